Background: an optimization exercise with open tools, aiming at small area. Do not read the settings as production practice. Where RTL was checked, it was by simulation tests only, not by an equivalence proof against the original. The runs stand in the order in which they began. Some may have run side by side, so a run need not build on the results above it, and the first need not be the original design. Not every run is shown, and edits may drop behaviour that the tests do not exercise. Function not checked in runs 2 to 6 and 9 to 11: the RTL went through the layout flow alone. No activity file was given, so power comes from the tool's default toggle rates.

### design/flow/run.sh
#!/bin/bash
# synth_recipe.tcl (not shown) runs the flow's synth.tcl, then flattens the netlist and writes it again
# the make line also repeats each setting of config.mk as NAME=value (left out here)
make -C /OpenROAD-flow-scripts/flow DESIGN_CONFIG=/design/flow/config.mk WORK_HOME=/design/flow/orfs CLKGATE_MAP_FILE= SYNTH_SCRIPT=/design/flow/synth_recipe.tcl finish
### design/flow/config.mk
export PLATFORM = sky130hd
export DESIGN_NAME = envelope_bank
export DESIGN_NICKNAME = envelope_bank
export VERILOG_FILES = /design/flow/design.v
export SDC_FILE = /design/flow/constraint.sdc
export NUM_CORES = 4
export LEC_CHECK = 0
export CAP_MARGIN = 20
export CORE_MARGIN = 2
export CORE_UTILIZATION = 40
export SLEW_MARGIN = 20
### design/flow/constraint.sdc
create_clock -name core_clock -period 20.0 [get_ports {clock_50_000_000}]
set_input_delay 4.0000 -clock core_clock [delete_from_list [all_inputs] [get_ports {clock_50_000_000}]]
set_output_delay 4.0000 -clock core_clock [all_outputs]
set_load 0.01 [all_outputs]
### design/flow/design.v
module envelope_bank #(
  parameter int VOICES     = 8,
  parameter int OUT_WIDTH  = 16,
  parameter int FRAC_WIDTH = 8,
  parameter int TICK_DIV   = 1042,
  parameter int LEGATO     = 1,
  localparam int ACC_WIDTH = OUT_WIDTH + FRAC_WIDTH
) (
  input  logic                          clock_50_000_000,
  input  logic                          reset_l,
  input  logic [VOICES-1:0]             note_on,
  input  logic [VOICES-1:0]             note_off,
  input  logic [ACC_WIDTH-1:0]          attack_rate,
  input  logic [ACC_WIDTH-1:0]          decay_rate,
  input  logic [ACC_WIDTH-1:0]          release_rate,
  input  logic [OUT_WIDTH-1:0]          sustain_level,
  output logic [VOICES*OUT_WIDTH-1:0]   envelope,
  output logic [VOICES-1:0]             envelope_end,
  output logic [VOICES-1:0]             active
);
  localparam int CNT_W = 11;
  localparam logic [CNT_W-1:0] CNT_WRAP  = CNT_W'((1 << CNT_W) - TICK_DIV);
  localparam logic [CNT_W-1:0] SW_BASE   = CNT_W'((1 << CNT_W) - 16);
  localparam logic [CNT_W-1:0] CNT_RESET = CNT_W'((1 << CNT_W) - 16 - TICK_DIV);
  localparam logic [2:0] ST_IDLE    = 3'b000;
  localparam logic [2:0] ST_ATTACK  = 3'b001;
  localparam logic [2:0] ST_DECAY   = 3'b011;
  localparam logic [2:0] ST_SUSTAIN = 3'b111;
  localparam logic [2:0] ST_RELEASE = 3'b101;
  localparam logic [ACC_WIDTH-1:0] ACC_ONES = '1;
  logic [2:0]           state_q [8];
  logic [ACC_WIDTH-1:0] acc_q   [8];
  logic [CNT_W-1:0]     cnt_q;
  logic                 end_q;
  wire sweep = (cnt_q[CNT_W-1:3] == SW_BASE[CNT_W-1:3]);
  wire [2:0] idx = cnt_q[2:0];
  always_ff @(posedge clock_50_000_000 or negedge reset_l) begin
    if (!reset_l) cnt_q <= CNT_RESET;
    else if (&cnt_q) cnt_q <= CNT_WRAP;
    else cnt_q <= cnt_q + CNT_W'(1);
  end
  logic [2:0]           s;
  logic [ACC_WIDTH-1:0] a;
  assign s = state_q[idx];
  assign a = acc_q[idx];
  wire is_att = (s == ST_ATTACK);
  wire is_dec = (s == ST_DECAY);
  wire is_rel = (s == ST_RELEASE);
  wire is_sus = (s == ST_SUSTAIN);
  logic [ACC_WIDTH-1:0] r;
  always_comb begin
    if (is_att)      r = attack_rate;
    else if (is_dec) r = decay_rate;
    else             r = release_rate;
  end
  wire rz = (r == '0);
  wire sub = !is_att;
  wire [ACC_WIDTH-1:0] b = sub ? ~r : r;
  wire [ACC_WIDTH:0] sum = {1'b0, a} + {1'b0, b} + {{ACC_WIDTH{1'b0}}, sub};
  wire cout = sum[ACC_WIDTH];
  wire eq = &(a ^ b);
  wire [ACC_WIDTH-1:0] sus_floor = {sustain_level, {FRAC_WIDTH{1'b0}}};
  wire below = (sum[ACC_WIDTH-1:0] <= sus_floor);
  wire att_done = rz | cout | eq;
  wire dec_done = rz | !cout | below;
  wire rel_done = rz | !cout | eq;
  logic [2:0]           ns;
  logic [ACC_WIDTH-1:0] na;
  always_comb begin
    ns = s;
    na = a;
    if (is_att) begin
      if (att_done) begin na = ACC_ONES; ns = ST_DECAY; end
      else na = sum[ACC_WIDTH-1:0];
    end else if (is_dec) begin
      if (dec_done) begin na = sus_floor; ns = ST_SUSTAIN; end
      else na = sum[ACC_WIDTH-1:0];
    end else if (is_sus) begin
      na = sus_floor;
    end else if (is_rel) begin
      if (rel_done) begin na = '0; ns = ST_IDLE; end
      else na = sum[ACC_WIDTH-1:0];
    end
  end
  wire end_set = is_rel & rel_done;
  logic [7:0] we;
  for (genvar v = 0; v < 8; v++) begin : g_voice
    wire on_v  = note_on[v];
    wire off_v = note_off[v] & state_q[v][0] & (state_q[v] != ST_RELEASE);
    assign we[v] = sweep & (idx == 3'(v)) & !on_v & !off_v;
    always_ff @(posedge clock_50_000_000 or negedge reset_l) begin
      if (!reset_l) begin
        state_q[v] <= ST_IDLE;
        acc_q[v]   <= '0;
      end else begin
        if (on_v)       state_q[v] <= ST_ATTACK;
        else if (off_v) state_q[v] <= ST_RELEASE;
        else if (we[v]) state_q[v] <= ns;
        if (we[v]) acc_q[v] <= na;
      end
    end
    assign envelope[v*OUT_WIDTH +: OUT_WIDTH] = acc_q[v][ACC_WIDTH-1:FRAC_WIDTH];
    assign active[v] = state_q[v][0];
    assign envelope_end[v] = end_q & (idx == 3'((v + 1) % 8));
  end
  always_ff @(posedge clock_50_000_000 or negedge reset_l) begin
    if (!reset_l) end_q <= 1'b0;
    else end_q <= (|we) & end_set;
  end
endmodule
==> key figures, run 1 <==
Status
  – Status: finished clean

Power and ir drop
  – Sw Ratio: 27.13%
  – Pint: about 0.83 mW
  – Clk network pwr share: a little over two fifths
  – Leakage: between 7 and 8 nW
  – VDD IR-drop max: around 0.065 mV
  – Pwr Density: 63.26 nW/um2
  – Flop pwr share: 41.7%
  – Comb power frac: 14.8%
  – P_sw: 0.3099 mW

Synthesis
  – Area leader, netlist: dfrtp_1
  – Async SR Flop Fraction: 100.0%
  – Area share of and/or/nand/nor cells after synthesis: 15.06%
  – Count of unique library cells instantiated by Yosys: slightly above 80
  – XOR/XNOR Fraction of Synth Area: 1.094%
  – Sequential fraction of the synthesis area: a little under two fifths
  – Adder-cell share of the synthesized area: under 10%
  – Top post-synthesis cells by area: dfrtp_1 (36%), mux2_2 (11%), buf_4 (7.0%)
  – Mapped Cells: 1659
  – Post-synthesis compound-gate area fraction: 20.89%
  – Mux cell area share after synthesis: a little under an eighth
  – Flops & latches, synth: 228
  – Synth Area per Inst: around 9 um2
  – Main synth FF type: dfrtp_1
  – EDFF count, synth: 0
  – Main combinational cell family by area after synthesis: compound AO/OA/AOI/OAI gates
  – Post-Syn Nets: around 1800
  – Post-synthesis cell area: 15200 um2
  – Share of the synthesized area in the top cell type: between 30% and 40%
  – Synth warn: 3

Global routing
  – Vias in the first global route: 12950
  – Largest net degree at the start of global routing: ~120
  – Antenna violations before repair: 0
  – Total grt overflow: 0
  – First-pass GRT wire length: 82.88 mm
  – Total track usage: approximately 28%

Clocking
  – Hold buffer count at cts: 0
  – Htree depth: 1
  – Post-CTS Setup Repair Bufs: 0
  – Clock sinks: 228
  – CTS tree: built
  – CTS resizes: 0
  – Clock latency (worst-skew pair): roughly 540 ps
  – CTS clk-pin slew, worst paths: 60 ps
  – CTS root buf: clkbuf_16
  – Cts bufs inserted: 26
  – Clock buffer depth: 3

Layout
  – Share of layout cells above drive strength 1: 14.38%
  – Final core utilization: 48.04%
  – Commonest non-fill, non-tap cell in the layout: clkdlybuf4s50_1
  – N_diodes: 0
  – Area delta synth->final: 18.74%
  – Commonest cells after routing, fill and taps aside: clkdlybuf4s50_1 (248), nand2_1 (229), dfrtp_1 (220)
  – Fill count: roughly 3600
  – NumNets Final: roughly 1900

Drt
  – Remaining antenna violation count: 0
  – Total Wirelength: 56.66 mm
  – Residual DRC: 0
  – Post-DR vias/cell: 5.879
  – Vias: 13300
  – WL per Instance: 25.04 um
  – Initial drt markers: 1317
  – Drt first pass iters: 6

Worst setup path
  – Worst Path Max Fanout: 12
  – CP Data Arrival Time: about 11000 ps
  – Top cell by count, worst path: a21o_1
  – Worst-path cell chain: clkdlybuf4s50_1 > nor2_1 > a211oi_1 > a21oi_1 > ha_1 > nand2_1 > inv_1 > nand2_1 > nor4_1 > o41ai_1 > a31o_2 > a41o_1 > xnor2_1 > ha_1 > a21o_1 > a21o_1 > a21o_1 > a221oi_1 > o211ai_1 > and2_1 > nand4_1 > nand3_1 > a311oi_2 > o31ai_1
  – Crit end category: flip-flop
  – Slowest-stage cell, CP: a311oi_2
  – Crit Path Class: in -> reg
  – CP startpoint kind: input pin
  – Critical path's largest stage delay: 830 ps
  – Required time of the critical path: between 20000 and 25000 ps

Floorplanning
  – Die area: around 40000 um2
  – Initial Util: 40.46%
  – Core area: approximately 38000 um2
  – Die Y: 199.0 um
  – Row count: 71
  – Top Ports: 250
  – DIE WIDTH: 199.0 um

Placement
  – Routability cong.: 0.9760
  – Final HPWL from detailed placement: 40.56 mm
  – PortBufs: about 250

STA
  – Setup_tns: 0 ps
  – Tightest Pin Transition: between 1000 and 1500 ps
  – Worst rel slew slack: between 20% and 30%
  – Hold Fails Final Rpt: 0
  – Clock skew: roughly 20 ps
  – RSZ-0062 raised after global routing: no
  – Max frequency: 0.09282 GHz
  – Final setup fails: 0
  – Final Max Tran Viols: 0
  – Minimum clock period: 10770 ps
  – Tcrit/Tclk final: 53.87%

Hold path
  – Worst Hold Class: reg -> reg

Job
  – Max_cap viols: 0
[cell usage after synthesis, drive strengths merged (4+ instances only)]
library cell  count
a31o              6
and4              5
nor2b             7
a21o             26
or2               7
xor2             10
mux2            144
ha               45
nor3             31
a211oi           35
and2             17
nand4            15
buf             156
o21ai            66
clkbuf           69
o31ai            58
a222oi           24
a22oi            12
nand3            36
nand2b            9
or3               8
and3              7
nor2            105
a41oi            23
a221oi           14
inv              46
a21oi            89
nand2           229
dfstp             8
o211ai           10
a31oi             9
o2111ai           4
xnor2             9
nor4             23
o21a              7
dfrtp           220
mux2i            10
[sequential cells by signal (all words and copies together) (netlist names)]
name,flops
end_q,1
cnt_q,11
state_q,24
acc_q,192
[stage by stage]
step,instance area [um2],total power [mW],setup WS (ps),cells,hold slack [ps]
2_1_floorplan,15200,0.5748,10970,1659,440.9
5_1_grt,18050,1.181,8683,2263,502.0
3_5_place_dp,17170,0.6514,8761,2217,463.1
6_report,18050,1.142,9227,2263,475.1
4_1_cts,18050,1.148,9301,2263,476.9
3_3_place_gp,17170,0.6515,8845,2217,455.1
[routing by layer]
layer | vias up | track usage, % | part of all wire, %
li1 | 6129 | - | -
met1 | 6537 | 37.22 | 42
met2 | 558 | 46.61 | 48
met3 | 80 | 5.527 | 7.1
met4 | 0 | 7.739 | 2.7
met5 | - | 0 | 0
[power by group through the flow]
stage          Clock (mW)  Sequential, mW  Combinational [mW]
4_1_cts             0.503           0.477               0.168
6_report            0.497           0.477               0.169
3_3_place_gp            0           0.485               0.167
5_1_grt             0.521           0.478               0.182
2_1_floorplan           0           0.482              0.0924
3_5_place_dp            0           0.485               0.167
[cell type report]
class                           count  area, um2  area share, %
Multi-Input combinational cell   1160       7973          44.16
Sequential cell                   228       5715          31.66
Timing Repair Buffer              272       2670          14.79
Clock buffer                       40      794.5          4.401
Tap cell                          511      639.4          3.541
Inverter                           46      172.7         0.9564
Clock inverter                      6      88.84         0.4921
[critical path: cells and delay by family]
family / cells / cell delay [ps]
AOI/OAI and AO/OA: 12 / 3230
xor gates and xnor gates: 1 / 560
buffers and inverters: 2 / 580
adders and majority gates: 2 / 780
and+or+nand+nor: 7 / 1980
[worst paths after layout]
path | startpoint | end | slack [ps] | cells after the start
setup / recovery | decay_rate[2] | acc_q[7][0] | 9230 | 24
hold / removal | acc_q[1][5] | acc_q[1][5] | 480 | 2
setup reg to reg | cnt_q[1] | acc_q[7][0] | 9930 | 30
hold reg to reg | acc_q[1][5] | acc_q[1][5] | 480 | 2
max in group asynchronous | reset_l | acc_q[1][10] | 15070 | 2
min in group asynchronous | reset_l | cnt_q[5] | 3580 | 1
[kinds of logic (layout without fill, tap and decap cells)]
| family | after synthesis | count (layout) |
|---|---|---|
| flops | 228 | 228 |
| xor+xnor | 19 | 19 |
| simple gates | 507 | 507 |
| mux | 154 | 154 |
| fa+ha+maj | 46 | 46 |
| compound gates | 434 | 434 |
| buf+inv | 271 | 364 |
==> inputs of run 2 (changes only) <==
--- a/design/flow/design.v
+++ b/design/flow/design.v
@@ -30,18 +30,26 @@
   localparam logic [ACC_WIDTH-1:0] ACC_ONES = '1;
   logic [2:0]           state_q [8];
-  logic [ACC_WIDTH-1:0] acc_q   [8];
+  logic [OUT_WIDTH-1:0] acc_q   [8];
   logic [CNT_W-1:0]     cnt_q;
   logic                 end_q;
   wire sweep = (cnt_q[CNT_W-1:3] == SW_BASE[CNT_W-1:3]);
   wire [2:0] idx = cnt_q[2:0];
+  logic [CNT_W-1:0] cnt_t;
+  assign cnt_t[0] = 1'b1;
+  for (genvar i = 1; i < CNT_W; i++) begin : g_inc
+    assign cnt_t[i] = cnt_t[i-1] & cnt_q[i-1];
+  end
   always_ff @(posedge clock_50_000_000 or negedge reset_l) begin
     if (!reset_l) cnt_q <= CNT_RESET;
     else if (&cnt_q) cnt_q <= CNT_WRAP;
-    else cnt_q <= cnt_q + CNT_W'(1);
+    else cnt_q <= cnt_q ^ cnt_t;
   end
   logic [2:0]           s;
   logic [ACC_WIDTH-1:0] a;
   assign s = state_q[idx];
-  assign a = acc_q[idx];
+  logic [OUT_WIDTH-1:0]  ai;
+  logic [FRAC_WIDTH-1:0] frac_q [9];    
+  assign ai = acc_q[idx];
+  assign a  = {ai, frac_q[7]};
   wire is_att = (s == ST_ATTACK);
   wire is_dec = (s == ST_DECAY);
@@ -57,9 +65,22 @@
   wire sub = !is_att;
   wire [ACC_WIDTH-1:0] b = sub ? ~r : r;
-  wire [ACC_WIDTH:0] sum = {1'b0, a} + {1'b0, b} + {{ACC_WIDTH{1'b0}}, sub};
-  wire cout = sum[ACC_WIDTH];
-  wire eq = &(a ^ b);
+  wire [ACC_WIDTH-1:0] p = a ^ b;
+  logic [ACC_WIDTH:0]  cy;
+  logic [ACC_WIDTH:0]  sum;
+  assign cy[0] = sub;
+  for (genvar i = 0; i < ACC_WIDTH; i++) begin : g_add
+    assign sum[i]   = p[i] ^ cy[i];
+    assign cy[i+1]  = (a[i] & b[i]) | (p[i] & cy[i]);
+  end
+  assign sum[ACC_WIDTH] = cy[ACC_WIDTH];
+  wire cout = cy[ACC_WIDTH];
+  wire eq = &p;
   wire [ACC_WIDTH-1:0] sus_floor = {sustain_level, {FRAC_WIDTH{1'b0}}};
-  wire below = (sum[ACC_WIDTH-1:0] <= sus_floor);
+  logic [ACC_WIDTH:0] le;
+  assign le[FRAC_WIDTH] = ~|sum[FRAC_WIDTH-1:0];
+  for (genvar i = FRAC_WIDTH; i < ACC_WIDTH; i++) begin : g_cmp
+    assign le[i+1] = (~sum[i] & sus_floor[i]) | (~(sum[i] ^ sus_floor[i]) & le[i]);
+  end
+  wire below = le[ACC_WIDTH];
   wire att_done = rz | cout | eq;
   wire dec_done = rz | !cout | below;
@@ -97,10 +118,20 @@
         else if (off_v) state_q[v] <= ST_RELEASE;
         else if (we[v]) state_q[v] <= ns;
-        if (we[v]) acc_q[v] <= na;
+        if (we[v]) acc_q[v] <= na[ACC_WIDTH-1:FRAC_WIDTH];
       end
     end
-    assign envelope[v*OUT_WIDTH +: OUT_WIDTH] = acc_q[v][ACC_WIDTH-1:FRAC_WIDTH];
+    assign envelope[v*OUT_WIDTH +: OUT_WIDTH] = acc_q[v];
     assign active[v] = state_q[v][0];
     assign envelope_end[v] = end_q & (idx == 3'((v + 1) % 8));
+  end
+  wire ring9 = (cnt_q[CNT_W-1:5] == 6'b100000) & (!cnt_q[4] | (cnt_q[3:1] == 3'b000));
+  wire ring_clr = (cnt_q < CNT_WRAP);
+  always_ff @(posedge clock_50_000_000) begin
+    for (int j = 1; j < 8; j++) frac_q[j] <= frac_q[j-1];
+    frac_q[8] <= frac_q[7];
+    if (ring_clr)   frac_q[0] <= '0;
+    else if (ring9) frac_q[0] <= frac_q[8];
+    else if (|we)   frac_q[0] <= na[FRAC_WIDTH-1:0];
+    else            frac_q[0] <= frac_q[7];
   end
   always_ff @(posedge clock_50_000_000 or negedge reset_l) begin
==> key figures, run 2 <==
Status
  – Status: finished clean

STA
  – RSZ-0062 raised after global routing: no
  – Final Max Tran Viols: 0
  – Final setup fails: 0
  – Final setup margin: 2143 ps
  – Clock skew: 14.09 ps
  – Setup_tns: 0 ps
  – Max frequency: 0.05600 GHz
  – Tcrit/Tclk final: 89.29%
  – Minimum clock period: 17860 ps
  – Hold Fails Final Rpt: 0
  – Worst rel slew slack: 31.97%
  – Tightest Pin Transition: 1020 ps

Floorplanning
  – DIE WIDTH: 183.3 um
  – Top Ports: 250
  – Initial Util: 40.67%
  – Die area: 33620 um2
  – Die Y: 183.3 um
  – Row count: 65
  – Core area: about 32000 um2

Power and ir drop
  – Comb power frac: 13.4%
  – Pwr Density: 69.22 nW/um2
  – VDD IR-drop max: 0.06416 mV
  – Leakage: 6.915 nW
  – Pint: between 0.8 and 0.9 mW
  – Sw Ratio: between 20% and 30%
  – Flop pwr share: 43.3%
  – P_sw: roughly 0.29 mW
  – Clk network pwr share: 43.3%

Synthesis
  – Main combinational cell family by area after synthesis: compound AO/OA/AOI/OAI gates
  – Mux cell area share after synthesis: between 5 and 6%
  – Sequential fraction of the synthesis area: 43.18%
  – Mapped Cells: 1374
  – XOR/XNOR Fraction of Synth Area: 0.2042%
  – Flops & latches, synth: 236
  – Synth Area per Inst: between 9 and 10 um2
  – Synth warn: 4
  – Main synth FF type: dfrtp_1
  – Count leader, synth: nand2_1
  – Commonest cells in the netlist: nand2_1 (244), dfrtp_1 (156), o31ai_1 (121)
  – Share of the synthesized area in the top cell type: a little under a third
  – Post-synthesis compound-gate area fraction: 22.11%
  – Area share of and/or/nand/nor cells after synthesis: 15.72%
  – Async SR Flop Fraction: 69.49%
  – Top post-synthesis cells by area: dfrtp_1 (30%), dfxtp_1 (11%), nand2_1 (7.1%)
  – Adder-cell share of the synthesized area: 8.636%
  – Count of unique library cells instantiated by Yosys: 77
  – Area leader, netlist: dfrtp_1
  – EDFF count, synth: 0
  – Post-Syn Nets: 1555
  – Post-synthesis cell area: 12870 um2

Worst setup path
  – Worst path bufs/invs: 2
  – CP Data Arrival Time: 18270 ps
  – Worst Path Max Fanout: 13
  – Critical path's largest stage delay: 950 ps
  – Top cell by count, worst path: fa_1
  – Slowest-stage cell, CP: a2111oi_4
  – CP startpoint kind: input pin
  – Cell family with most CP delay: adder cells
  – Crit Path Class: in -> reg
  – Cell depth of the worst setup path: 34
  – Crit end category: flip-flop
  – Required time of the critical path: 20410 ps
  – R2R cell count: 42

Placement
  – Total placed cells including tap cells: 1966
  – Final HPWL from detailed placement: roughly 33 mm
  – Routability cong.: 0.8835
  – Pre-CTS setup slack: around 1700 ps
  – PortBufs: 249

Drt
  – Remaining antenna violation count: 0
  – Total Wirelength: 46.11 mm
  – Drt first pass iters: 7
  – WL per Instance: 22.89 um
  – Post-DR vias/cell: between 5 and 6
  – Residual DRC: 0
  – Vias: 11770
  – Initial drt markers: 1036

Global routing
  – Vias in the first global route: 11470
  – Total track usage: 27.08%
  – First-pass GRT wire length: 69.77 mm
  – Total grt overflow: 0
  – Largest net degree at the start of global routing: 87
  – Antenna violations before repair: 1

Clocking
  – Clock latency (worst-skew pair): 520 ps
  – CTS clk-pin slew, worst paths: about 60 ps
  – Hold buffer count at cts: 0
  – Htree depth: 1
  – CTS resizes: 0
  – Cts bufs inserted: 26
  – CTS root buf: clkbuf_16
  – Clock buffer depth: 3
  – CTS tree: built
  – Post-CTS Setup Repair Bufs: 0
  – Clock sinks: 236

Hold path
  – Worst Hold Class: reg -> reg
  – Hold path cells: 0

Layout
  – Area delta synth->final: 29.46%
  – Commonest non-fill, non-tap cell in the layout: clkdlybuf4s50_1
  – NumNets Final: 1773
  – Share of layout cells above drive strength 1: 9.367%
  – Largest regs: acc_q: 128 flops, frac_q: 72 flops, state_q: 24 flops
  – Largest Register: acc_q
  – Post-route non-filler standard cell count: 2015
  – Max reg flops: 128
  – Commonest cells after routing, fill and taps aside: clkdlybuf4s50_1 (248), nand2_1 (244), dfrtp_1 (156)

Job
  – Max_cap viols: 0
-- run 2: changes by cell type in the layout (fill, tap and decap cells not counted), moves of 19 or more --
cell | before | now
mux2_2 | 144 | 24
dfxtp_1 | 0 | 72
dfrtp_1 | 220 | 156
o31ai_1 | 58 | 121
nor2_1 | 105 | 49
a21oi_1 | 89 | 54
a211oi_1 | 35 | 4
mux2i_1 | 10 | 40
nor3_1 | 26 | 50
fa_1 | 1 | 23
nand3_1 | 36 | 16
a21o_1 | 25 | 6
-- run 2: logic make-up after synthesis --
family / count (synthesis)
compound gates: 394
buf+inv: 154
mux: 65
fa+ha+maj: 75
flops: 236
simple gates: 447
xor+xnor: 3
-- run 2: path summary, 6_finish.rpt --
path | startpoint | endpoint | slack (ps)
setup / recovery | attack_rate[0] | acc_q[6][8] | 2140
hold / removal | frac_q[5][4] | frac_q[6][4] | 320
setup reg to reg | cnt_q[2] | acc_q[6][8] | 2980
hold reg to reg | frac_q[5][4] | frac_q[6][4] | 320
max in group asynchronous | reset_l | cnt_q[5] | 15200
min in group asynchronous | reset_l | acc_q[4][8] | 3540
-- run 2: area by class of cell --
type | count | area, um2
Antenna cell | 1 | 2.502
Clock buffer | 39 | 814.5
Clock inverter | 9 | 95.09
Fill cell | 2836 | 14980
Inverter | 62 | 232.7
Multi-Input combinational cell | 984 | 6708
Sequential cell | 236 | 5555
Tap cell | 402 | 503.0
Timing Repair Buffer | 282 | 2745
-- run 2: power groups by stage --
stage,sequential [mW],clock [mW],combinational (mW)
finish,0.499,0.500,0.154
global route,0.500,0.529,0.168
CTS,0.499,0.509,0.154
detailed placement,0.508,0,0.153
global placement,0.508,0,0.151
floorplan,0.508,0,0.0698
-- run 2: layer usage --
metal	wire length [um]	vias up	part of all wire [%]	track usage (%)
li1	-	5451	-	-
met1	19480	5770	42	37.04
met2	21950	473	48	44.29
met3	3465	77	7.5	4.666
met4	1221	0	2.6	7.648
met5	0	-	0	0
-- run 2: metrics by stage --
stage / power [mW] / utilization (%) / area, um2 / hold slack (ps)
6_report: 1.153 / 52.65 / 16660 / 319.1
5_1_grt: 1.197 / 52.65 / 16660 / 330.1
4_1_cts: 1.161 / 52.63 / 16650 / 323.4
3_5_place_dp: 0.6602 / 49.75 / 15740 / 312.1
3_3_place_gp: 0.6586 / 49.75 / 15740 / 310.2
2_1_floorplan: 0.5778 / - / 12870 / 309.6
==> inputs of run 3 (changes only) <==
==> design/flow/flow/run.sh (new file) <==
#!/bin/bash
# Own layout flow: the standard synthesis, then an area re-mapping of its
# combinational logic (flip-flops untouched), then the standard layout steps with
# small port buffers and a clock tree without dummy loads.
set -euo pipefail
W=$PWD
R=$W/orfs/results/$FLOW_PLATFORM/envelope_bank/base
YOSYS=$(command -v yosys || echo "$FLOW_HOME/../tools/install/yosys/bin/yosys")

bash standard.sh synth > $W/log_1_standard_synth.log 2>&1
cp $R/1_2_yosys.v $W/standard_synth.v

DONT_USE=$(sed -n '/^export DONT_USE_CELLS/,/^$/p' $FLOW_HOME/platforms/$FLOW_PLATFORM/config.mk | grep -o 'sky130_fd_sc_hd__[a-z0-9_]*' | tr '\n' ' ')
REMAP_LIB=$FLOW_HOME/platforms/$FLOW_PLATFORM/lib/sky130_fd_sc_hd__tt_025C_1v80.lib \
REMAP_IN=$W/standard_synth.v REMAP_OUT=$W/remapped.v REMAP_TOP=$FLOW_TOP \
REMAP_ABC=$W/flow/remap.abc REMAP_DONT_USE="$DONT_USE" \
  $YOSYS -c $W/flow/remap.tcl > $W/log_2_remap.log 2>&1

cp $W/remapped.v $R/1_2_yosys.v
rm -f $R/1_synth.odb $R/1_synth.sdc

bash standard.sh \
  "BUFFER_PORTS_ARGS=-buffer_cell sky130_fd_sc_hd__buf_1" \
  "CTS_ARGS=-sink_clustering_enable -repair_clock_nets -dont_use_dummy_load -buf_list {sky130_fd_sc_hd__clkbuf_4 sky130_fd_sc_hd__clkbuf_8}" \
  finish > $W/log_3_layout.log 2>&1
==> design/flow/flow/remap.abc (new file) <==
strash
&get -n
&deepsyn -T 30
&put
&get -n
&dch -f
&nf -R 1000
&put
==> design/flow/flow/remap.tcl (new file) <==
# Re-map the combinational logic of the standard synthesis netlist for area.
# Every flip-flop instance of the standard synthesis is kept as it is (same names,
# same cells); only the gates between them are re-optimised and re-mapped.
yosys -import
set lib $::env(REMAP_LIB)
read_liberty -overwrite -ignore_miss_func -setattr liberty_cell $lib
# sequential, tie and physical cells stay black boxes
foreach m [split [exec sh -c "grep -o 'cell (\"sky130_fd_sc_hd__\[a-z0-9_\]*' $lib | sed 's/cell (\"//' | grep -E '__(df|sdf|edf|sedf|dl|conb|tap|fill|decap|diode)'"] "\n"] {
  blackbox $m
}
read_verilog $::env(REMAP_IN)
hierarchy -top $::env(REMAP_TOP)
flatten
delete t:\$scopeinfo
opt_clean -purge
opt -full
set dont {}
foreach c $::env(REMAP_DONT_USE) {
  lappend dont -dont_use $c
}
abc -script $::env(REMAP_ABC) -liberty $lib {*}$dont
read_liberty -lib -ignore_redef $lib
opt_clean -purge
hilomap -singleton -hicell sky130_fd_sc_hd__conb_1 HI -locell sky130_fd_sc_hd__conb_1 LO
splitnets
opt_clean -purge
insbuf -buf sky130_fd_sc_hd__buf_1 A X
hierarchy -top $::env(REMAP_TOP)
check -assert
tee -o $::env(REMAP_OUT).stat stat -liberty $lib
write_verilog -noattr -noexpr -nohex -nodec $::env(REMAP_OUT)
==> design/flow/standard.sh (new file) <==
#!/bin/bash
# synth_recipe.tcl (not shown) runs the flow's synth.tcl, then flattens the netlist and writes it again
# the make line also repeats each setting of config.mk as NAME=value (left out here)
make -C /OpenROAD-flow-scripts/flow DESIGN_CONFIG=/design/flow/config.mk WORK_HOME=/design/flow/orfs CLKGATE_MAP_FILE= SYNTH_SCRIPT=/design/flow/synth_recipe.tcl "${@:-finish}"
--- a/design/flow/config.mk
+++ b/design/flow/config.mk
@@ -8,4 +8,4 @@
 export CAP_MARGIN = 20
 export CORE_MARGIN = 2
-export CORE_UTILIZATION = 40
+export CORE_UTILIZATION = 55
 export SLEW_MARGIN = 20
removed: design/flow/run.sh
==> key figures, run 3 <==
Clocking
  – Post-CTS Setup Repair Bufs: 0
  – Clock sinks: 236
  – CTS resizes: 0
  – Hold buffer count at cts: 0
  – CTS tree: built
  – Cts bufs inserted: 39
  – Clock latency (worst-skew pair): 540 ps
  – Clock buffer depth: 3
  – Htree depth: 2
  – CTS clk-pin slew, worst paths: 50 ps
  – CTS root buf: clkbuf_8

Status
  – Status: finished clean

STA
  – Tightest Pin Transition: 1095 ps
  – Max frequency: 0.07361 GHz
  – Clock skew: 35.09 ps
  – Hold Fails Final Rpt: 0
  – Final setup fails: 0
  – Final Max Tran Viols: 0
  – RSZ-0062 raised after global routing: no
  – Minimum clock period: 13580 ps
  – Tcrit/Tclk final: 67.92%
  – Final setup margin: 6415 ps
  – Worst rel slew slack: 27.02%
  – Setup_tns: 0 ps

Placement
  – Placed Area: between 10000 and 15000 um2
  – Final HPWL from detailed placement: around 26 mm
  – Pre-CTS setup slack: 6060 ps
  – Total placed cells including tap cells: 1623
  – PortBufs: 249
  – Routability cong.: about 0.95

Hold path
  – Worst Hold Class: reg -> reg
  – Hold path cells: 0

Drt
  – Initial drt markers: 870
  – WL per Instance: 21.92 um
  – Drt first pass iters: 7
  – Post-DR vias/cell: ~6.0
  – Remaining antenna violation count: 0
  – Total Wirelength: 36.45 mm
  – Residual DRC: 0
  – Vias: ~10000

Worst setup path
  – Slowest-stage cell, CP: or2_0
  – R2R cell count: 45
  – Required time of the critical path: ~20000 ps
  – Worst path bufs/invs: 1
  – CP startpoint kind: input pin
  – Cell depth of the worst setup path: 35
  – Critical path's largest stage delay: roughly 830 ps
  – Crit Path Class: in -> reg
  – CP Data Arrival Time: 13980 ps
  – Worst Path Max Fanout: 17
  – Crit end category: flip-flop
  – Top cell by count, worst path: maj3_1
  – Cell family with most CP delay: adder cells

Floorplanning
  – Top Ports: between 200 and 300
  – DIE WIDTH: 144.3 um
  – Die Y: 144.3 um
  – Row count: 51
  – Initial Util: around 56%
  – Core area: between 15000 and 20000 um2
  – Die area: 20830 um2

Power and ir drop
  – Leakage: 4.950 nW
  – VDD IR-drop max: 0.04993 mV
  – Total power: 0.9086 mW
  – Pwr Density: 73.76 nW/um2

Layout
  – Post-route non-filler standard cell count: 1663
  – Largest regs: acc_q: 128 flops, frac_q: 72 flops, state_q: 24 flops
  – Commonest cells after routing, fill and taps aside: buf_1 (248), nand2_1 (204), o21ai_0 (167)
  – Max reg flops: ~130
  – NumNets Final: between 1500 and 2000
  – Area delta synth->final: 13.72%
  – Largest Register: acc_q
  – Finished Cell Area: 12320 um2
  – Commonest non-fill, non-tap cell in the layout: buf_1
  – Share of layout cells above drive strength 1: ~5.7%
  – Fill count: 1762

Synthesis
  – Post-Syn Nets: 1334
  – Synth Area per Inst: between 8 and 9 um2
  – Post-synthesis cell area: 10830 um2
  – Mapped Cells: 1228
  – Synth warn: 4

Job
  – Max_cap viols: 0

Global routing
  – Vias in the first global route: 9370
  – Largest net degree at the start of global routing: 81
  – First-pass GRT wire length: ~54 mm
  – Antenna violations before repair: 2
  – Total grt overflow: 0
  – Total track usage: 34.50%
## run 3: final timing paths
path,slack [ps],end,from
max in group asynchronous,14760,acc_q[4][9],reset_l
min in group asynchronous,3330,state_q[0][2],reset_l
setup reg to reg,6820,acc_q[6][15],cnt_q[2]
hold reg to reg,320,frac_q[2][7],frac_q[1][7]
hold / removal,320,frac_q[2][7],frac_q[1][7]
setup / recovery,6420,acc_q[6][15],decay_rate[0]
## run 3: layer usage
metal	part of all wire (%)	global-route usage [%]	vias up
met5	0.036	0	-
met4	3.5	13.59	2
met3	9.0	8.278	100
met2	46	53.21	449
met1	41	47.25	4871
li1	-	-	4619
## run 3: report_power, final
part,switching (mW),internal [mW]
registers,0.00293,0.479
logic,0.0581,0.0274
clock network,0.169,0.172
total,0.230,0.678
## run 3: cell type report
class,instances,area (um2),share of cell area [%]
flip-flops and latches,236,5555,45.10
multi-input cells,828,4687,38.05
repair buffers,274,1130,9.172
clock buffers,39,536.8,4.358
well taps,265,331.6,2.692
inverters,20,75.07,0.6094
diodes,1,2.502,0.02031
## run 3: worst register-to-register path: cells and delay by family (launching register included)
| family | cells | cell delay (ps) |
|---|---|---|
| AO/OA/AOI/OAI | 15 | 3140 |
| XOR/XNOR | 2 | 360 |
| buffers and inverters | 4 | 1210 |
| adder cells (fa/ha/maj) | 14 | 5100 |
| AND/OR/NAND/NOR | 9 | 2140 |
| flip-flops | 1 | 710 |
| multiplexers | 1 | 390 |
## run 3: per-stage QoR
stage	hold WS, ps	utilization (%)
2_1_floorplan	309.6	-
3_3_place_gp	310.5	60.70
3_5_place_dp	312.1	60.70
4_1_cts	315.8	63.47
5_1_grt	327.6	63.49
6_report	316.7	63.50
==> inputs of run 4 (changes only) <==
--- a/design/flow/flow/run.sh
+++ b/design/flow/flow/run.sh
@@ -22,4 +22,4 @@
 bash standard.sh \
   "BUFFER_PORTS_ARGS=-buffer_cell sky130_fd_sc_hd__buf_1" \
-  "CTS_ARGS=-sink_clustering_enable -repair_clock_nets -dont_use_dummy_load -buf_list {sky130_fd_sc_hd__clkbuf_4 sky130_fd_sc_hd__clkbuf_8}" \
+  "CTS_ARGS=-sink_clustering_enable -repair_clock_nets -dont_use_dummy_load -buf_list sky130_fd_sc_hd__clkbuf_8 -sink_clustering_size 15 -sink_clustering_max_diameter 80" \
   finish > $W/log_3_layout.log 2>&1
--- a/design/flow/config.mk
+++ b/design/flow/config.mk
@@ -9,3 +9,4 @@
 export CORE_MARGIN = 2
 export CORE_UTILIZATION = 55
+export GPL_TIMING_DRIVEN = 0
 export SLEW_MARGIN = 20
==> key figures, run 4 <==
Status
  – Status: finished clean

Worst setup path
  – CP startpoint kind: flip-flop
  – Slowest-stage cell, CP: nor2_2
  – Worst Path Max Fanout: 24
  – Top cell by count, worst path: maj3_1
  – Required time of the critical path: ~20000 ps
  – CP Data Arrival Time: 15130 ps
  – Crit Path Class: reg -> reg
  – Crit end category: flip-flop
  – Critical path's largest stage delay: 850 ps

Power and ir drop
  – VDD IR-drop max: 0.06385 mV
  – Leakage: 5.079 nW
  – Total power: 0.8091 mW
  – Pwr Density: about 63 nW/um2

Clocking
  – CTS clk-pin slew, worst paths: approximately 90 ps
  – Clock buffer depth: 3
  – CTS tree: built
  – Clock latency (worst-skew pair): 530 ps
  – Post-CTS Setup Repair Bufs: 0
  – CTS resizes: 0
  – Clock sinks: 236
  – Htree depth: 1
  – CTS root buf: clkbuf_8
  – Hold buffer count at cts: 0
  – Cts bufs inserted: 20

Floorplanning
  – Die Y: ~140 um
  – Row count: 51
  – Top Ports: 250
  – Initial Util: 55.84%
  – Core area: 19400 um2
  – Die area: 20830 um2
  – DIE WIDTH: ~140 um

Layout
  – Share of layout cells above drive strength 1: 4.545%
  – Largest regs: acc_q: 128 flops, frac_q: 72 flops, state_q: 24 flops
  – Commonest non-fill, non-tap cell in the layout: buf_1
  – Max reg flops: between 100 and 150
  – Final core utilization: 66.52%
  – Area delta synth->final: 19.14%
  – Commonest cells after routing, fill and taps aside: buf_1 (392), nand2_1 (202), o21ai_0 (167)
  – Largest Register: acc_q
  – NumNets Final: 1626

Global routing
  – Vias in the first global route: roughly 9700
  – First-pass GRT wire length: 54.81 mm
  – Total track usage: approximately a third
  – Total grt overflow: 0
  – Largest net degree at the start of global routing: 34
  – Met1 Usage GRT: between 40% and 50%
  – Antenna violations before repair: 3
  – GR Util met3: 6.325%
  – GRT Max-Usage Layer: met2
  – Met2 global-route usage: 55.55%

Hold path
  – Worst Hold Class: reg -> reg

Placement
  – PortBufs: between 200 and 250
  – Final HPWL from detailed placement: 27.11 mm
  – Routability cong.: 0.9117
  – Pre-CTS setup slack: ~5500 ps

Drt
  – Initial drt markers: 874
  – Residual DRC: 0
  – Post-DR vias/cell: 5.868
  – Drt first pass iters: 5
  – Total Wirelength: between 30 and 40 mm
  – WL per Instance: 20.65 um
  – Vias: 10470
  – Remaining antenna violation count: 0

STA
  – Max frequency: between 0.06 and 0.07 GHz
  – Final Max Tran Viols: 0
  – Final setup fails: 0
  – Setup_tns: 0 ps
  – Clock skew: 42.24 ps
  – Hold Slack: 304.4 ps
  – Tcrit/Tclk final: 73.62%
  – Tightest Pin Transition: 1106 ps
  – Final setup margin: 5275 ps
  – Worst rel slew slack: 26.27%
  – Hold Fails Final Rpt: 0
  – RSZ-0062 raised after global routing: no
  – Minimum clock period: 14720 ps

Synthesis
  – Mapped Cells: ~1200
  – Synth Area per Inst: 8.821 um2
  – Post-Syn Nets: between 1000 and 1500
  – Post-synthesis cell area: between 10000 and 15000 um2
  – Synth warn: 4

Job
  – Max_cap viols: 0
==> run 4: critical path, delay by kind of cell (launching register included) <==
| family | cells | cell delay (ps) |
|---|---|---|
| adder cells (fa/ha/maj) | 14 | 5210 |
| multiplexers | 1 | 420 |
| buffers and inverters | 4 | 1180 |
| AND/OR/NAND/NOR | 9 | 3710 |
| AO/OA/AOI/OAI | 14 | 3170 |
| flip-flops | 1 | 770 |
| XOR/XNOR | 1 | 150 |
==> run 4: power breakdown <==
part	total (mW)	leakage, nW	switching [mW]	internal [mW]
Clock	0.239	0.144	0.149	0.0900
Combinational	0.0891	2.16	0.0591	0.0300
Sequential	0.481	2.77	0.00279	0.478
Total	0.809	5.08	0.211	0.598
==> run 4: worst paths after layout <==
kind	startpoint	endpoint	slack, ps	cells past startpoint
worst max-delay path	cnt_q[1]	acc_q[5][15]	5280	43
worst min-delay path	frac_q[1][2]	frac_q[2][2]	300	0
worst max register to register	cnt_q[1]	acc_q[5][15]	5280	43
worst min register to register	frac_q[1][2]	frac_q[2][2]	300	0
max in group asynchronous	reset_l	acc_q[4][9]	15810	3
min in group asynchronous	reset_l	acc_q[6][10]	3410	1
==> run 4: area by class of cell <==
type	instances	area (um2)
tap	265	331.6
clock buffer	20	275.3
inverter	20	75.07
buffer	144	540.5
multi-input combinational	828	4750
sequential	236	5555
timing repair buffer	270	1373
fill	1752	6494
antenna	2	5.005
==> run 4: through the flow <==
stage / instance area [um2] / instances
finish: 12900 / 1785
global route: 12900 / 1783
floorplan: 10830 / 1228
global placement: 12100 / 1742
CTS: 12900 / 1783
detailed placement: 12620 / 1763
==> run 4: layer usage <==
| metal | part of all wire, % | up-vias |
|---|---|---|
| met2 | 47 | 488 |
| met1 | 41 | 5039 |
| li1 | - | 4864 |
| met5 | 0.038 | - |
| met3 | 8.2 | 81 |
| met4 | 3.3 | 2 |
==> inputs of run 5 (changes only) <==
==> design/flow/flow/run.sh (replaced) <==
#!/bin/bash
# Own layout flow: the standard synthesis, then an area re-mapping of its
# combinational logic (flip-flops untouched), then the standard layout steps with
# small port buffers and a clock tree of small clusters without dummy loads.
set -euo pipefail
W=$PWD
R=$W/orfs/results/$FLOW_PLATFORM/envelope_bank/base
YOSYS=$(command -v yosys || echo "$FLOW_HOME/../tools/install/yosys/bin/yosys")

bash standard.sh synth > $W/log_1_standard_synth.log 2>&1
cp $R/1_2_yosys.v $W/standard_synth.v

# Re-map with a few ABC seeds in parallel; keep the smallest result.
DONT_USE=$(sed -n '/^export DONT_USE_CELLS/,/^$/p' $FLOW_HOME/platforms/$FLOW_PLATFORM/config.mk | grep -o 'sky130_fd_sc_hd__[a-z0-9_]*' | tr '\n' ' ')
for s in 1 2 3 4; do
  sed "s/@SEED@/$s/" $W/flow/remap.abc.in > $W/remap_$s.abc
  REMAP_LIB=$FLOW_HOME/platforms/$FLOW_PLATFORM/lib/sky130_fd_sc_hd__tt_025C_1v80.lib \
  REMAP_IN=$W/standard_synth.v REMAP_OUT=$W/remapped_$s.v REMAP_TOP=$FLOW_TOP \
  REMAP_ABC=$W/remap_$s.abc REMAP_DONT_USE="$DONT_USE" \
    $YOSYS -c $W/flow/remap.tcl > $W/log_2_remap_$s.log 2>&1 &
done
wait
best=$(for s in 1 2 3 4; do
  a=$(grep "Chip area" $W/remapped_$s.v.stat 2>/dev/null | awk '{print $NF}')
  [[ -n "$a" ]] && echo "$a $s"
done | sort -g | head -1 | awk '{print $2}')
echo "picked seed $best" > $W/log_2_remap_pick.log
cp $W/remapped_$best.v $R/1_2_yosys.v
rm -f $R/1_synth.odb $R/1_synth.sdc

bash standard.sh \
  "BUFFER_PORTS_ARGS=-buffer_cell sky130_fd_sc_hd__buf_1" \
  "CTS_ARGS=-sink_clustering_enable -repair_clock_nets -dont_use_dummy_load -buf_list sky130_fd_sc_hd__clkbuf_8 -sink_clustering_size 15 -sink_clustering_max_diameter 80" \
  finish > $W/log_3_layout.log 2>&1
==> design/flow/flow/remap.abc.in (new file) <==
strash
&get -n
&deepsyn -T 30 -S @SEED@
&put
&get -n
&dch -f
&nf -R 1000
&put
--- a/design/flow/config.mk
+++ b/design/flow/config.mk
@@ -6,7 +6,6 @@
 export NUM_CORES = 4
 export LEC_CHECK = 0
-export CAP_MARGIN = 20
+export CAP_MARGIN = 10
 export CORE_MARGIN = 2
 export CORE_UTILIZATION = 55
-export GPL_TIMING_DRIVEN = 0
-export SLEW_MARGIN = 20
+export SLEW_MARGIN = 10
removed: design/flow/flow/remap.abc
==> key figures, run 5 <==
Status
  – Status: finished clean

Layout
  – Commonest non-fill, non-tap cell in the layout: buf_1
  – NumNets Final: ~1500
  – Multi-input gate area: between 4000 and 5000 um2
  – Commonest cells after routing, fill and taps aside: buf_1 (248), nand2_1 (210), o21ai_0 (156), dfrtp_1 (156), a21oi_1 (74)
  – Final core utilization: about 62%
  – Area delta synth->final: 11.01%
  – N_diodes: 0
  – Fill count: 1730
  – Reg area: between 5000 and 6000 um2
  – Max reg flops: 128
  – Largest regs: acc_q: 128 flops, frac_q: 72 flops, state_q: 24 flops
  – Share of layout cells above drive strength 1: roughly 4.0%
  – Largest Register: acc_q
  – Finished Cell Area: 12060 um2

STA
  – Clock skew: around 36 ps
  – Tcrit/Tclk final: 66.76%
  – Hold Fails Final Rpt: 0
  – Worst rel slew slack: 24.08%
  – Minimum clock period: 13350 ps
  – Setup_tns: 0 ps
  – Final setup margin: 6648 ps
  – RSZ-0062 raised after global routing: no
  – Max frequency: 0.07490 GHz
  – Final setup fails: 0
  – Final Max Tran Viols: 0
  – Tightest Pin Transition: between 1000 and 1500 ps

Global routing
  – GRT Max-Usage Layer: met2
  – Met1 Usage GRT: 46.70%
  – Antenna violations before repair: 0
  – Vias in the first global route: approximately 9200
  – First-pass GRT wire length: 53.83 mm
  – Total track usage: roughly a third
  – GR Util met3: 6.523%
  – Met2 global-route usage: 56.35%
  – Largest net degree at the start of global routing: 76
  – Total grt overflow: 0

Clocking
  – Post-CTS Setup Repair Bufs: 0
  – Cts bufs inserted: 19
  – Clock latency (worst-skew pair): 540 ps
  – Hold buffer count at cts: 0
  – Htree depth: 1
  – CTS root buf: clkbuf_8
  – CTS clk-pin slew, worst paths: approximately 90 ps
  – CTS tree: built
  – Clock sinks: 236
  – Clock buffer depth: 3
  – CTS resizes: 0

Synthesis
  – Synth warn: 4
  – Post-Syn Nets: around 1300
  – Post-synthesis cell area: 10860 um2
  – Synth Area per Inst: slightly below 9 um2
  – Mapped Cells: 1240

Placement
  – Final HPWL from detailed placement: between 20 and 30 mm
  – Placed Area: 11790 um2
  – PortBufs: 249
  – Pre-CTS setup slack: 6221 ps
  – Routability cong.: ~0.90

Drt
  – Vias: 10040
  – Total Wirelength: 36.92 mm
  – Drt first pass iters: 9
  – Post-DR vias/cell: ~6
  – Remaining antenna violation count: 0
  – Residual DRC: 0
  – WL per Instance: 22.30 um
  – Initial drt markers: 911

Worst setup path
  – Crit end category: flip-flop
  – CP Data Arrival Time: around 14000 ps
  – Top cell by count, worst path: maj3_1
  – Slowest-stage cell, CP: or3_1
  – Worst Path Max Fanout: 16
  – Critical path's largest stage delay: 550 ps
  – CP startpoint kind: input pin
  – Crit Path Class: in -> reg
  – Required time of the critical path: approximately 20000 ps

Floorplanning
  – DIE WIDTH: between 100 and 150 um
  – Core area: 19400 um2
  – Die Y: about 140 um
  – Initial Util: between 50 and 60%
  – Die area: 20880 um2
  – Top Ports: 250
  – Row count: 51

Job
  – Max_cap viols: 0

Power and ir drop
  – Pwr Density: 72.30 nW/um2
  – VDD IR-drop max: between 0.06 and 0.07 mV
  – Leakage: 4.882 nW

Hold path
  – Worst Hold Class: reg -> reg
## run 5: critical path: cells and delay by family
kind	cells	cell delay (ps)
xor+xnor	2	330
buf+inv	2	210
simple gates	6	1500
compound gates	11	1880
fa+ha+maj	16	5830
## run 5: per-layer routing
layer / part of all wire [%] / vias up
met5: 0 / -
met4: 4.0 / 0
met3: 9.0 / 97
met2: 46 / 548
met1: 41 / 4783
li1: - / 4610
## run 5: final cells by class
cell class,instances,area share [%]
timing repair buffer,276,9.465
clock buffer,19,2.169
multi-input combinational,820,38.29
tap,265,2.750
inverter,40,1.245
sequential,236,46.08
## run 5: final timing paths
check / from / to / slack (ps) / cells past startpoint
max in group asynchronous: reset_l / acc_q[7][1] / 15300 / 2
min in group asynchronous: reset_l / acc_q[3][10] / 3390 / 1
max reg2reg: cnt_q[0] / acc_q[5][4] / 7220 / 46
max: release_rate[0] / acc_q[5][4] / 6650 / 37
min: frac_q[3][2] / frac_q[4][2] / 330 / 0
min reg2reg: frac_q[3][2] / frac_q[4][2] / 330 / 0
## run 5: through the flow
stage,instances,hold slack (ps),power [mW]
global route,1656,338.0,0.9063
finish,1656,326.8,0.8716
global placement,1637,311.5,0.6421
detailed placement,1637,312.1,0.6425
floorplan,1240,309.6,0.5868
CTS,1656,333.6,0.8724
## run 5: where the power goes
| group | switching, mW | internal (mW) |
|---|---|---|
| Clock | 0.150 | 0.0856 |
| Sequential | 0.00673 | 0.482 |
| Combinational | 0.100 | 0.0474 |
| Total | 0.256 | 0.615 |
==> inputs of run 6 (changes only) <==
--- a/design/flow/flow/run.sh
+++ b/design/flow/flow/run.sh
@@ -14,5 +14,5 @@
 DONT_USE=$(sed -n '/^export DONT_USE_CELLS/,/^$/p' $FLOW_HOME/platforms/$FLOW_PLATFORM/config.mk | grep -o 'sky130_fd_sc_hd__[a-z0-9_]*' | tr '\n' ' ')
 for s in 1 2 3 4; do
-  sed "s/@SEED@/$s/" $W/flow/remap.abc.in > $W/remap_$s.abc
+  sed "s/@SEED@/$s/" $W/flow/remap_$(( (s + 1) % 2 )).abc.in > $W/remap_$s.abc
   REMAP_LIB=$FLOW_HOME/platforms/$FLOW_PLATFORM/lib/sky130_fd_sc_hd__tt_025C_1v80.lib \
   REMAP_IN=$W/standard_synth.v REMAP_OUT=$W/remapped_$s.v REMAP_TOP=$FLOW_TOP \
--- a/design/flow/flow/remap.tcl
+++ b/design/flow/flow/remap.tcl
@@ -12,4 +12,6 @@
 hierarchy -top $::env(REMAP_TOP)
 flatten
+# only ports keep their names; this keeps output ports from becoming aliases (assigns)
+yosys rename -hide w:* i:* o:* %u %d
 delete t:\$scopeinfo
 opt_clean -purge
@@ -25,5 +27,4 @@
 splitnets
 opt_clean -purge
-insbuf -buf sky130_fd_sc_hd__buf_1 A X
 hierarchy -top $::env(REMAP_TOP)
 check -assert
==> design/flow/flow/remap_0.abc.in (new file) <==
strash
&get -n
&deepsyn -T 30 -S @SEED@
&put
&get -n
&dch -f
&nf -R 1000
&put
==> design/flow/flow/remap_1.abc.in (new file) <==
strash
&get -n
&deepsyn -T 30 -S @SEED@
&put
&get -n
&dch -f
&nf -p -F 10 -A 10 -C 32 -R 1000
&put
--- a/design/flow/config.mk
+++ b/design/flow/config.mk
@@ -6,6 +6,7 @@
 export NUM_CORES = 4
 export LEC_CHECK = 0
-export CAP_MARGIN = 10
+export CAP_MARGIN = 20
 export CORE_MARGIN = 2
 export CORE_UTILIZATION = 55
-export SLEW_MARGIN = 10
+export GPL_TIMING_DRIVEN = 0
+export SLEW_MARGIN = 20
removed: design/flow/flow/remap.abc.in
==> key figures, run 6 <==
Worst setup path
  – CP startpoint kind: flip-flop
  – Worst path bufs/invs: 2
  – Crit end category: flip-flop
  – Top cell by count, worst path: a21oi_1
  – CP Data Arrival Time: 13450 ps
  – Slowest-stage cell, CP: or2_0
  – Crit Path Class: reg -> reg
  – Critical path's largest stage delay: 900 ps
  – Cell family with most CP delay: compound AO/OA/AOI/OAI gates
  – Worst Path Max Fanout: 25
  – Required time of the critical path: just over 20000 ps

Drt
  – Initial drt markers: 997
  – Post-DR vias/cell: 6.177
  – Residual DRC: 0
  – Vias: 9920
  – Total Wirelength: approximately 36 mm
  – Remaining antenna violation count: 0
  – Drt first pass iters: 7
  – WL per Instance: 22.13 um

Global routing
  – Total grt overflow: 0
  – Largest net degree at the start of global routing: 36
  – Total track usage: a little over a third
  – First-pass GRT wire length: 53.77 mm
  – Antenna violations before repair: 0
  – Vias in the first global route: 9316

Clocking
  – Clock latency (worst-skew pair): 540 ps
  – CTS tree: built
  – Cts bufs inserted: 19
  – CTS root buf: clkbuf_8
  – Clock sinks: approximately 240
  – Post-CTS Setup Repair Bufs: 0
  – CTS clk-pin slew, worst paths: 100 ps
  – Htree depth: 1
  – Hold buffer count at cts: 0
  – CTS resizes: 0
  – Clock buffer depth: 3

Synthesis
  – Mapped Cells: 1087
  – Post-synthesis cell area: 10290 um2
  – Synth Area per Inst: ~9.5 um2
  – Post-Syn Nets: 1193
  – Synth warn: 4

Placement
  – Routability cong.: a little under 1
  – Placed Area: 11920 um2
  – Final HPWL from detailed placement: roughly 26 mm
  – PortBufs: 249
  – Total placed cells including tap cells: around 1600
  – Pre-CTS setup slack: roughly 6500 ps

Layout
  – Commonest non-fill, non-tap cell in the layout: buf_1
  – Area delta synth->final: 18.37%
  – N_diodes: 0
  – Commonest cells after routing, fill and taps aside: buf_1 (248), nand2_1 (195), o21ai_0 (162)
  – Finished Cell Area: about 12000 um2
  – Max reg flops: 128
  – Largest Register: acc_q
  – Share of layout cells above drive strength 1: 4.883%
  – Post-route non-filler standard cell count: between 1500 and 2000
  – Largest regs: acc_q: 128 flops, frac_q: 72 flops, state_q: 24 flops
  – NumNets Final: ~1500
  – Final core utilization: about two thirds

Floorplanning
  – Top Ports: 250
  – Die area: 19820 um2
  – Initial Util: 55.58%
  – DIE WIDTH: 140.8 um
  – Core area: ~19000 um2
  – Die Y: about 140 um
  – Row count: 50

STA
  – Hold Fails Final Rpt: 0
  – Max frequency: 0.07684 GHz
  – Setup_tns: 0 ps
  – Final setup fails: 0
  – Clock skew: around 41 ps
  – Worst rel slew slack: 23.52%
  – Tcrit/Tclk final: 65.07%
  – Final Max Tran Viols: 0
  – Minimum clock period: around 13000 ps
  – RSZ-0062 raised after global routing: no
  – Hold Slack: 324.2 ps
  – Tightest Pin Transition: 1147 ps
  – Final setup margin: ~7000 ps

Job
  – Max_cap viols: 0

Power and ir drop
  – Leakage: between 4 and 5 nW
  – Total power: 0.8806 mW
  – Pwr Density: 72.28 nW/um2
  – VDD IR-drop max: between 0.06 and 0.07 mV

Status
  – Status: finished clean

Hold path
  – Worst Hold Class: reg -> reg
run 6: power breakdown:
group / internal, mW / switching, mW
clock: 0.0857 / 0.149
combinational: 0.0495 / 0.103
sequential: 0.485 / 0.00896
total: 0.620 / 0.260
run 6: per-layer routing:
| metal | routed length (um) | GRT usage (%) | up-vias |
|---|---|---|---|
| li1 | - | - | 4584 |
| met1 | 14780 | 49.23 | 4766 |
| met2 | 16490 | 56.25 | 483 |
| met3 | 2862 | 5.265 | 87 |
| met4 | 1398 | 12.89 | 0 |
| met5 | 0 | 0 | - |
run 6: worst register-to-register path, delay by kind of cell (launching register included):
kind	cells	cell delay (ps)
flops	1	520
buf+inv	2	460
compound gates	29	7180
simple gates	12	3990
fa+ha+maj	2	800
run 6: worst paths after layout:
check                             start            to  slack, ps  cells after the start
min reg2reg                frac_q[1][1]  frac_q[2][1]        320                      0
min                        frac_q[1][1]  frac_q[2][1]        320                      0
min in group asynchronous       reset_l   acc_q[0][3]       3450                      1
max reg2reg                    cnt_q[0]   acc_q[3][3]       6990                     45
max                            cnt_q[0]   acc_q[3][3]       6990                     45
max in group asynchronous       reset_l   acc_q[2][7]      15250                      5
run 6: final cells by class:
| cell class | instances | area [um2] |
|---|---|---|
| sequential | 236 | 5555 |
| clock buffer | 19 | 261.5 |
| tap | 234 | 292.8 |
| multi-input combinational | 818 | 4681 |
| inverter | 33 | 123.9 |
| fill | 1558 | 6335 |
| timing repair buffer | 266 | 1269 |
==> inputs of run 7 (changes only) <==
--- a/design/flow/design.v
+++ b/design/flow/design.v
@@ -49,11 +49,11 @@
   assign s = state_q[idx];
   logic [OUT_WIDTH-1:0]  ai;
-  logic [FRAC_WIDTH-1:0] frac_q [9];    
+  logic [FRAC_WIDTH-1:0] frac_q [8];    
   assign ai = acc_q[idx];
   assign a  = {ai, frac_q[7]};
-  wire is_att = (s == ST_ATTACK);
-  wire is_dec = (s == ST_DECAY);
-  wire is_rel = (s == ST_RELEASE);
-  wire is_sus = (s == ST_SUSTAIN);
+  wire is_att = s[0] & !s[1] & !s[2];
+  wire is_dec = s[1] & !s[2];
+  wire is_rel = s[2] & !s[1];
+  wire is_sus = s[2] & s[1];
   logic [ACC_WIDTH-1:0] r;
   always_comb begin
@@ -108,5 +108,6 @@
   for (genvar v = 0; v < 8; v++) begin : g_voice
     wire on_v  = note_on[v];
-    wire off_v = note_off[v] & state_q[v][0] & (state_q[v] != ST_RELEASE);
+    wire [2:0] sv = state_q[v];
+    wire off_v = note_off[v] & (sv[0] & (sv[1] | !sv[2]));
     assign we[v] = sweep & (idx == 3'(v)) & !on_v & !off_v;
     always_ff @(posedge clock_50_000_000 or negedge reset_l) begin
@@ -125,11 +126,11 @@
     assign envelope_end[v] = end_q & (idx == 3'((v + 1) % 8));
   end
-  wire ring9 = (cnt_q[CNT_W-1:5] == 6'b100000) & (!cnt_q[4] | (cnt_q[3:1] == 3'b000));
+  wire park = (cnt_q[CNT_W-1:6] == 5'b11111) & (cnt_q[5:0] < 6'd42);
   wire ring_clr = (cnt_q < CNT_WRAP);
   always_ff @(posedge clock_50_000_000) begin
-    for (int j = 1; j < 8; j++) frac_q[j] <= frac_q[j-1];
-    frac_q[8] <= frac_q[7];
+    for (int j = 1; j < 7; j++) frac_q[j] <= frac_q[j-1];
+    if (!park) frac_q[7] <= frac_q[6];
     if (ring_clr)   frac_q[0] <= '0;
-    else if (ring9) frac_q[0] <= frac_q[8];
+    else if (park)  frac_q[0] <= frac_q[6];
     else if (|we)   frac_q[0] <= na[FRAC_WIDTH-1:0];
     else            frac_q[0] <= frac_q[7];
--- a/design/flow/config.mk
+++ b/design/flow/config.mk
@@ -9,4 +9,3 @@
 export CORE_MARGIN = 2
 export CORE_UTILIZATION = 55
-export GPL_TIMING_DRIVEN = 0
 export SLEW_MARGIN = 20
==> key figures, run 7 <==
Layout
  – Largest Register: acc_q
  – Fill count: around 1600
  – Area delta synth->final: 16.87%
  – Max reg flops: between 100 and 150
  – NumNets Final: 1538
  – Commonest non-fill, non-tap cell in the layout: buf_1
  – Share of layout cells above drive strength 1: under 10%
  – Largest regs: acc_q: 128 flops, frac_q: 64 flops, state_q: 24 flops
  – Finished Cell Area: 12110 um2
  – Final core utilization: 65.17%
  – Post-route non-filler standard cell count: 1665
  – Commonest cells after routing, fill and taps aside: buf_1 (248), a21oi_1 (228), nor2_1 (199)

Worst setup path
  – Critical path's largest stage delay: 640 ps
  – Crit Path Class: in -> reg
  – R2R cell count: 40
  – Required time of the critical path: ~20000 ps
  – Worst path bufs/invs: 1
  – Cell family with most CP delay: adder cells
  – Slowest-stage cell, CP: o21ai_2
  – Worst Path Max Fanout: 16
  – CP startpoint kind: input pin
  – Crit end category: flip-flop
  – CP Data Arrival Time: 12820 ps
  – Cell depth of the worst setup path: 32
  – Top cell by count, worst path: maj3_1

STA
  – Minimum clock period: 12460 ps
  – Hold Fails Final Rpt: 0
  – Setup_tns: 0 ps
  – Tightest Pin Transition: 1180 ps
  – Tcrit/Tclk final: 62.32%
  – Final Max Tran Viols: 0
  – RSZ-0062 raised after global routing: no
  – Final setup fails: 0
  – Hold Slack: 313.1 ps
  – Max frequency: 0.08023 GHz
  – Clock skew: 40.76 ps
  – Worst rel slew slack: between 20% and 30%

Job
  – Max_cap viols: 0

Global routing
  – Vias in the first global route: 9648
  – GRT Max-Usage Layer: met2
  – GR Util met3: 5.839%
  – Antenna violations before repair: 1
  – Met1 Usage GRT: between 50% and 60%
  – Met2 global-route usage: between 50% and 60%
  – Total track usage: 35.28%
  – Total grt overflow: 0
  – Largest net degree at the start of global routing: between 80 and 90
  – First-pass GRT wire length: roughly 54 mm

Clocking
  – CTS tree: built
  – Hold buffer count at cts: 0
  – Clock buffer depth: 3
  – Htree depth: 1
  – Clock sinks: 228
  – Post-CTS Setup Repair Bufs: 0
  – Cts bufs inserted: 19
  – Clock latency (worst-skew pair): 540 ps
  – CTS clk-pin slew, worst paths: 100 ps
  – CTS root buf: clkbuf_8
  – CTS resizes: 0

Placement
  – Total placed cells including tap cells: 1645
  – Final HPWL from detailed placement: 25.53 mm
  – Placed Area: between 10000 and 15000 um2
  – PortBufs: between 200 and 250
  – Routability cong.: about 1

Drt
  – Remaining antenna violation count: 0
  – Residual DRC: 0
  – Drt first pass iters: 5
  – Vias: between 10000 and 15000
  – WL per Instance: 21.60 um
  – Post-DR vias/cell: 6.291
  – Initial drt markers: 1047
  – Total Wirelength: 35.96 mm

Power and ir drop
  – VDD IR-drop max: 0.06290 mV
  – Pwr Density: 75.36 nW/um2
  – Leakage: 4.790 nW

Status
  – Status: finished clean

Synthesis
  – Synth Area per Inst: between 9 and 10 um2
  – Post-Syn Nets: 1244
  – Mapped Cells: 1138
  – Synth warn: 4
  – Post-synthesis cell area: 10360 um2

Hold path
  – Worst Hold Class: reg -> reg
  – Hold path cells: 0

Floorplanning
  – Initial Util: 55.76%
  – Die area: 19950 um2
  – Core area: 18580 um2
  – Die Y: 141.3 um
  – Top Ports: 250
  – DIE WIDTH: 141.3 um
  – Row count: 50
==> run 7: final timing paths <==
check	slack, ps	end	from
max	7540	acc_q[7][6]	release_rate[0]
min reg2reg	310	frac_q[3][2]	frac_q[2][2]
max reg2reg	7750	acc_q[7][6]	cnt_q[2]
min in group asynchronous	3280	state_q[2][1]	reset_l
min	310	frac_q[3][2]	frac_q[2][2]
max in group asynchronous	15730	acc_q[0][4]	reset_l
==> run 7: layout make-up <==
type / count / area, um2 / area share (%)
sequential: 228 / 5475 / 45.22
multi-input combinational: 883 / 4850 / 40.05
timing repair buffer: 273 / 1126 / 9.299
tap: 234 / 292.8 / 2.418
clock buffer: 19 / 261.5 / 2.160
inverter: 27 / 101.3 / 0.8369
antenna: 1 / 2.502 / 0.02067
==> run 7: power by group <==
part | switching, mW | total [mW] | internal, mW
combinational | 0.124 | 0.184 | 0.0595
clock | 0.146 | 0.231 | 0.0856
sequential | 0.0174 | 0.498 | 0.480
==> run 7: metal layers <==
layer	up-vias	share of wire (%)	routed length [um]
met4	0	4.2	1495
met3	99	10	3729
met5	-	0	0
met1	4994	41	14810
met2	617	44	15930
li1	4764	-	-
==> run 7: per-stage QoR <==
stage / setup slack (ps) / total power [mW]
2_1_floorplan: 6052 / 0.6141
3_3_place_gp: 6968 / 0.6835
3_5_place_dp: 6849 / 0.6865
4_1_cts: 7396 / 0.9137
5_1_grt: 7079 / 0.9530
6_report: 7535 / 0.9125
==> inputs of run 8 (changes only) <==
--- a/design/flow/design.v
+++ b/design/flow/design.v
@@ -86,21 +86,18 @@
   wire dec_done = rz | !cout | below;
   wire rel_done = rz | !cout | eq;
+  wire is_ri    = !s[1] & (s[2] | !s[0]);
+  wire done     = is_att ? att_done : is_dec ? dec_done : is_sus ? 1'b1 : rel_done;
+  wire sel_sum  = !done;
+  wire sel_ones = is_att & att_done;
+  wire sel_sf   = (is_dec & dec_done) | is_sus;
   logic [2:0]           ns;
   logic [ACC_WIDTH-1:0] na;
+  assign na = ({ACC_WIDTH{sel_sum}} & sum[ACC_WIDTH-1:0]) | ({ACC_WIDTH{sel_sf}} & sus_floor) |
+              {ACC_WIDTH{sel_ones}};
   always_comb begin
     ns = s;
-    na = a;
-    if (is_att) begin
-      if (att_done) begin na = ACC_ONES; ns = ST_DECAY; end
-      else na = sum[ACC_WIDTH-1:0];
-    end else if (is_dec) begin
-      if (dec_done) begin na = sus_floor; ns = ST_SUSTAIN; end
-      else na = sum[ACC_WIDTH-1:0];
-    end else if (is_sus) begin
-      na = sus_floor;
-    end else if (is_rel) begin
-      if (rel_done) begin na = '0; ns = ST_IDLE; end
-      else na = sum[ACC_WIDTH-1:0];
-    end
+    if (is_att & att_done)      ns = ST_DECAY;
+    else if (is_dec & dec_done) ns = ST_SUSTAIN;
+    else if (is_ri & rel_done)  ns = ST_IDLE;
   end
   wire end_set = is_rel & rel_done;
--- a/design/flow/flow/run.sh
+++ b/design/flow/flow/run.sh
@@ -13,19 +13,31 @@
 # Re-map with a few ABC seeds in parallel; keep the smallest result.
 DONT_USE=$(sed -n '/^export DONT_USE_CELLS/,/^$/p' $FLOW_HOME/platforms/$FLOW_PLATFORM/config.mk | grep -o 'sky130_fd_sc_hd__[a-z0-9_]*' | tr '\n' ' ')
-for s in 1 2 3 4; do
-  sed "s/@SEED@/$s/" $W/flow/remap_$(( (s + 1) % 2 )).abc.in > $W/remap_$s.abc
+run_remap() {
+  local s=$1
+  sed "s/@SEED@/$s/" $W/flow/remap_$(( s % 2 )).abc.in > $W/remap_$s.abc
   REMAP_LIB=$FLOW_HOME/platforms/$FLOW_PLATFORM/lib/sky130_fd_sc_hd__tt_025C_1v80.lib \
   REMAP_IN=$W/standard_synth.v REMAP_OUT=$W/remapped_$s.v REMAP_TOP=$FLOW_TOP \
   REMAP_ABC=$W/remap_$s.abc REMAP_DONT_USE="$DONT_USE" \
-    $YOSYS -c $W/flow/remap.tcl > $W/log_2_remap_$s.log 2>&1 &
-done
+    $YOSYS -c $W/flow/remap.tcl > $W/log_2_remap_$s.log 2>&1 || return 0
+  REMAP_LIB=$FLOW_HOME/platforms/$FLOW_PLATFORM/lib/sky130_fd_sc_hd__tt_025C_1v80.lib \
+  REMAP_TOP=$FLOW_TOP EQ_GOLD=$W/standard_synth.v EQ_GATE=$W/remapped_$s.v \
+    $YOSYS -c $W/flow/eqcheck.tcl > $W/log_2_eqcheck_$s.log 2>&1 && touch $W/remapped_$s.ok || true
+}
+for s in 1 2 3 4; do run_remap $s & done
 wait
-best=$(for s in 1 2 3 4; do
+for s in 5 6 7 8; do run_remap $s & done
+wait
+best=$(for s in 1 2 3 4 5 6 7 8; do
+  [[ -f $W/remapped_$s.ok ]] || continue
   a=$(grep "Chip area" $W/remapped_$s.v.stat 2>/dev/null | awk '{print $NF}')
   [[ -n "$a" ]] && echo "$a $s"
 done | sort -g | head -1 | awk '{print $2}')
-echo "picked seed $best" > $W/log_2_remap_pick.log
-cp $W/remapped_$best.v $R/1_2_yosys.v
-rm -f $R/1_synth.odb $R/1_synth.sdc
+if [[ -n "$best" ]]; then
+  echo "picked seed $best" > $W/log_2_remap_pick.log
+  cp $W/remapped_$best.v $R/1_2_yosys.v
+  rm -f $R/1_synth.odb $R/1_synth.sdc
+else
+  echo "no re-mapped netlist passed; keeping the standard synthesis" > $W/log_2_remap_pick.log
+fi
 
 bash standard.sh \
==> design/flow/flow/eqcheck.tcl (new file) <==
# Combinational equivalence of a re-mapped netlist against the standard synthesis:
# the flip-flops (black boxes, same instance names) are the cut points.
yosys -import
set lib $::env(REMAP_LIB)
read_liberty -overwrite -ignore_miss_func $lib
foreach m [split [exec sh -c "grep -o 'cell (\"sky130_fd_sc_hd__\[a-z0-9_\]*' $lib | sed 's/cell (\"//' | grep -E '__(df|sdf|edf|sedf|dl|conb|tap|fill|decap|diode)'"] "\n"] {
  blackbox $m
}
read_verilog $::env(EQ_GOLD)
yosys rename $::env(REMAP_TOP) gold
read_verilog $::env(EQ_GATE)
yosys rename $::env(REMAP_TOP) gate
hierarchy -check
flatten gold gate
delete t:\$scopeinfo
opt_clean
yosys rename -hide w:* i:* o:* %u %d
equiv_make gold gate equiv
hierarchy -top equiv
equiv_simple

equiv_status -assert
==> key figures, run 8 <==
Layout
  – Max reg flops: about 130
  – Largest regs: acc_q: 128 flops, frac_q: 64 flops, state_q: 24 flops
  – Commonest cells after routing, fill and taps aside: buf_1 (248), dfrtp_1 (156), o22a_1 (128)
  – Area delta synth->final: 17.61%
  – Finished Cell Area: 11730 um2
  – Fill count: about 1500
  – NumNets Final: 1318
  – Share of layout cells above drive strength 1: 5.702%
  – Commonest non-fill, non-tap cell in the layout: buf_1
  – Largest Register: acc_q

Global routing
  – Total track usage: 38.62%
  – Antenna violations before repair: 0
  – Total grt overflow: 0
  – Largest net degree at the start of global routing: 74
  – Vias in the first global route: 9261
  – First-pass GRT wire length: 56.56 mm

Job
  – Max_cap viols: 0

STA
  – Setup_tns: 0 ps
  – Hold Fails Final Rpt: 0
  – Final Max Tran Viols: 0
  – RSZ-0062 raised after global routing: no
  – Max frequency: 0.06916 GHz
  – Final setup fails: 0
  – Minimum clock period: between 10000 and 15000 ps
  – Tcrit/Tclk final: 72.30%
  – Worst rel slew slack: between 20% and 30%
  – Clock skew: roughly 53 ps
  – Tightest Pin Transition: ~1100 ps

Drt
  – Residual DRC: 0
  – Initial drt markers: 1148
  – Total Wirelength: 38.02 mm
  – WL per Instance: 26.40 um
  – Drt first pass iters: 9
  – Remaining antenna violation count: 0
  – Post-DR vias/cell: between 6 and 7
  – Vias: 9691

Power and ir drop
  – Total power: 0.9146 mW
  – VDD IR-drop max: about 0.070 mV
  – Leakage: roughly 4.5 nW
  – Pwr Density: 77.98 nW/um2

Clocking
  – Clock latency (worst-skew pair): around 540 ps
  – Post-CTS Setup Repair Bufs: 0
  – Cts bufs inserted: 19
  – CTS tree: built
  – Htree depth: 1
  – CTS root buf: clkbuf_8
  – Clock buffer depth: 3
  – Hold buffer count at cts: 0
  – CTS clk-pin slew, worst paths: around 100 ps
  – Clock sinks: 228
  – CTS resizes: 0

Floorplanning
  – Die area: approximately 19000 um2
  – Initial Util: a little under three fifths
  – Core area: 17900 um2
  – Top Ports: 250
  – Row count: 49
  – DIE WIDTH: 138.7 um
  – Die Y: 138.7 um

Synthesis
  – Synth Area per Inst: 10.91 um2
  – Post-Syn Nets: ~1000
  – Post-synthesis cell area: 9973 um2
  – Mapped Cells: 914
  – Synth warn: 4

Hold path
  – Worst Hold Class: reg -> reg

Worst setup path
  – Worst setup startpoint: decay_rate[0]
  – R2R Path End: acc_q[0][14]
  – CP startpoint kind: input pin
  – Crit end category: flip-flop
  – Reg2reg start: cnt_q[2]
  – CP Data Arrival Time: 14910 ps
  – Required time of the critical path: 20450 ps
  – Critical path's largest stage delay: 890 ps
  – CP endpoint: acc_q[0][14]
  – Crit Path Class: in -> reg
  – Slowest-stage cell, CP: o21ai_0
  – R2R cell count: 41
  – Worst Path Max Fanout: 18
  – Top cell by count, worst path: maj3_1
  – Setup slack, reg-to-reg: a little over 6000 ps

Status
  – Status: finished clean

Placement
  – Final HPWL from detailed placement: 26.46 mm
  – Routability cong.: 1.032
  – Placed Area: 11450 um2
  – PortBufs: 249
-- run 8: through the flow --
stage | instances | setup slack, ps | hold slack (ps) | util, %
detailed placement | 1418 | 5112 | 312.1 | 63.98
finish | 1440 | 5541 | 326.3 | 65.52
floorplan | 914 | 5885 | 309.6 | -
global placement | 1418 | 5305 | 309.9 | 63.98
global route | 1439 | 4930 | 335.9 | 65.51
CTS | 1437 | 5639 | 329.4 | 65.44
-- run 8: final cells by class --
cell class                 count  area (um2)  area share (%)
clock buffer                  19       261.5           2.229
inverter                      18       67.56          0.5760
tap                          229       286.5           2.443
antenna                        1       2.502         0.02133
timing repair buffer         277        1146           9.771
multi-input combinational    668        4491           38.28
sequential                   228        5475           46.68
-- run 8: worst max-delay path: cells and delay by family --
kind,cells,cell delay (ps)
xor+xnor,1,160
compound gates,12,3090
simple gates,6,650
buf+inv,2,310
fa+ha+maj,18,6710
-- run 8: power breakdown --
group,leakage [nW],switching [mW],internal [mW]
logic,1.78,0.113,0.0699
registers,2.54,0.0200,0.482
clock network,0.137,0.144,0.0856
-- run 8: routing by layer --
metal	track usage, %	routed length [um]
met4	12.97	1416
met2	59.20	16930
met5	0	0
met1	54.48	14790
met3	9.565	4891
-- run 8: worst min path at each step --
stage | startpoint | to | slack (ps) | cells after the start
floorplan | frac_q[0][0] | frac_q[1][0] | 310 | 0
global placement | frac_q[1][1] | frac_q[2][1] | 310 | 0
detailed placement | frac_q[0][7] | frac_q[1][7] | 310 | 0
CTS | frac_q[4][3] | frac_q[5][3] | 330 | 0
global route | frac_q[0][0] | frac_q[1][0] | 340 | 0
finish | frac_q[3][4] | frac_q[4][4] | 330 | 0
==> inputs of run 9 (changes only) <==
--- a/design/flow/design.v
+++ b/design/flow/design.v
@@ -28,9 +28,9 @@
   localparam logic [2:0] ST_SUSTAIN = 3'b111;
   localparam logic [2:0] ST_RELEASE = 3'b101;
+  localparam logic [2:0] ST_ENDED   = 3'b100;   
   localparam logic [ACC_WIDTH-1:0] ACC_ONES = '1;
   logic [2:0]           state_q [8];
   logic [OUT_WIDTH-1:0] acc_q   [8];
   logic [CNT_W-1:0]     cnt_q;
-  logic                 end_q;
   wire sweep = (cnt_q[CNT_W-1:3] == SW_BASE[CNT_W-1:3]);
   wire [2:0] idx = cnt_q[2:0];
@@ -54,5 +54,5 @@
   wire is_att = s[0] & !s[1] & !s[2];
   wire is_dec = s[1] & !s[2];
-  wire is_rel = s[2] & !s[1];
+  wire is_rel = s[2] & !s[1] & s[0];
   wire is_sus = s[2] & s[1];
   logic [ACC_WIDTH-1:0] r;
@@ -99,7 +99,7 @@
     if (is_att & att_done)      ns = ST_DECAY;
     else if (is_dec & dec_done) ns = ST_SUSTAIN;
+    else if (is_rel & rel_done) ns = ST_ENDED;
     else if (is_ri & rel_done)  ns = ST_IDLE;
   end
-  wire end_set = is_rel & rel_done;
   logic [7:0] we;
   for (genvar v = 0; v < 8; v++) begin : g_voice
@@ -121,5 +121,5 @@
     assign envelope[v*OUT_WIDTH +: OUT_WIDTH] = acc_q[v];
     assign active[v] = state_q[v][0];
-    assign envelope_end[v] = end_q & (idx == 3'((v + 1) % 8));
+    assign envelope_end[v] = state_q[v][2] & !state_q[v][0] & (cnt_q == SW_BASE + CNT_W'(v + 1));
   end
   wire park = (cnt_q[CNT_W-1:6] == 5'b11111) & (cnt_q[5:0] < 6'd42);
@@ -133,7 +133,3 @@
     else            frac_q[0] <= frac_q[7];
   end
-  always_ff @(posedge clock_50_000_000 or negedge reset_l) begin
-    if (!reset_l) end_q <= 1'b0;
-    else end_q <= (|we) & end_set;
-  end
 endmodule
==> key figures, run 9 <==
Floorplanning
  – DIE WIDTH: approximately 140 um
  – Die area: 19400 um2
  – Core area: between 15000 and 20000 um2
  – Die Y: ~140 um
  – Top Ports: 250
  – Initial Util: between 50 and 60%
  – Row count: 49

Drt
  – Drt first pass iters: 6
  – Residual DRC: 0
  – WL per Instance: 23.40 um
  – Total Wirelength: 37.04 mm
  – Initial drt markers: 1134
  – Vias: 10220
  – Remaining antenna violation count: 0
  – Post-DR vias/cell: 6.458

Clocking
  – CTS clk-pin slew, worst paths: 100 ps
  – Hold buffer count at cts: 0
  – Post-CTS Setup Repair Bufs: 0
  – Clock sinks: 227
  – Clock buffer depth: 3
  – CTS resizes: 0
  – Cts bufs inserted: 19
  – Clock latency (worst-skew pair): approximately 540 ps
  – CTS root buf: clkbuf_8
  – CTS tree: built
  – Htree depth: 1

Worst setup path
  – Crit Path Class: in -> reg
  – Setup slack, reg-to-reg: 7390 ps
  – Critical path's largest stage delay: 540 ps
  – CP startpoint kind: input pin
  – Crit end category: flip-flop
  – Worst Path Max Fanout: 18
  – Required time of the critical path: 20410 ps
  – Slowest-stage cell, CP: clkinv_1
  – Top cell by count, worst path: maj3_1
  – CP Data Arrival Time: 13640 ps

STA
  – Minimum clock period: between 10000 and 15000 ps
  – Max frequency: 0.07562 GHz
  – Final Max Tran Viols: 0
  – Final setup fails: 0
  – Clock skew: 72.19 ps
  – Worst rel slew slack: between 20% and 30%
  – Hold Fails Final Rpt: 0
  – Tcrit/Tclk final: 66.12%
  – Tightest Pin Transition: 1178 ps
  – Setup_tns: 0 ps
  – Hold Slack: around 300 ps
  – Final setup margin: 6776 ps
  – RSZ-0062 raised after global routing: no

Hold path
  – Worst Hold Class: reg -> reg

Global routing
  – First-pass GRT wire length: 55.06 mm
  – Antenna violations before repair: 0
  – Total grt overflow: 0
  – Vias in the first global route: 9516
  – Largest net degree at the start of global routing: 84
  – Total track usage: 36.77%

Synthesis
  – Synth warn: 4
  – Post-synthesis cell area: 10070 um2
  – Mapped Cells: 1048
  – Post-Syn Nets: 1154
  – Synth Area per Inst: 9.606 um2

Placement
  – Final HPWL from detailed placement: 26.77 mm
  – Routability cong.: 1.007
  – PortBufs: 249
  – Pre-CTS setup slack: 6357 ps

Power and ir drop
  – Pwr Density: 76.76 nW/um2
  – Leakage: roughly 4.6 nW
  – Total power: approximately 0.91 mW
  – VDD IR-drop max: between 0.07 and 0.08 mV

Layout
  – Share of layout cells above drive strength 1: 5.839%
  – Area delta synth->final: 18.15%
  – NumNets Final: 1461
  – Commonest cells after routing, fill and taps aside: buf_1 (248), nor2_1 (195), a21oi_1 (180)
  – Largest regs: acc_q: 128 flops, frac_q: 64 flops, state_q: 24 flops
  – Commonest non-fill, non-tap cell in the layout: buf_1
  – Max reg flops: between 100 and 150
  – Fill count: 1535
  – Largest Register: acc_q

Job
  – Max_cap viols: 0

Status
  – Status: finished clean
run 9: area by class of cell:
type	count	area [um2]	area share [%]
multi-input combinational	795	4578	38.49
clock buffer	19	261.5	2.199
sequential	227	5450	45.82
inverter	26	97.59	0.8205
timing repair buffer	286	1217	10.24
tap	229	286.5	2.409
antenna	1	2.502	0.02104
run 9: critical path: cells and delay by family:
family	cells	cell delay (ps)
xor+xnor	1	190
compound gates	14	3100
buf+inv	4	910
fa+ha+maj	13	4590
simple gates	6	810
run 9: worst paths after layout:
| check | from | endpoint | cells past startpoint |
|---|---|---|---|
| min | frac_q[0][7] | frac_q[1][7] | 0 |
| min in group asynchronous | reset_l | state_q[5][0] | 1 |
| max in group asynchronous | reset_l | acc_q[5][2] | 2 |
| max | decay_rate[0] | acc_q[5][2] | 38 |
| min reg2reg | frac_q[0][7] | frac_q[1][7] | 0 |
| max reg2reg | cnt_q[2] | acc_q[5][2] | 44 |
run 9: routing by layer:
metal  vias to the layer above  GRT usage [%]  wire (um)
li1                       4477              -          -
met1                      4904          51.35      14390
met2                       728          54.54      16680
met3                       114          10.84       4602
met4                         0          14.25       1359
met5                         -              0          0
run 9: power by group:
part / internal (mW) / leakage, nW / switching [mW]
combinational: 0.0648 / 1.99 / 0.122
sequential: 0.477 / 2.52 / 0.0188
clock: 0.0856 / 0.137 / 0.145
total: 0.627 / 4.65 / 0.286
run 9: through the flow:
stage / util, % / cells / cell area (um2)
floorplan: - / 1048 / 10070
global placement: 64.69 / 1562 / 11620
detailed placement: 64.69 / 1562 / 11620
CTS: 66.15 / 1581 / 11880
global route: 66.20 / 1582 / 11890
finish: 66.21 / 1583 / 11890
==> inputs of run 10 (changes only) <==
--- a/design/flow/config.mk
+++ b/design/flow/config.mk
@@ -8,4 +8,4 @@
 export CAP_MARGIN = 20
 export CORE_MARGIN = 2
-export CORE_UTILIZATION = 55
+export CORE_UTILIZATION = 65
 export SLEW_MARGIN = 20
==> key figures, run 10 <==
Status
  – Status: finished clean

Worst setup path
  – R2R cell count: 48
  – Reg2reg start: cnt_q[2]
  – Worst setup startpoint: release_rate[0]
  – Worst Path Max Fanout: 18
  – Worst path bufs/invs: 2
  – Cell family with most CP delay: adder cells
  – Required time of the critical path: 20400 ps
  – Top cell by count, worst path: maj3_1
  – CP Data Arrival Time: about 14000 ps
  – Critical path's largest stage delay: ~500 ps
  – R2R Path End: acc_q[5][12]
  – CP startpoint kind: input pin
  – Crit end category: flip-flop
  – Setup slack, reg-to-reg: roughly 7400 ps
  – Slowest-stage cell, CP: clkinv_1
  – Crit Path Class: in -> reg

Placement
  – PortBufs: 249
  – Final HPWL from detailed placement: 24.89 mm
  – Total placed cells including tap cells: 1518
  – Routability cong.: 0.9877

Job
  – Max_cap viols: 0

Layout
  – Area delta synth->final: 17.42%
  – Commonest non-fill, non-tap cell in the layout: buf_1
  – Share of layout cells above drive strength 1: 5.774%
  – Post-route non-filler standard cell count: 1540
  – NumNets Final: approximately 1500
  – Largest Register: acc_q
  – Largest regs: acc_q: 128 flops, frac_q: 64 flops, state_q: 24 flops
  – Commonest cells after routing, fill and taps aside: buf_1 (248), nor2_1 (193), a21oi_1 (180)
  – Max reg flops: 128

Global routing
  – Vias in the first global route: ~9600
  – Antenna violations before repair: 2
  – First-pass GRT wire length: 52.24 mm
  – Total track usage: 41.79%
  – Total grt overflow: 0
  – Largest net degree at the start of global routing: 66

Drt
  – WL per Instance: 22.79 um
  – Remaining antenna violation count: 0
  – Post-DR vias/cell: 6.747
  – Initial drt markers: 1454
  – Met3 routed WL: 4.690 mm
  – Drt first pass iters: 8
  – DR top layer: met5
  – Residual DRC: 0
  – Metal2 WL: roughly 16 mm
  – Vias: 10390
  – Total Wirelength: 35.10 mm
  – M1 WL: 12.85 mm

Synthesis
  – Post-Syn Nets: roughly 1200
  – Mapped Cells: 1048
  – Synth Area per Inst: slightly below 10 um2
  – Synth warn: 4
  – Post-synthesis cell area: 10070 um2

Floorplanning
  – DIE WIDTH: between 100 and 150 um
  – Die area: 16500 um2
  – Initial Util: 66.47%
  – Die Y: 128.5 um
  – Top Ports: 250
  – Core area: 15150 um2
  – Row count: 45

Clocking
  – Clock latency (worst-skew pair): about 530 ps
  – CTS resizes: 0
  – Clock buffer depth: 3
  – Hold buffer count at cts: 0
  – Cts bufs inserted: 19
  – CTS tree: built
  – Htree depth: 1
  – CTS clk-pin slew, worst paths: 90 ps
  – Clock sinks: roughly 230
  – CTS root buf: clkbuf_8
  – Post-CTS Setup Repair Bufs: 0

STA
  – Clock skew: roughly 54 ps
  – Hold Fails Final Rpt: 0
  – RSZ-0062 raised after global routing: no
  – Tightest Pin Transition: roughly 1000 ps
  – Worst rel slew slack: a little under a third
  – Final setup fails: 0
  – Max frequency: approximately 0.076 GHz
  – Tcrit/Tclk final: 65.68%
  – Minimum clock period: 13140 ps
  – Final Max Tran Viols: 0
  – Setup_tns: 0 ps

Power and ir drop
  – VDD IR-drop max: roughly 0.060 mV
  – Total power: 0.9063 mW
  – Pwr Density: 76.67 nW/um2
  – Leakage: 4.632 nW

Hold path
  – Hold path cells: 0
  – WHS Endpoint: frac_q[3][1]
  – Hold Startpoint: frac_q[2][1]
  – Worst Hold Class: reg -> reg
## run 10: layer usage
metal | vias up | global-route usage (%)
met5 | - | 0
met4 | 4 | 20.75
met1 | 4880 | 56.51
li1 | 4473 | -
met2 | 875 | 64.33
met3 | 159 | 9.356
## run 10: worst register-to-register path, delay by kind of cell (launching register included)
family	cells	cell delay, ps
fa+ha+maj	6	2440
simple gates	17	3980
flops	1	740
buf+inv	3	1060
compound gates	22	4240
## run 10: per-stage QoR
stage               setup slack (ps)  util (%)  hold slack (ps)  area [um2]
floorplan                       7471         -            309.6       10070
finish                          6865     78.05            321.4       11820
global placement                6679     76.18            309.6       11540
detailed placement              6369     76.22            312.1       11540
CTS                             6849     77.95            326.8       11810
global route                    6186     78.03            338.1       11820
## run 10: area by class of cell
type | count | area [um2]
multi-input combinational | 795 | 4581
antenna | 1 | 2.502
timing repair buffer | 284 | 1194
tap | 188 | 235.2
inverter | 26 | 97.59
fill | 1098 | 3324
sequential | 227 | 5450
clock buffer | 19 | 261.5
## run 10: worst max-delay path by stage
stage                              end  slack [ps]  cells past startpoint
final                      acc_q[3][8]        6860                     37
after floorplan            acc_q[4][9]        7470                     36
after detailed placement  acc_q[0][11]        6370                     43
after CTS                 acc_q[0][11]        6850                     43
after global placement    acc_q[2][13]        6680                     37
after global routing       acc_q[5][8]        6190                     37
## run 10: power breakdown
group	switching [mW]	internal, mW	leakage (nW)
clock	0.141	0.0855	0.137
sequential	0.0182	0.477	2.52
combinational	0.120	0.0647	1.98
==> inputs of run 11 (changes only) <==
--- a/design/flow/config.mk
+++ b/design/flow/config.mk
@@ -6,6 +6,6 @@
 export NUM_CORES = 4
 export LEC_CHECK = 0
-export CAP_MARGIN = 20
+export CAP_MARGIN = 0
 export CORE_MARGIN = 2
-export CORE_UTILIZATION = 65
-export SLEW_MARGIN = 20
+export CORE_UTILIZATION = 55
+export SLEW_MARGIN = 0
==> key figures, run 11 <==
Synthesis
  – Synth Area per Inst: 9.606 um2
  – Synth warn: 4
  – Post-Syn Nets: 1154
  – Mapped Cells: between 1000 and 1500
  – Post-synthesis cell area: 10070 um2

STA
  – Tightest Pin Transition: 1250 ps
  – Clock skew: 75.44 ps
  – Final setup fails: 0
  – Max frequency: approximately 0.076 GHz
  – Hold Fails Final Rpt: 0
  – Minimum clock period: 13220 ps
  – Setup_tns: 0 ps
  – Tcrit/Tclk final: between 60% and 70%
  – Final Max Tran Viols: 0
  – Worst rel slew slack: 16.64%
  – Final setup margin: approximately 6800 ps
  – RSZ-0062 raised after global routing: no

Layout
  – Commonest non-fill, non-tap cell in the layout: buf_1
  – Largest Register: acc_q
  – Area delta synth->final: 18.06%
  – NumNets Final: around 1500
  – Share of layout cells above drive strength 1: 5.769%
  – Commonest cells after routing, fill and taps aside: buf_1 (248), nor2_1 (195), a21oi_1 (180)
  – Largest regs: acc_q: 128 flops, frac_q: 64 flops, state_q: 24 flops
  – Max reg flops: 128
  – Final core utilization: 66.16%

Worst setup path
  – R2R cell count: 44
  – Worst Path Max Fanout: 18
  – CP Data Arrival Time: 13680 ps
  – Critical path's largest stage delay: 550 ps
  – CP startpoint kind: input pin
  – Top cell by count, worst path: maj3_1
  – Setup slack, reg-to-reg: 7410 ps
  – R2R Path End: acc_q[4][8]
  – Slowest-stage cell, CP: clkinv_1
  – Reg2reg start: cnt_q[2]
  – Crit end category: flip-flop
  – Crit Path Class: in -> reg
  – Required time of the critical path: a little over 20000 ps

Drt
  – WL per Instance: approximately 23 um
  – Initial drt markers: 1066
  – Vias: a little over 10000
  – Total Wirelength: between 30 and 40 mm
  – Drt first pass iters: 6
  – Residual DRC: 0
  – Remaining antenna violation count: 0
  – Post-DR vias/cell: around 6.5

Global routing
  – Vias in the first global route: 9516
  – Largest net degree at the start of global routing: 84
  – First-pass GRT wire length: 55.06 mm
  – Total grt overflow: 0
  – Total track usage: 36.77%
  – Antenna violations before repair: 0

Hold path
  – Hold Startpoint: frac_q[0][7]
  – Worst Hold Class: reg -> reg
  – WHS Endpoint: frac_q[1][7]
  – Hold path cells: 0

Floorplanning
  – Die Y: 139.3 um
  – Row count: approximately 50
  – Top Ports: 250
  – Core area: 17960 um2
  – Die area: 19400 um2
  – Initial Util: 56.04%
  – DIE WIDTH: 139.3 um

Power and ir drop
  – VDD IR-drop max: about 0.073 mV
  – Pwr Density: 76.81 nW/um2
  – Leakage: 4.641 nW

Placement
  – PortBufs: 249
  – Final HPWL from detailed placement: between 20 and 30 mm
  – Pre-CTS setup slack: 6357 ps
  – Routability cong.: roughly 1.0

Clocking
  – Clock sinks: 227
  – Htree depth: 1
  – Cts bufs inserted: 19
  – Clock buffer depth: 3
  – CTS root buf: clkbuf_8
  – CTS tree: built
  – CTS resizes: 0
  – Hold buffer count at cts: 0
  – Clock latency (worst-skew pair): 540 ps
  – CTS clk-pin slew, worst paths: 100 ps
  – Post-CTS Setup Repair Bufs: 0

Job
  – Max_cap viols: 0

Status
  – Status: finished clean
[run 11: worst max path at each step]
stage	startpoint	to	slack [ps]	cells past startpoint
5_1_grt	release_rate[0]	acc_q[4][13]	6030	38
2_1_floorplan	release_rate[0]	acc_q[4][9]	7470	36
3_3_place_gp	release_rate[0]	acc_q[4][13]	6630	38
6_report	decay_rate[0]	acc_q[4][8]	6780	38
3_5_place_dp	decay_rate[0]	acc_q[4][8]	6360	38
4_1_cts	decay_rate[0]	acc_q[4][8]	6890	38
[run 11: metrics by stage]
stage / cell area, um2 / hold WS (ps) / std cells / power, mW
after global placement: 11620 / 309.7 / 1562 / 0.6847
after detailed placement: 11620 / 312.1 / 1562 / 0.6858
after global routing: 11880 / 325.4 / 1581 / 0.9473
final: 11890 / 298.4 / 1582 / 0.9129
after floorplan: 10070 / 309.6 / 1048 / 0.6123
after CTS: 11880 / 300.3 / 1581 / 0.9095
[run 11: area by class of cell]
type,count,area [um2]
antenna,1,2.502
clock buffer,19,261.5
fill,1535,6078
inverter,26,97.59
multi-input combinational,795,4578
sequential,227,5450
tap,229,286.5
timing repair buffer,285,1209
[run 11: critical path, delay by kind of cell]
| kind | cells | cell delay (ps) |
|---|---|---|
| compound gates | 14 | 3150 |
| xor+xnor | 1 | 190 |
| fa+ha+maj | 13 | 4580 |
| buf+inv | 4 | 920 |
| simple gates | 6 | 810 |
[run 11: per-layer routing]
layer	part of all wire (%)	vias to the layer above	track usage [%]
li1	-	4480	-
met1	39	4896	51.35
met2	45	725	54.54
met3	12	125	10.84
met4	4.0	0	14.25
met5	0	-	0
[run 11: where the power goes]
group          total, mW  internal (mW)  leakage [nW]  switching, mW
Combinational      0.186         0.0643          1.98          0.122
Sequential         0.496          0.477          2.52         0.0188
Clock              0.231         0.0856         0.137          0.146
Total              0.913          0.627          4.64          0.286
==> inputs of run 12 (changes only) <==
--- a/design/flow/design.v
+++ b/design/flow/design.v
@@ -28,9 +28,9 @@
   localparam logic [2:0] ST_SUSTAIN = 3'b111;
   localparam logic [2:0] ST_RELEASE = 3'b101;
-  localparam logic [2:0] ST_ENDED   = 3'b100;   
   localparam logic [ACC_WIDTH-1:0] ACC_ONES = '1;
   logic [2:0]           state_q [8];
   logic [OUT_WIDTH-1:0] acc_q   [8];
   logic [CNT_W-1:0]     cnt_q;
+  logic                 end_q;
   wire sweep = (cnt_q[CNT_W-1:3] == SW_BASE[CNT_W-1:3]);
   wire [2:0] idx = cnt_q[2:0];
@@ -54,5 +54,5 @@
   wire is_att = s[0] & !s[1] & !s[2];
   wire is_dec = s[1] & !s[2];
-  wire is_rel = s[2] & !s[1] & s[0];
+  wire is_rel = s[2] & !s[1];
   wire is_sus = s[2] & s[1];
   logic [ACC_WIDTH-1:0] r;
@@ -99,7 +99,7 @@
     if (is_att & att_done)      ns = ST_DECAY;
     else if (is_dec & dec_done) ns = ST_SUSTAIN;
-    else if (is_rel & rel_done) ns = ST_ENDED;
     else if (is_ri & rel_done)  ns = ST_IDLE;
   end
+  wire end_set = is_rel & rel_done;
   logic [7:0] we;
   for (genvar v = 0; v < 8; v++) begin : g_voice
@@ -121,5 +121,5 @@
     assign envelope[v*OUT_WIDTH +: OUT_WIDTH] = acc_q[v];
     assign active[v] = state_q[v][0];
-    assign envelope_end[v] = state_q[v][2] & !state_q[v][0] & (cnt_q == SW_BASE + CNT_W'(v + 1));
+    assign envelope_end[v] = end_q & (idx == 3'((v + 1) % 8));
   end
   wire park = (cnt_q[CNT_W-1:6] == 5'b11111) & (cnt_q[5:0] < 6'd42);
@@ -133,3 +133,7 @@
     else            frac_q[0] <= frac_q[7];
   end
+  always_ff @(posedge clock_50_000_000 or negedge reset_l) begin
+    if (!reset_l) end_q <= 1'b0;
+    else end_q <= (|we) & end_set;
+  end
 endmodule
--- a/design/flow/flow/run.sh
+++ b/design/flow/flow/run.sh
@@ -24,9 +24,9 @@
     $YOSYS -c $W/flow/eqcheck.tcl > $W/log_2_eqcheck_$s.log 2>&1 && touch $W/remapped_$s.ok || true
 }
-for s in 1 2 3 4; do run_remap $s & done
-wait
-for s in 5 6 7 8; do run_remap $s & done
-wait
-best=$(for s in 1 2 3 4 5 6 7 8; do
+for batch in "1 2 3 4" "5 6 7 8" "9 10 11 12" "13 14 15 16"; do
+  for s in $batch; do run_remap $s & done
+  wait
+done
+best=$(for s in $(seq 1 16); do
   [[ -f $W/remapped_$s.ok ]] || continue
   a=$(grep "Chip area" $W/remapped_$s.v.stat 2>/dev/null | awk '{print $NF}')
@@ -43,4 +43,4 @@
 bash standard.sh \
   "BUFFER_PORTS_ARGS=-buffer_cell sky130_fd_sc_hd__buf_1" \
-  "CTS_ARGS=-sink_clustering_enable -repair_clock_nets -dont_use_dummy_load -buf_list sky130_fd_sc_hd__clkbuf_8 -sink_clustering_size 15 -sink_clustering_max_diameter 80" \
+  "CTS_ARGS=-sink_clustering_enable -repair_clock_nets -dont_use_dummy_load -buf_list sky130_fd_sc_hd__clkbuf_4 -sink_clustering_size 10 -sink_clustering_max_diameter 40" \
   finish > $W/log_3_layout.log 2>&1
--- a/design/flow/config.mk
+++ b/design/flow/config.mk
@@ -6,6 +6,6 @@
 export NUM_CORES = 4
 export LEC_CHECK = 0
-export CAP_MARGIN = 0
+export CAP_MARGIN = 20
 export CORE_MARGIN = 2
-export CORE_UTILIZATION = 55
-export SLEW_MARGIN = 0
+export CORE_UTILIZATION = 65
+export SLEW_MARGIN = 20
==> key figures, run 12 <==
Clocking
  – CTS clk-pin slew, worst paths: 90 ps
  – Cts bufs inserted: 34
  – Post-CTS Setup Repair Bufs: 0
  – Clock latency (worst-skew pair): around 650 ps
  – Clock buffer depth: 3
  – Htree depth: 2
  – Clock sinks: around 230
  – CTS resizes: 0
  – CTS tree: built
  – CTS root buf: clkbuf_4
  – Hold buffer count at cts: 0

Power and ir drop
  – Leakage: about 4.5 nW
  – Pwr Density: ~82 nW/um2
  – Total power: 0.9450 mW
  – VDD IR-drop max: 0.07789 mV

Drt
  – Remaining antenna violation count: 0
  – Vias: 9842
  – Post-DR vias/cell: 7.030
  – Total Wirelength: 35.78 mm
  – Residual DRC: 0
  – WL per Instance: about 26 um
  – Initial drt markers: 1285
  – Drt first pass iters: 8

Status
  – Status: finished clean

Placement
  – Routability cong.: 0.9673
  – PortBufs: about 250
  – Pre-CTS setup slack: 5947 ps
  – Final HPWL from detailed placement: 25.24 mm

Worst setup path
  – CP Data Arrival Time: roughly 14000 ps
  – Critical path's largest stage delay: 700 ps
  – Worst path bufs/invs: 2
  – Required time of the critical path: 20510 ps
  – Slowest-stage cell, CP: a21boi_1
  – CP startpoint kind: input pin
  – Top cell by count, worst path: maj3_1
  – Crit end category: flip-flop
  – Cell family with most CP delay: adder cells
  – Worst Path Max Fanout: 10
  – Crit Path Class: in -> reg

Floorplanning
  – Core area: between 15000 and 20000 um2
  – Row count: 45
  – Die Y: between 100 and 150 um
  – DIE WIDTH: ~130 um
  – Top Ports: 250
  – Initial Util: around two thirds
  – Die area: roughly 16000 um2

Layout
  – Largest regs: acc_q: 128 flops, frac_q: 64 flops, state_q: 24 flops
  – NumNets Final: 1316
  – Commonest non-fill, non-tap cell in the layout: buf_1
  – Largest Register: acc_q
  – Commonest cells after routing, fill and taps aside: buf_1 (248), dfrtp_1 (156), o22a_1 (129)
  – Share of layout cells above drive strength 1: under 10%
  – Max reg flops: 128
  – Fill count: 1079
  – Area delta synth->final: 17.20%

STA
  – Hold Fails Final Rpt: 0
  – Minimum clock period: 13510 ps
  – RSZ-0062 raised after global routing: no
  – Tcrit/Tclk final: 67.56%
  – Hold Slack: 275.4 ps
  – Worst rel slew slack: a little over a quarter
  – Final setup fails: 0
  – Tightest Pin Transition: roughly 1100 ps
  – Final setup margin: between 6000 and 7000 ps
  – Clock skew: 74.19 ps
  – Max frequency: 0.07400 GHz
  – Final Max Tran Viols: 0
  – Setup_tns: 0 ps

Global routing
  – Total grt overflow: 0
  – First-pass GRT wire length: between 50 and 60 mm
  – Total track usage: 44.39%
  – Antenna violations before repair: 2
  – Vias in the first global route: 9598
  – Largest net degree at the start of global routing: 63

Synthesis
  – Mapped Cells: ~900
  – Post-Syn Nets: 1004
  – Synth Area per Inst: 11.01 um2
  – Post-synthesis cell area: about 9900 um2
  – Synth warn: 4

Hold path
  – Worst Hold Class: reg -> reg

Job
  – Max_cap viols: 0
[run 12: final timing paths]
check                               from             to  slack [ps]  cells past startpoint
setup / recovery           decay_rate[0]  state_q[1][2]        6490                     37
hold / removal              frac_q[5][6]   frac_q[6][6]         280                      0
setup reg to reg                cnt_q[1]  state_q[1][2]        6730                     48
hold reg to reg             frac_q[5][6]   frac_q[6][6]         280                      0
max in group asynchronous        reset_l   acc_q[4][15]       15360                      2
min in group asynchronous        reset_l    acc_q[0][7]        3390                      1
[run 12: final cells by class]
class | count | area, um2 | area share, %
multi-input combinational | 634 | 4340 | 37.44
tap | 188 | 235.2 | 2.029
inverter | 36 | 135.1 | 1.166
sequential | 228 | 5475 | 47.23
antenna | 4 | 10.01 | 0.08635
timing repair buffer | 276 | 1141 | 9.843
clock buffer | 34 | 255.2 | 2.202
[run 12: power by group]
part           switching (mW)  total, mW  internal (mW)
sequential             0.0236      0.508          0.485
combinational           0.129      0.207         0.0786
clock                   0.151      0.229         0.0785
[run 12: per-stage QoR]
stage                     instance area (um2)  util (%)  std cells
after global placement                  11330     75.35       1362
after floorplan                          9891         -        898
after CTS                               11580     77.05       1396
after global routing                    11590     77.08       1398
final                                   11590     77.11       1400
after detailed placement                11330     75.35       1362
[run 12: metal layers]
| layer | vias up | global-route usage [%] | wire (um) |
|---|---|---|---|
| met3 | 171 | 13.44 | 5029 |
| met4 | 0 | 25.40 | 2115 |
| met1 | 4673 | 57.32 | 12600 |
| met5 | - | 0 | 0 |
| met2 | 834 | 67.19 | 16030 |
| li1 | 4164 | - | - |
==> inputs of run 13 (changes only) <==
--- a/design/flow/flow/run.sh
+++ b/design/flow/flow/run.sh
@@ -43,4 +43,4 @@
 bash standard.sh \
   "BUFFER_PORTS_ARGS=-buffer_cell sky130_fd_sc_hd__buf_1" \
-  "CTS_ARGS=-sink_clustering_enable -repair_clock_nets -dont_use_dummy_load -buf_list sky130_fd_sc_hd__clkbuf_4 -sink_clustering_size 10 -sink_clustering_max_diameter 40" \
+  "CTS_ARGS=-sink_clustering_enable -repair_clock_nets -dont_use_dummy_load -buf_list sky130_fd_sc_hd__clkbuf_8 -sink_clustering_size 15 -sink_clustering_max_diameter 80" \
   finish > $W/log_3_layout.log 2>&1
==> key figures, run 13 <==
Drt
  – Residual DRC: 0
  – Post-DR vias/cell: 7.106
  – Total Wirelength: 36.00 mm
  – Initial drt markers: 1338
  – Vias: 9828
  – Remaining antenna violation count: 0
  – Drt first pass iters: 7
  – WL per Instance: 26.03 um

Floorplanning
  – Die area: 16220 um2
  – Die Y: 127.4 um
  – Row count: 45
  – Initial Util: about two thirds
  – DIE WIDTH: 127.4 um
  – Top Ports: 250
  – Core area: 15030 um2

Global routing
  – Total grt overflow: 0
  – Met2 global-route usage: 68.67%
  – First-pass GRT wire length: 54.05 mm
  – Vias in the first global route: roughly 9500
  – Antenna violations before repair: 1
  – Met1 Usage GRT: 57.87%
  – GR Util met3: 12.56%
  – Largest net degree at the start of global routing: 63
  – GRT Max-Usage Layer: met2
  – Total track usage: 44.33%

Power and ir drop
  – P_sw: 0.3007 mW
  – Sw Ratio: 31.66%
  – Pint: around 0.65 mW
  – Leakage: between 4 and 5 nW
  – Flop pwr share: 53.6%
  – Comb power frac: 21.9%
  – VDD IR-drop max: 0.07421 mV
  – Pwr Density: approximately 80 nW/um2
  – Clk network pwr share: 24.5%

Worst setup path
  – Required time of the critical path: 20420 ps
  – Crit end category: flip-flop
  – Worst Path Max Fanout: 10
  – Crit Path Class: in -> reg
  – Top cell by count, worst path: maj3_1
  – Critical path's largest stage delay: about 740 ps
  – CP startpoint kind: input pin
  – Slowest-stage cell, CP: a21boi_1
  – CP Data Arrival Time: 14150 ps

STA
  – Final setup margin: 6272 ps
  – Minimum clock period: 13730 ps
  – Clock skew: 46.27 ps
  – Setup_tns: 0 ps
  – Hold Fails Final Rpt: 0
  – Hold Slack: 328.2 ps
  – Final Max Tran Viols: 0
  – Tcrit/Tclk final: 68.64%
  – Max frequency: approximately 0.073 GHz
  – Worst rel slew slack: 28.08%
  – Final setup fails: 0
  – Tightest Pin Transition: 1076 ps
  – RSZ-0062 raised after global routing: no

Clocking
  – Cts bufs inserted: 19
  – Htree depth: 1
  – Clock sinks: 228
  – CTS resizes: 0
  – CTS root buf: clkbuf_8
  – Post-CTS Setup Repair Bufs: 0
  – Clock buffer depth: 3
  – Clock latency (worst-skew pair): 530 ps
  – CTS tree: built
  – Hold buffer count at cts: 0
  – CTS clk-pin slew, worst paths: ~100 ps

Synthesis
  – Mapped Cells: 898
  – Post-Syn Nets: about 1000
  – Post-synthesis cell area: 9891 um2
  – Synth warn: 4
  – Synth Area per Inst: ~11 um2

Layout
  – NumNets Final: 1301
  – Final core utilization: 77.12%
  – Largest regs: acc_q: 128 flops, frac_q: 64 flops, state_q: 24 flops
  – Commonest cells after routing, fill and taps aside: buf_1 (248), dfrtp_1 (156), o22a_1 (129)
  – Fill count: 1067
  – Commonest non-fill, non-tap cell in the layout: buf_1
  – Reg area: roughly 5500 um2
  – Area delta synth->final: 17.22%
  – Max reg flops: ~130
  – Finished Cell Area: 11590 um2
  – Largest Register: acc_q
  – Share of layout cells above drive strength 1: 5.700%
  – Multi-input gate area: 4340 um2

Hold path
  – Worst Hold Class: reg -> reg

Status
  – Status: finished clean

Placement
  – PortBufs: 249
  – Pre-CTS setup slack: 5947 ps
  – Routability cong.: 0.9673
  – Placed Area: ~11000 um2
  – Final HPWL from detailed placement: 25.24 mm

Job
  – Max_cap viols: 0
==> run 13: worst paths after layout <==
| check | start | endpoint | slack (ps) | cells past startpoint |
|---|---|---|---|---|
| hold / removal | frac_q[3][2] | frac_q[4][2] | 330 | 0 |
| min in group asynchronous | reset_l | state_q[1][0] | 3490 | 1 |
| setup / recovery | decay_rate[0] | state_q[0][2] | 6270 | 37 |
| setup reg to reg | cnt_q[1] | state_q[0][2] | 6610 | 48 |
| max in group asynchronous | reset_l | acc_q[7][1] | 15270 | 2 |
| hold reg to reg | frac_q[3][2] | frac_q[4][2] | 330 | 0 |
==> run 13: cell type report <==
| type | instances | share of cell area (%) |
|---|---|---|
| diodes | 2 | 0.04317 |
| clock buffers | 19 | 2.256 |
| inverters | 36 | 1.166 |
| multi-input cells | 634 | 37.44 |
| flip-flops and latches | 228 | 47.23 |
| well taps | 188 | 2.029 |
| repair buffers | 276 | 9.842 |
==> run 13: through the flow <==
step           instances  total power [mW]
2_1_floorplan        898            0.6421
3_3_place_gp        1362            0.7154
3_5_place_dp        1362            0.7200
4_1_cts             1381            0.9391
5_1_grt             1382            0.9819
6_report            1383            0.9497
==> run 13: power by group through the flow <==
stage                     combinational, mW  sequential, mW  clock (mW)
final                                 0.208           0.509       0.233
after global routing                  0.225           0.510       0.246
after CTS                             0.204           0.507       0.227
after detailed placement              0.204           0.516           0
after global placement                0.200           0.516           0
after floorplan                       0.121           0.521           0
==> run 13: critical path: cells and delay by family <==
family	cells	cell delay [ps]
xor+xnor	1	140
compound gates	12	3090
buf+inv	2	380
fa+ha+maj	16	5890
simple gates	6	640
==> run 13: per-layer routing <==
layer / routed length [um] / up-vias
li1: - / 4120
met1: 12590 / 4691
met2: 16130 / 839
met3: 5194 / 178
met4: 2094 / 0
met5: 0 / -
==> inputs of run 14 (changes only) <==
--- a/design/flow/flow/run.sh
+++ b/design/flow/flow/run.sh
@@ -41,5 +41,8 @@
 fi
 
+# Layout: repair may not use buffers larger than buf_4.
+BIG_BUFS="sky130_fd_sc_hd__buf_6 sky130_fd_sc_hd__buf_8 sky130_fd_sc_hd__buf_12 sky130_fd_sc_hd__buf_16 sky130_fd_sc_hd__bufbuf_8 sky130_fd_sc_hd__bufbuf_16"
 bash standard.sh \
+  "DONT_USE_CELLS=$DONT_USE $BIG_BUFS" \
   "BUFFER_PORTS_ARGS=-buffer_cell sky130_fd_sc_hd__buf_1" \
   "CTS_ARGS=-sink_clustering_enable -repair_clock_nets -dont_use_dummy_load -buf_list sky130_fd_sc_hd__clkbuf_8 -sink_clustering_size 15 -sink_clustering_max_diameter 80" \
--- a/design/flow/config.mk
+++ b/design/flow/config.mk
@@ -9,3 +9,4 @@
 export CORE_MARGIN = 2
 export CORE_UTILIZATION = 65
+export GPL_TIMING_DRIVEN = 0
 export SLEW_MARGIN = 20
==> key figures, run 14 <==
Status
  – Status: finished clean

Power and ir drop
  – Pint: 0.6488 mW
  – VDD IR-drop max: 0.07045 mV
  – Clk network pwr share: 24.4%
  – Flop pwr share: a little over half
  – Pwr Density: roughly 80 nW/um2
  – Leakage: 4.537 nW
  – Sw Ratio: 31.41%
  – P_sw: 0.2971 mW
  – Comb power frac: 22.0%

Worst setup path
  – Critical path's largest stage delay: 970 ps
  – Reg2reg start: cnt_q[0]
  – CP Data Arrival Time: 15310 ps
  – Required time of the critical path: 20410 ps
  – Crit Path Class: reg -> reg
  – Crit end category: flip-flop
  – Top cell by count, worst path: maj3_1
  – Slowest-stage cell, CP: and2_1
  – CP startpoint kind: flip-flop
  – Worst setup startpoint: cnt_q[0]
  – Worst Path Max Fanout: 26
  – Setup slack, reg-to-reg: 5100 ps

Floorplanning
  – Row count: 45
  – DIE WIDTH: roughly 130 um
  – Die area: 16220 um2
  – Core area: 15030 um2
  – Top Ports: 250
  – Initial Util: 65.79%
  – Die Y: 127.4 um

Global routing
  – Total track usage: 43.10%
  – Antenna violations before repair: 0
  – Total grt overflow: 0
  – Largest net degree at the start of global routing: 33
  – First-pass GRT wire length: 52.87 mm
  – Vias in the first global route: 9184

Clocking
  – Hold buffer count at cts: 0
  – Htree depth: 1
  – Cts bufs inserted: 19
  – Clock latency (worst-skew pair): 530 ps
  – Post-CTS Setup Repair Bufs: 0
  – Clock buffer depth: 3
  – CTS tree: built
  – CTS clk-pin slew, worst paths: ~90 ps
  – Clock sinks: 228
  – CTS root buf: clkbuf_8
  – CTS resizes: 0

Hold path
  – Hold Startpoint: frac_q[2][7]
  – Worst Hold Class: reg -> reg

Synthesis
  – Mapped Cells: 898
  – Synth Area per Inst: 11.01 um2
  – Synth warn: 4
  – Post-Syn Nets: between 1000 and 1500
  – Post-synthesis cell area: 9891 um2

Layout
  – Commonest non-fill, non-tap cell in the layout: buf_1
  – Area delta synth->final: 17.46%
  – Commonest cells after routing, fill and taps aside: buf_1 (248), dfrtp_1 (156), o22a_1 (129)
  – Max reg flops: 128
  – NumNets Final: 1306
  – Largest Register: acc_q
  – Largest regs: acc_q: 128 flops, frac_q: 64 flops, state_q: 24 flops
  – Share of layout cells above drive strength 1: 6.594%
  – Final core utilization: approximately 77%

STA
  – Hold Fails Final Rpt: 0
  – Max frequency: 0.06711 GHz
  – RSZ-0062 raised after global routing: no
  – Worst rel slew slack: 21.69%
  – Tcrit/Tclk final: roughly three quarters
  – Hold Slack: 324.7 ps
  – Minimum clock period: 14900 ps
  – Final setup fails: 0
  – Setup_tns: 0 ps
  – Tightest Pin Transition: roughly 1200 ps
  – Final Max Tran Viols: 0
  – Clock skew: 56.63 ps

Placement
  – Routability cong.: 0.9604
  – PortBufs: about 250
  – Final HPWL from detailed placement: 25.84 mm

Drt
  – Vias: 9840
  – Total Wirelength: 35.32 mm
  – Initial drt markers: 1337
  – Post-DR vias/cell: 7.089
  – Remaining antenna violation count: 0
  – Residual DRC: 0
  – Drt first pass iters: 7
  – WL per Instance: 25.45 um

Job
  – Max_cap viols: 0
## run 14: cell count changes in the layout (fill, tap and decap cells not counted), moves of 2 or more
cell / before / now
and2_0: 11 / 9
and2_1: 0 / 2
and3_1: 7 / 5
and3_2: 0 / 2
buf_2: 0 / 19
buf_4: 27 / 14
## run 14: path summary, 6_finish.rpt
kind                                  to  cells after the start
max                          acc_q[6][6]                     45
min                         frac_q[3][7]                      0
max reg2reg                  acc_q[6][6]                     45
min reg2reg                 frac_q[3][7]                      0
max in group asynchronous    acc_q[1][2]                      4
min in group asynchronous  state_q[3][1]                      1
## run 14: through the flow
stage / instances / power, mW / area, um2 / setup WS [ps]
finish: 1388 / 0.9460 / 11620 / 5098
global route: 1386 / 0.9796 / 11610 / 4423
CTS: 1386 / 0.9401 / 11610 / 5383
detailed placement: 1367 / 0.7180 / 11350 / 5420
global placement: 1335 / 0.7108 / 11060 / 1909
floorplan: 898 / 0.6421 / 9891 / 6008
## run 14: final cells by class
| type | instances | area, um2 |
|---|---|---|
| inverter | 36 | 135.1 |
| tap | 188 | 235.2 |
| clock buffer | 19 | 261.5 |
| antenna | 2 | 5.005 |
| multi-input combinational | 634 | 4374 |
| sequential | 228 | 5475 |
| fill | 1123 | 3416 |
| timing repair buffer | 281 | 1131 |
## run 14: worst max-delay path: cells and delay by family, from the launching register on
family          cells  cell delay [ps]
xor+xnor            1              140
compound gates     16             3730
simple gates        9             3560
fa+ha+maj          16             6000
buf+inv             3              860
flops               1              450
## run 14: power by group through the flow
stage               clock network (mW)  registers, mW  logic (mW)
global placement                     0          0.515       0.196
floorplan                            0          0.521       0.121
detailed placement                   0          0.515       0.203
global route                     0.247          0.510       0.223
finish                           0.231          0.507       0.208
CTS                              0.230          0.506       0.204
## run 14: per-layer routing
metal	GRT usage (%)	wire length, um	up-vias
li1	-	-	4130
met3	12.14	4995	157
met2	67.13	15760	827
met4	18.10	1881	0
met5	0	0	-
met1	57.46	12680	4726
==> inputs of run 15 (changes only) <==
--- a/design/flow/flow/run.sh
+++ b/design/flow/flow/run.sh
@@ -41,8 +41,5 @@
 fi
 
-# Layout: repair may not use buffers larger than buf_4.
-BIG_BUFS="sky130_fd_sc_hd__buf_6 sky130_fd_sc_hd__buf_8 sky130_fd_sc_hd__buf_12 sky130_fd_sc_hd__buf_16 sky130_fd_sc_hd__bufbuf_8 sky130_fd_sc_hd__bufbuf_16"
 bash standard.sh \
-  "DONT_USE_CELLS=$DONT_USE $BIG_BUFS" \
   "BUFFER_PORTS_ARGS=-buffer_cell sky130_fd_sc_hd__buf_1" \
   "CTS_ARGS=-sink_clustering_enable -repair_clock_nets -dont_use_dummy_load -buf_list sky130_fd_sc_hd__clkbuf_8 -sink_clustering_size 15 -sink_clustering_max_diameter 80" \
--- a/design/flow/config.mk
+++ b/design/flow/config.mk
@@ -8,5 +8,4 @@
 export CAP_MARGIN = 20
 export CORE_MARGIN = 2
-export CORE_UTILIZATION = 65
-export GPL_TIMING_DRIVEN = 0
+export CORE_UTILIZATION = 75
 export SLEW_MARGIN = 20
==> key figures, run 15 <==
Synthesis
  – Synth warn: 4
  – Post-synthesis cell area: 9891 um2
  – Mapped Cells: roughly 900
  – Post-Syn Nets: 1004
  – Synth Area per Inst: 11.01 um2

Layout
  – Max reg flops: 128
  – Largest regs: acc_q: 128 flops, frac_q: 64 flops, state_q: 24 flops
  – Finished Cell Area: approximately 12000 um2
  – Share of layout cells above drive strength 1: 5.537%
  – Area delta synth->final: 16.93%
  – Largest Register: acc_q
  – Fill count: 546
  – NumNets Final: 1300
  – Commonest cells after routing, fill and taps aside: buf_1 (248), dfrtp_1 (156), o22a_1 (129)
  – Commonest non-fill, non-tap cell in the layout: buf_1
  – Final core utilization: 90.90%

Worst setup path
  – Cell family with most CP delay: adder cells
  – Slowest-stage cell, CP: a21boi_0
  – Required time of the critical path: 20400 ps
  – Worst Path Max Fanout: 15
  – Critical path's largest stage delay: 900 ps
  – Worst path bufs/invs: 2
  – CP Data Arrival Time: 14240 ps
  – Top cell by count, worst path: maj3_1
  – Crit Path Class: in -> reg
  – CP startpoint kind: input pin
  – Crit end category: flip-flop

Clocking
  – CTS tree: built
  – CTS clk-pin slew, worst paths: 90 ps
  – CTS resizes: 0
  – Htree depth: 1
  – Clock buffer depth: 3
  – CTS root buf: clkbuf_8
  – Cts bufs inserted: 19
  – Clock sinks: 228
  – Post-CTS Setup Repair Bufs: 0
  – Hold buffer count at cts: 0
  – Clock latency (worst-skew pair): 530 ps

Global routing
  – Largest net degree at the start of global routing: 88
  – First-pass GRT wire length: about 58 mm
  – Antenna violations before repair: 2
  – Total track usage: roughly 54%
  – Vias in the first global route: 10290
  – Total grt overflow: 0

Placement
  – PortBufs: roughly 250
  – Placed Area: roughly 11000 um2
  – Routability cong.: roughly 1.0
  – Final HPWL from detailed placement: 25.56 mm

Drt
  – Initial drt markers: 2059
  – Total Wirelength: roughly 38 mm
  – Residual DRC: 0
  – Drt first pass iters: 11
  – Remaining antenna violation count: 0
  – Post-DR vias/cell: 7.685
  – Vias: ~10000
  – WL per Instance: about 28 um

STA
  – Hold Slack: about 330 ps
  – Minimum clock period: roughly 14000 ps
  – Max frequency: 0.07225 GHz
  – Clock skew: 60.00 ps
  – Worst rel slew slack: 23.64%
  – Setup_tns: 0 ps
  – Final Max Tran Viols: 0
  – Tcrit/Tclk final: 69.21%
  – Tightest Pin Transition: ~1100 ps
  – Hold Fails Final Rpt: 0
  – RSZ-0062 raised after global routing: no
  – Final setup fails: 0

Floorplanning
  – Core area: between 10000 and 15000 um2
  – Die area: 14120 um2
  – Top Ports: between 200 and 300
  – Row count: 41
  – DIE WIDTH: between 100 and 150 um
  – Die Y: 118.8 um
  – Initial Util: 77.74%

Power and ir drop
  – Pwr Density: 82.50 nW/um2
  – Leakage: approximately 4.5 nW
  – VDD IR-drop max: 0.08222 mV
  – Total power: 0.9541 mW

Hold path
  – Worst Hold Class: reg -> reg

Status
  – Status: finished clean

Job
  – Max_cap viols: 0
==> run 15: cell types whose count changed in the layout (fill, tap and decap cells not counted), moves of 2 or more <==
cell,previous run,this run
and2_1,2,0
buf_2,19,0
and3_2,2,0
and3_1,5,7
buf_4,14,26
and2_0,9,11
==> run 15: worst paths after layout <==
kind,end,cells past startpoint,slack [ps],from
setup / recovery,state_q[5][2],37,6160,decay_rate[0]
min in group asynchronous,state_q[3][1],1,3620,reset_l
max in group asynchronous,acc_q[7][4],2,15030,reset_l
setup reg to reg,state_q[5][2],47,6180,cnt_q[1]
hold reg to reg,frac_q[3][3],0,330,frac_q[2][3]
hold / removal,frac_q[3][3],0,330,frac_q[2][3]
==> run 15: layout make-up <==
cell class,count,area (um2),share of cell area [%]
Sequential cell,228,5475,47.34
Multi-Input combinational cell,634,4338,37.51
Timing Repair Buffer,275,1137,9.834
Clock buffer,19,261.5,2.261
Tap cell,172,215.2,1.861
Inverter,36,135.1,1.168
Antenna cell,1,2.502,0.02164
==> run 15: through the flow <==
stage	setup slack [ps]	instances
finish	6159	1365
global route	5621	1364
CTS	6350	1364
detailed placement	5973	1345
global placement	6300	1345
floorplan	6008	898
==> run 15: metal layers <==
layer	routed length, um	GRT usage (%)
met5	13	0
met3	6820	23.13
met1	11330	64.09
met4	3838	37.35
met2	16080	79.67
==> run 15: where the power goes <==
part | switching [mW] | internal [mW] | leakage, nW
Combinational | 0.135 | 0.0784 | 1.82
Sequential | 0.0258 | 0.485 | 2.55
Clock | 0.145 | 0.0854 | 0.137
Total | 0.306 | 0.649 | 4.51
==> run 15: worst register-to-register path: cells and delay by family, from the launching register on <==
family	cells	cell delay [ps]
flip-flops	1	670
XOR/XNOR	1	150
buffers and inverters	4	1040
AO/OA/AOI/OAI	14	3690
AND/OR/NAND/NOR	12	2100
adder cells (fa/ha/maj)	16	6030
==> inputs of run 16 (changes only) <==
--- a/design/flow/flow/run.sh
+++ b/design/flow/flow/run.sh
@@ -36,4 +36,12 @@
   echo "picked seed $best" > $W/log_2_remap_pick.log
   cp $W/remapped_$best.v $R/1_2_yosys.v
+  # stronger drive for gates with many loads; kept only if still equivalent
+  python3 $W/flow/upsize.py $FLOW_HOME/platforms/$FLOW_PLATFORM/lib/sky130_fd_sc_hd__tt_025C_1v80.lib \
+    $W/remapped_$best.v $W/upsized.v 14 > $W/log_2_upsize.log 2>&1 || true
+  if [[ -s $W/upsized.v ]] && REMAP_LIB=$FLOW_HOME/platforms/$FLOW_PLATFORM/lib/sky130_fd_sc_hd__tt_025C_1v80.lib \
+      REMAP_TOP=$FLOW_TOP EQ_GOLD=$W/standard_synth.v EQ_GATE=$W/upsized.v \
+      $YOSYS -c $W/flow/eqcheck.tcl > $W/log_2_eqcheck_upsized.log 2>&1; then
+    cp $W/upsized.v $R/1_2_yosys.v
+  fi
   rm -f $R/1_synth.odb $R/1_synth.sdc
 else
==> design/flow/flow/upsize.py (new file) <==
#!/usr/bin/env python3
"""Give gates that drive many loads the next drive strength (_2), so that placement
does not have to buffer those nets. Usage: upsize.py LIB IN.v OUT.v MIN_FANOUT"""
import re, sys
lib, src, dst, minfo = sys.argv[1], sys.argv[2], sys.argv[3], int(sys.argv[4])
cells = set(re.findall(r'cell \("?(sky130_fd_sc_hd__\w+)"?\)', open(lib).read()))
text = open(src).read()
inst_re = re.compile(r'(sky130_fd_sc_hd__(\w+?)_(\d+)) (\S+) \((.*?)\);', re.S)
pin_re = re.compile(r'\.(\w+)\(([^()]*)\)')
outs = {'X', 'Y', 'Q', 'Q_N', 'COUT', 'SUM', 'HI', 'LO'}
fanout = {}
insts = []
for m in inst_re.finditer(text):
    pins = pin_re.findall(m.group(5))
    insts.append((m, pins))
    for p, n in pins:
        if p not in outs and p != 'CLK':
            fanout[n.strip()] = fanout.get(n.strip(), 0) + 1
out, last, n_up = [], 0, 0
for m, pins in insts:
    base, drive = m.group(2), m.group(3)
    new = None
    if not re.match(r'(df|sdf|edf|dl|conb|buf|clkbuf|inv|clkinv)', base) and drive in ('0', '1'):
        drv = [n.strip() for p, n in pins if p in outs]
        if drv and fanout.get(drv[0], 0) >= minfo and f'sky130_fd_sc_hd__{base}_2' in cells:
            new = f'sky130_fd_sc_hd__{base}_2'
    if new:
        out.append(text[last:m.start(1)]); out.append(new); last = m.end(1); n_up += 1
out.append(text[last:])
open(dst, 'w').write(''.join(out))
print(f'upsized {n_up} gates with fanout >= {minfo}')
--- a/design/flow/config.mk
+++ b/design/flow/config.mk
@@ -8,4 +8,4 @@
 export CAP_MARGIN = 20
 export CORE_MARGIN = 2
-export CORE_UTILIZATION = 75
+export CORE_UTILIZATION = 65
 export SLEW_MARGIN = 20
==> key figures, run 16 <==
Global routing
  – Vias in the first global route: 9470
  – First-pass GRT wire length: 53.95 mm
  – Antenna violations before repair: 2
  – Total track usage: a little over two fifths
  – Largest net degree at the start of global routing: 79
  – Total grt overflow: 0

Clocking
  – Clock latency (worst-skew pair): 530 ps
  – Htree depth: 1
  – CTS root buf: clkbuf_8
  – Clock buffer depth: 3
  – CTS resizes: 0
  – CTS clk-pin slew, worst paths: approximately 90 ps
  – Post-CTS Setup Repair Bufs: 0
  – Hold buffer count at cts: 0
  – CTS tree: built
  – Clock sinks: 228
  – Cts bufs inserted: 19

Drt
  – Met3 routed WL: about 4.9 mm
  – Drt first pass iters: 8
  – Remaining antenna violation count: 0
  – M1 WL: 12.41 mm
  – Metal2 WL: 16.06 mm
  – WL per Instance: between 20 and 30 um
  – Residual DRC: 0
  – Initial drt markers: between 1000 and 1500
  – Total Wirelength: roughly 36 mm
  – DR top layer: met5
  – Post-DR vias/cell: roughly 7.1
  – Vias: 9794

Synthesis
  – Post-Syn Nets: between 1000 and 1500
  – Mapped Cells: 898
  – Synth Area per Inst: roughly 11 um2
  – Post-synthesis cell area: ~10000 um2
  – Synth warn: 4

STA
  – Tightest Pin Transition: 971.0 ps
  – Setup_tns: 0 ps
  – Final setup fails: 0
  – Worst rel slew slack: 35.27%
  – Clock skew: slightly below 30 ps
  – RSZ-0062 raised after global routing: no
  – Tcrit/Tclk final: 69.28%
  – Minimum clock period: 13860 ps
  – Max frequency: 0.07217 GHz
  – Hold Fails Final Rpt: 0
  – Final Max Tran Viols: 0
  – Final setup margin: 6144 ps

Job
  – Max_cap viols: 0

Power and ir drop
  – Leakage: 4.498 nW
  – Pwr Density: just over 80 nW/um2
  – VDD IR-drop max: just over 0.06 mV
  – Total power: approximately 0.94 mW

Placement
  – Pre-CTS setup slack: 5844 ps
  – PortBufs: between 200 and 250
  – Routability cong.: about 1
  – Final HPWL from detailed placement: 25.23 mm

Worst setup path
  – Worst path bufs/invs: 3
  – Slowest-stage cell, CP: o22ai_1
  – Crit Path Class: reg -> reg
  – Critical path's largest stage delay: 670 ps
  – Worst setup startpoint: cnt_q[0]
  – Top cell by count, worst path: maj3_1
  – CP Data Arrival Time: 14300 ps
  – Cell family with most CP delay: adder cells
  – Reg2reg start: cnt_q[0]
  – Worst Path Max Fanout: 26
  – Crit end category: flip-flop
  – CP startpoint kind: flip-flop
  – Required time of the critical path: 20440 ps

Floorplanning
  – Initial Util: between 60% and 70%
  – Core area: between 15000 and 20000 um2
  – DIE WIDTH: around 130 um
  – Top Ports: between 200 and 300
  – Die Y: 128.0 um
  – Die area: 16380 um2
  – Row count: 45

Hold path
  – Worst Hold Class: reg -> reg
  – Hold Startpoint: frac_q[1][0]

Status
  – Status: finished clean

Layout
  – NumNets Final: roughly 1300
  – Commonest non-fill, non-tap cell in the layout: buf_1
  – Multi-input gate area: 4380 um2
  – Largest regs: acc_q: 128 flops, frac_q: 64 flops, state_q: 24 flops
  – Share of layout cells above drive strength 1: 6.812%
  – Reg area: roughly 5500 um2
  – Commonest cells after routing, fill and taps aside: buf_1 (248), dfrtp_1 (156), o22a_1 (129)
  – Fill count: around 1100
  – Area delta synth->final: 16.14%
  – Largest Register: acc_q
  – Max reg flops: 128
-- run 16: cell count changes in the layout (fill, tap and decap cells not counted), sizes merged --
cell,change
clkbuf,+2
diode,+2
buf,-5
-- run 16: metrics by stage --
step	util (%)	std cells	area, um2	hold WS [ps]
after floorplan	-	898	9991	309.6
after global placement	75.08	1357	11330	310.0
after detailed placement	75.08	1357	11330	312.1
after CTS	76.82	1376	11590	331.9
after global routing	76.85	1377	11600	335.8
final	76.90	1380	11600	326.6
-- run 16: power by group --
part | internal [mW] | switching [mW] | leakage (nW)
sequential | 0.485 | 0.0238 | 2.55
clock | 0.0855 | 0.141 | 0.137
combinational | 0.0783 | 0.129 | 1.81
total | 0.649 | 0.294 | 4.50
-- run 16: final timing paths --
kind	endpoint	depth (start not counted)	slack, ps
worst min-delay path	frac_q[2][0]	0	330
worst max register to register	acc_q[5][0]	45	6140
max in group asynchronous	acc_q[1][1]	3	14510
min in group asynchronous	state_q[5][2]	1	3380
worst max-delay path	acc_q[5][0]	45	6140
worst min register to register	frac_q[2][0]	0	330
-- run 16: per-layer routing --
layer  track usage [%]  up-vias
met5                 0        -
met4             23.79        2
met3             11.56      170
met2             68.07      841
met1             55.96     4678
li1                  -     4103
-- run 16: cell type report --
cell class / count / share of cell area, %
flip-flops and latches: 228 / 47.19
clock buffers: 19 / 2.254
well taps: 188 / 2.027
repair buffers: 272 / 9.554
multi-input cells: 634 / 37.75
inverters: 36 / 1.165
diodes: 3 / 0.06470
-- run 16: worst reg2reg max path: cells and delay by family (launching register included) --
family | cells | cell delay, ps
adders and majority gates | 16 | 5980
AOI/OAI and AO/OA | 16 | 4140
and+or+nand+nor | 9 | 2180
buffers and inverters | 3 | 910
DFF | 1 | 460
xor gates and xnor gates | 1 | 140

[what the ideal ports hide]
The results above use ideal ports. As a check the final layouts listed here were re-extracted and re-timed, cells and wires unchanged. Step 1, drivers: a clkbuf_16 drives clock_50_000_000 and a buf_2 each remaining input, both assumed. Step 2 moves the port delays by t, midway between the first and last clock arrival at a register: inputs arrive t later, outputs are due t later. That takes back most of the time a late clock gives input paths. Slacks: ideal / step 1 / step 2; pairs: ideal / step 1.
run | shift t [ns] | slack for setup (ns) | hold WS [ns]
run 1 | 0.583 | 9.226 / 9.246 / 8.663 | 0.475 / 0.475 / 0.475
run 2 | 0.569 | 2.143 / 2.151 / 1.582 | 0.319 / 0.319 / 0.319
run 3 | 0.566 | 6.415 / 6.438 / 5.873 | 0.317 / 0.317 / 0.317
run 4 | 0.564 | 5.275 / 5.275 / 5.275 | 0.304 / 0.304 / 0.304
run 5 | 0.566 | 6.648 / 6.669 / 6.103 | 0.327 / 0.327 / 0.327
run 6 | 0.556 | 6.985 / 6.985 / 6.608 | 0.324 / 0.324 / 0.324
run 7 | 0.565 | 7.535 / 7.559 / 6.994 | 0.313 / 0.313 / 0.313
run 8 | 0.559 | 5.541 / 5.562 / 5.003 | 0.326 / 0.326 / 0.326
run 9 | 0.542 | 6.776 / 6.786 / 6.244 | 0.301 / 0.301 / 0.301
run 10 | 0.546 | 6.865 / 6.881 / 6.335 | 0.321 / 0.321 / 0.321
run 11 | 0.541 | 6.779 / 6.787 / 6.246 | 0.298 / 0.298 / 0.298
run 12 | 0.656 | 6.487 / 6.506 / 5.850 | 0.275 / 0.275 / 0.275
run 13 | 0.549 | 6.272 / 6.293 / 5.744 | 0.328 / 0.328 / 0.328
run 14 | 0.545 | 5.098 / 5.098 / 5.098 | 0.325 / 0.325 / 0.325
run 15 | 0.542 | 6.159 / 6.177 / 5.635 | 0.332 / 0.332 / 0.332
run 16 | 0.556 | 6.144 / 6.144 / 5.659 | 0.327 / 0.327 / 0.327
After both steps every run listed still meets setup and hold. The setup slack of run 12, which loses most, moves by +0.019 ns with the drivers and by -0.637 ns with both steps.
